Source: an optimization exercise on an open RTL-to-GDS flow (aim: a short achievable clock period and few clock cycles). Production flows keep margins and buffers that such runs may drop.
Only simulation tests tie the RTL to the original design; equivalence was not proved.
Order is by start time. A run may have started before the one above it ended, and the first run may already hold edits.
Not every run is shown, and edits may drop behaviour that the tests do not exercise.

<file path="design.v">
`default_nettype none
package rv_core_pkg;
    localparam int XLEN     = 32;
    localparam int NUM_REGS = 32;
    typedef logic [XLEN-1:0]             word_t;
    typedef logic [$clog2(NUM_REGS)-1:0] reg_addr_t;
    localparam logic [6:0] OP_REG   = 7'b0110011;
    localparam logic [6:0] OP_IMM   = 7'b0010011;
    localparam logic [6:0] OP_LOAD  = 7'b0000011;
    localparam logic [6:0] OP_STORE = 7'b0100011;
    localparam logic [2:0] FUNCT3_ADD = 3'b000;
    localparam logic [2:0] FUNCT3_AND = 3'b111;
    localparam logic [2:0] FUNCT3_OR  = 3'b110;
    localparam logic [6:0] FUNCT7_SUB = 7'b0100000;
    typedef enum logic [1:0] {
        ALU_ADD = 2'b00,
        ALU_SUB = 2'b01,
        ALU_AND = 2'b10,
        ALU_OR  = 2'b11
    } alu_op_t;
    typedef enum logic [1:0] {
        FWD_REG = 2'b00,  
        FWD_WB  = 2'b01,
        FWD_MEM = 2'b10
    } fwd_sel_t;
    localparam word_t RESET_PC  = 32'h0000_0000;
    localparam word_t NOP_INSTR = 32'h0000_0013;  
    localparam word_t PC_STEP   = 32'd4;
endpackage
`default_nettype wire
`timescale 1ns/100ps
`default_nettype none
module fetch_stage (
    input  logic  i_clk,
    input  logic  i_rst_n,
    input  logic  i_stall,
    input  rv_core_pkg::word_t i_im_data,
    output rv_core_pkg::word_t o_im_addr,
    output rv_core_pkg::word_t o_instr,
    output rv_core_pkg::word_t o_pc
);
    rv_core_pkg::word_t pc;
    assign o_im_addr = pc;  
    always_ff @(posedge i_clk or negedge i_rst_n) begin
        if (!i_rst_n) begin
            pc      <= rv_core_pkg::RESET_PC;
            o_instr <= rv_core_pkg::NOP_INSTR;
            o_pc    <= rv_core_pkg::RESET_PC;
        end else if (!i_stall) begin
            pc      <= pc + rv_core_pkg::PC_STEP;
            o_instr <= i_im_data;
            o_pc    <= pc;
        end
    end
endmodule
`default_nettype wire
`timescale 1ns/100ps
`default_nettype none
module decode_stage (
    input  logic      i_clk,
    input  logic      i_rst_n,
    input  logic      i_stall,
    input  rv_core_pkg::word_t     i_instr,
    output rv_core_pkg::reg_addr_t o_rs1_addr,
    output rv_core_pkg::reg_addr_t o_rs2_addr,
    input  rv_core_pkg::word_t     i_rs1_data,
    input  rv_core_pkg::word_t     i_rs2_data,
    output rv_core_pkg::reg_addr_t o_ex_rs1_addr,
    output rv_core_pkg::reg_addr_t o_ex_rs2_addr,
    output rv_core_pkg::reg_addr_t o_ex_rd,
    output rv_core_pkg::word_t     o_ex_rs1_data,
    output rv_core_pkg::word_t     o_ex_rs2_data,
    output rv_core_pkg::word_t     o_ex_imm,
    output rv_core_pkg::alu_op_t   o_ex_alu_op,
    output logic      o_ex_use_imm,
    output logic      o_ex_mem_read,
    output logic      o_ex_mem_write,
    output logic      o_ex_reg_write,
    output logic      o_ex_mem_to_reg
);
    logic [6:0] opcode;
    logic [2:0] funct3;
    logic [6:0] funct7;
    rv_core_pkg::alu_op_t    alu_op;
    logic       legal;
    logic       is_reg, is_imm, is_load, is_store;
    rv_core_pkg::word_t      imm;
    assign opcode = i_instr[6:0];
    assign funct3 = i_instr[14:12];
    assign funct7 = i_instr[31:25];
    always_comb begin
        alu_op = rv_core_pkg::ALU_ADD;
        legal  = 1'b1;
        case (opcode)
            rv_core_pkg::OP_REG: begin
                case (funct3)
                    rv_core_pkg::FUNCT3_ADD: alu_op = (funct7 == rv_core_pkg::FUNCT7_SUB) ? rv_core_pkg::ALU_SUB : rv_core_pkg::ALU_ADD;
                    rv_core_pkg::FUNCT3_AND: alu_op = rv_core_pkg::ALU_AND;
                    rv_core_pkg::FUNCT3_OR:  alu_op = rv_core_pkg::ALU_OR;
                    default:    legal  = 1'b0;
                endcase
            end
            rv_core_pkg::OP_IMM: begin
                case (funct3)
                    rv_core_pkg::FUNCT3_ADD: alu_op = rv_core_pkg::ALU_ADD;
                    rv_core_pkg::FUNCT3_AND: alu_op = rv_core_pkg::ALU_AND;
                    default:    legal  = 1'b0;
                endcase
            end
            rv_core_pkg::OP_LOAD, rv_core_pkg::OP_STORE: alu_op = rv_core_pkg::ALU_ADD;  
            default:           legal  = 1'b0;     
        endcase
    end
    assign is_reg   = legal && (opcode == rv_core_pkg::OP_REG);
    assign is_imm   = legal && (opcode == rv_core_pkg::OP_IMM);
    assign is_load  = legal && (opcode == rv_core_pkg::OP_LOAD);
    assign is_store = legal && (opcode == rv_core_pkg::OP_STORE);
    assign o_rs1_addr = legal ? i_instr[19:15] : '0;
    assign o_rs2_addr = (is_reg || is_store) ? i_instr[24:20] : '0;
    assign imm = is_store ? {{20{i_instr[31]}}, i_instr[31:25], i_instr[11:7]}
                          : {{20{i_instr[31]}}, i_instr[31:20]};
    always_ff @(posedge i_clk or negedge i_rst_n) begin
        if (!i_rst_n) begin
            o_ex_rs1_addr   <= '0;
            o_ex_rs2_addr   <= '0;
            o_ex_rd         <= '0;
            o_ex_alu_op     <= rv_core_pkg::ALU_ADD;
            o_ex_use_imm    <= 1'b0;
            o_ex_mem_read   <= 1'b0;
            o_ex_mem_write  <= 1'b0;
            o_ex_reg_write  <= 1'b0;
            o_ex_mem_to_reg <= 1'b0;
        end else begin
            o_ex_rs1_addr   <= o_rs1_addr;
            o_ex_rs2_addr   <= o_rs2_addr;
            o_ex_rd         <= i_instr[11:7];
            o_ex_alu_op     <= alu_op;
            o_ex_use_imm    <= !is_reg;
            o_ex_mem_read   <= is_load && !i_stall;  
            o_ex_mem_write  <= is_store && !i_stall;
            o_ex_reg_write  <= (is_reg || is_imm || is_load) && !i_stall;
            o_ex_mem_to_reg <= is_load && !i_stall;
        end
    end
    always_ff @(posedge i_clk) begin
        o_ex_rs1_data <= i_rs1_data;
        o_ex_rs2_data <= i_rs2_data;
        o_ex_imm      <= imm;
    end
endmodule
`default_nettype wire
`timescale 1ns/100ps
`default_nettype none
module reg_file (
    input  logic      i_clk,
    input  logic      i_rst_n,
    input  rv_core_pkg::reg_addr_t i_rs1_addr,
    input  rv_core_pkg::reg_addr_t i_rs2_addr,
    input  rv_core_pkg::reg_addr_t i_wr_addr,
    input  logic      i_wr_en,
    input  rv_core_pkg::word_t     i_wr_data,
    output rv_core_pkg::word_t     o_rs1_data,
    output rv_core_pkg::word_t     o_rs2_data
);
    rv_core_pkg::word_t regs [1:31];  
    always_ff @(posedge i_clk or negedge i_rst_n) begin
        if (!i_rst_n) begin
            for (int i = 1; i < 32; i++) begin
                regs[i] <= '0;
            end
        end else if (i_wr_en && (i_wr_addr != '0)) begin
            regs[i_wr_addr] <= i_wr_data;
        end
    end
    assign o_rs1_data = (i_rs1_addr == '0)                         ? '0 :
                        (i_wr_en && (i_wr_addr == i_rs1_addr))     ? i_wr_data :
                                                                     regs[i_rs1_addr];
    assign o_rs2_data = (i_rs2_addr == '0)                         ? '0 :
                        (i_wr_en && (i_wr_addr == i_rs2_addr))     ? i_wr_data :
                                                                     regs[i_rs2_addr];
endmodule
`default_nettype wire
`timescale 1ns/100ps
`default_nettype none
module hazard_unit (
    input  rv_core_pkg::reg_addr_t i_id_rs1,
    input  rv_core_pkg::reg_addr_t i_id_rs2,
    input  rv_core_pkg::reg_addr_t i_ex_rs1,
    input  rv_core_pkg::reg_addr_t i_ex_rs2,
    input  rv_core_pkg::reg_addr_t i_ex_rd,
    input  rv_core_pkg::reg_addr_t i_mem_rd,
    input  rv_core_pkg::reg_addr_t i_wb_rd,
    input  logic      i_ex_mem_read,
    input  logic      i_mem_reg_write,
    input  logic      i_wb_reg_write,
    output logic      o_stall,
    output logic [1:0]             o_fwd_a,
    output logic [1:0]             o_fwd_b
);
    function automatic logic [1:0] fwd_pick(
        input rv_core_pkg::reg_addr_t rs,
        input rv_core_pkg::reg_addr_t mem_rd,
        input logic      mem_we,
        input rv_core_pkg::reg_addr_t wb_rd,
        input logic      wb_we
    );
        if (rs == '0)
            fwd_pick = rv_core_pkg::FWD_REG;
        else if (mem_we && (mem_rd == rs))
            fwd_pick = rv_core_pkg::FWD_MEM;  
        else if (wb_we && (wb_rd == rs))
            fwd_pick = rv_core_pkg::FWD_WB;
        else
            fwd_pick = rv_core_pkg::FWD_REG;
    endfunction
    assign o_stall = i_ex_mem_read && (i_ex_rd != '0) &&
                     ((i_ex_rd == i_id_rs1) || (i_ex_rd == i_id_rs2));
    assign o_fwd_a = fwd_pick(i_ex_rs1, i_mem_rd, i_mem_reg_write, i_wb_rd, i_wb_reg_write);
    assign o_fwd_b = fwd_pick(i_ex_rs2, i_mem_rd, i_mem_reg_write, i_wb_rd, i_wb_reg_write);
endmodule
`default_nettype wire
`timescale 1ns/100ps
`default_nettype none
module execute_stage (
    input  logic      i_clk,
    input  logic      i_rst_n,
    input  rv_core_pkg::reg_addr_t i_ex_rs1_addr,
    input  rv_core_pkg::reg_addr_t i_ex_rs2_addr,
    input  rv_core_pkg::reg_addr_t i_ex_rd,
    input  rv_core_pkg::word_t     i_ex_rs1_data,
    input  rv_core_pkg::word_t     i_ex_rs2_data,
    input  rv_core_pkg::word_t     i_ex_imm,
    input  rv_core_pkg::alu_op_t   i_ex_alu_op,
    input  logic      i_ex_use_imm,
    input  logic      i_ex_mem_read,
    input  logic      i_ex_mem_write,
    input  logic      i_ex_reg_write,
    input  logic      i_ex_mem_to_reg,
    input  logic [1:0]             i_fwd_a,
    input  logic [1:0]             i_fwd_b,
    input  rv_core_pkg::word_t     i_wb_data,
    output rv_core_pkg::word_t     o_mem_alu_result,
    output rv_core_pkg::word_t     o_mem_store_data,
    output rv_core_pkg::reg_addr_t o_mem_rd,
    output logic      o_mem_mem_read,
    output logic      o_mem_mem_write,
    output logic      o_mem_reg_write,
    output logic      o_mem_mem_to_reg
);
    rv_core_pkg::word_t op_a;
    rv_core_pkg::word_t rs2_val;
    rv_core_pkg::word_t op_b;
    rv_core_pkg::word_t alu_result;
    function automatic logic [31:0] fwd_mux(
        input logic [1:0]            sel,
        input rv_core_pkg::word_t    reg_val,
        input rv_core_pkg::word_t    wb_val,
        input rv_core_pkg::word_t    mem_val
    );
        case (sel)
            rv_core_pkg::FWD_MEM: fwd_mux = mem_val;
            rv_core_pkg::FWD_WB:  fwd_mux = wb_val;
            default: fwd_mux = reg_val;
        endcase
    endfunction
    assign op_a    = fwd_mux(i_fwd_a, i_ex_rs1_data, i_wb_data, o_mem_alu_result);
    assign rs2_val = fwd_mux(i_fwd_b, i_ex_rs2_data, i_wb_data, o_mem_alu_result);  
    assign op_b    = i_ex_use_imm ? i_ex_imm : rs2_val;
    always_comb begin
        case (i_ex_alu_op)
            rv_core_pkg::ALU_SUB: alu_result = op_a - op_b;
            rv_core_pkg::ALU_AND: alu_result = op_a & op_b;
            rv_core_pkg::ALU_OR:  alu_result = op_a | op_b;
            default: alu_result = op_a + op_b;
        endcase
    end
    always_ff @(posedge i_clk or negedge i_rst_n) begin
        if (!i_rst_n) begin
            o_mem_rd         <= '0;
            o_mem_mem_read   <= 1'b0;
            o_mem_mem_write  <= 1'b0;
            o_mem_reg_write  <= 1'b0;
            o_mem_mem_to_reg <= 1'b0;
        end else begin
            o_mem_rd         <= i_ex_rd;
            o_mem_mem_read   <= i_ex_mem_read;
            o_mem_mem_write  <= i_ex_mem_write;
            o_mem_reg_write  <= i_ex_reg_write;
            o_mem_mem_to_reg <= i_ex_mem_to_reg;
        end
    end
    always_ff @(posedge i_clk) begin
        o_mem_alu_result <= alu_result;
        o_mem_store_data <= rs2_val;
    end
endmodule
`default_nettype wire
`timescale 1ns/100ps
`default_nettype none
module mem_wb_stage (
    input  logic      i_clk,
    input  logic      i_rst_n,
    input  rv_core_pkg::word_t     i_mem_alu_result,
    input  rv_core_pkg::word_t     i_mem_store_data,
    input  rv_core_pkg::reg_addr_t i_mem_rd,
    input  logic      i_mem_mem_read,
    input  logic      i_mem_mem_write,
    input  logic      i_mem_reg_write,
    input  logic      i_mem_mem_to_reg,
    input  rv_core_pkg::word_t     i_dm_rdata,
    output rv_core_pkg::word_t     o_dm_addr,
    output rv_core_pkg::word_t     o_dm_wdata,
    output logic      o_dm_cs,
    output logic      o_dm_we,
    output rv_core_pkg::reg_addr_t o_wb_rd,
    output logic      o_wb_reg_write,
    output rv_core_pkg::word_t     o_wb_data
);
    logic  wb_mem_to_reg;
    rv_core_pkg::word_t wb_load_data;
    rv_core_pkg::word_t wb_alu_result;
    assign o_dm_addr  = i_mem_alu_result;
    assign o_dm_wdata = i_mem_store_data;
    assign o_dm_cs    = i_mem_mem_read || i_mem_mem_write;
    assign o_dm_we    = i_mem_mem_write;  
    always_ff @(posedge i_clk or negedge i_rst_n) begin
        if (!i_rst_n) begin
            o_wb_rd        <= '0;
            o_wb_reg_write <= 1'b0;
            wb_mem_to_reg  <= 1'b0;
        end else begin
            o_wb_rd        <= i_mem_rd;
            o_wb_reg_write <= i_mem_reg_write;
            wb_mem_to_reg  <= i_mem_mem_to_reg;
        end
    end
    always_ff @(posedge i_clk) begin
        wb_load_data  <= i_dm_rdata;
        wb_alu_result <= i_mem_alu_result;
    end
    assign o_wb_data = wb_mem_to_reg ? wb_load_data : wb_alu_result;
endmodule
`default_nettype wire
`timescale 1ns/100ps
`default_nettype none
module rv_core (
    input  logic  i_clk,
    input  logic  i_rst_n,
    output rv_core_pkg::word_t o_im_addr,
    input  rv_core_pkg::word_t i_im_data,
    output rv_core_pkg::word_t o_dm_addr,
    output rv_core_pkg::word_t o_dm_wdata,
    output logic  o_dm_cs,
    output logic  o_dm_we,
    input  rv_core_pkg::word_t i_dm_rdata
);
    logic      stall;
    logic [1:0]             fwd_a, fwd_b;
    rv_core_pkg::word_t     id_instr;
    rv_core_pkg::reg_addr_t id_rs1_addr, id_rs2_addr;
    rv_core_pkg::word_t     id_rs1_data, id_rs2_data;
    rv_core_pkg::reg_addr_t ex_rs1_addr, ex_rs2_addr, ex_rd;
    rv_core_pkg::word_t     ex_rs1_data, ex_rs2_data, ex_imm;
    rv_core_pkg::alu_op_t   ex_alu_op;
    logic      ex_use_imm, ex_mem_read, ex_mem_write, ex_reg_write, ex_mem_to_reg;
    rv_core_pkg::word_t     mem_alu_result, mem_store_data;
    rv_core_pkg::reg_addr_t mem_rd;
    logic      mem_mem_read, mem_mem_write, mem_reg_write, mem_mem_to_reg;
    rv_core_pkg::reg_addr_t wb_rd;
    logic      wb_reg_write;
    rv_core_pkg::word_t     wb_data;
    fetch_stage u_fetch (
        .i_clk     (i_clk),
        .i_rst_n   (i_rst_n),
        .i_stall   (stall),
        .i_im_data (i_im_data),
        .o_im_addr (o_im_addr),
        .o_instr   (id_instr),
        .o_pc      ()           
    );
    decode_stage u_decode (
        .i_clk           (i_clk),
        .i_rst_n         (i_rst_n),
        .i_stall         (stall),
        .i_instr         (id_instr),
        .o_rs1_addr      (id_rs1_addr),
        .o_rs2_addr      (id_rs2_addr),
        .i_rs1_data      (id_rs1_data),
        .i_rs2_data      (id_rs2_data),
        .o_ex_rs1_addr   (ex_rs1_addr),
        .o_ex_rs2_addr   (ex_rs2_addr),
        .o_ex_rd         (ex_rd),
        .o_ex_rs1_data   (ex_rs1_data),
        .o_ex_rs2_data   (ex_rs2_data),
        .o_ex_imm        (ex_imm),
        .o_ex_alu_op     (ex_alu_op),
        .o_ex_use_imm    (ex_use_imm),
        .o_ex_mem_read   (ex_mem_read),
        .o_ex_mem_write  (ex_mem_write),
        .o_ex_reg_write  (ex_reg_write),
        .o_ex_mem_to_reg (ex_mem_to_reg)
    );
    reg_file u_reg_file (
        .i_clk      (i_clk),
        .i_rst_n    (i_rst_n),
        .i_rs1_addr (id_rs1_addr),
        .i_rs2_addr (id_rs2_addr),
        .i_wr_addr  (wb_rd),
        .i_wr_en    (wb_reg_write),
        .i_wr_data  (wb_data),
        .o_rs1_data (id_rs1_data),
        .o_rs2_data (id_rs2_data)
    );
    hazard_unit u_hazard (
        .i_id_rs1        (id_rs1_addr),
        .i_id_rs2        (id_rs2_addr),
        .i_ex_rs1        (ex_rs1_addr),
        .i_ex_rs2        (ex_rs2_addr),
        .i_ex_rd         (ex_rd),
        .i_mem_rd        (mem_rd),
        .i_wb_rd         (wb_rd),
        .i_ex_mem_read   (ex_mem_read),
        .i_mem_reg_write (mem_reg_write),
        .i_wb_reg_write  (wb_reg_write),
        .o_stall         (stall),
        .o_fwd_a         (fwd_a),
        .o_fwd_b         (fwd_b)
    );
    execute_stage u_execute (
        .i_clk            (i_clk),
        .i_rst_n          (i_rst_n),
        .i_ex_rs1_addr    (ex_rs1_addr),
        .i_ex_rs2_addr    (ex_rs2_addr),
        .i_ex_rd          (ex_rd),
        .i_ex_rs1_data    (ex_rs1_data),
        .i_ex_rs2_data    (ex_rs2_data),
        .i_ex_imm         (ex_imm),
        .i_ex_alu_op      (ex_alu_op),
        .i_ex_use_imm     (ex_use_imm),
        .i_ex_mem_read    (ex_mem_read),
        .i_ex_mem_write   (ex_mem_write),
        .i_ex_reg_write   (ex_reg_write),
        .i_ex_mem_to_reg  (ex_mem_to_reg),
        .i_fwd_a          (fwd_a),
        .i_fwd_b          (fwd_b),
        .i_wb_data        (wb_data),
        .o_mem_alu_result (mem_alu_result),
        .o_mem_store_data (mem_store_data),
        .o_mem_rd         (mem_rd),
        .o_mem_mem_read   (mem_mem_read),
        .o_mem_mem_write  (mem_mem_write),
        .o_mem_reg_write  (mem_reg_write),
        .o_mem_mem_to_reg (mem_mem_to_reg)
    );
    mem_wb_stage u_mem_wb (
        .i_clk            (i_clk),
        .i_rst_n          (i_rst_n),
        .i_mem_alu_result (mem_alu_result),
        .i_mem_store_data (mem_store_data),
        .i_mem_rd         (mem_rd),
        .i_mem_mem_read   (mem_mem_read),
        .i_mem_mem_write  (mem_mem_write),
        .i_mem_reg_write  (mem_reg_write),
        .i_mem_mem_to_reg (mem_mem_to_reg),
        .i_dm_rdata       (i_dm_rdata),
        .o_dm_addr        (o_dm_addr),
        .o_dm_wdata       (o_dm_wdata),
        .o_dm_cs          (o_dm_cs),
        .o_dm_we          (o_dm_we),
        .o_wb_rd          (wb_rd),
        .o_wb_reg_write   (wb_reg_write),
        .o_wb_data        (wb_data)
    );
endmodule
`default_nettype wire
</file>
<file path="run.sh">
#!/bin/bash
# synth_recipe.tcl (not shown) runs the flow's synth.tcl, then flattens the netlist and writes it again
# the make line also repeats each setting of config.mk as NAME=value (left out here)
make -C /OpenROAD-flow-scripts/flow DESIGN_CONFIG=/design/flow/config.mk WORK_HOME=/design/flow/orfs CLKGATE_MAP_FILE= SYNTH_SCRIPT=/design/flow/synth_recipe.tcl finish
</file>
<file path="config.mk">
export PLATFORM = sky130hd
export DESIGN_NAME = rv_core
export DESIGN_NICKNAME = rv_core
export VERILOG_FILES = /design/flow/design.v
export SDC_FILE = /design/flow/constraint.sdc
export NUM_CORES = 4
export LEC_CHECK = 0
export CAP_MARGIN = 20
export CORE_MARGIN = 2
export CORE_UTILIZATION = 30
export PLACE_DENSITY = 0.5
export SLEW_MARGIN = 20
</file>
<file path="constraint.sdc">
create_clock -name core_clock -period 7.0 [get_ports {i_clk}]
set_input_delay 1.4000 -clock core_clock [delete_from_list [all_inputs] [get_ports {i_clk}]]
set_output_delay 1.4000 -clock core_clock [all_outputs]
set_load 0.01 [all_outputs]
</file>
==> results of run 1 <==
worst max-delay path: stages (launching register included):
cell	delay, ps
sky130_fd_sc_hd__dfrtp_1	400
sky130_fd_sc_hd__or4_1	570
sky130_fd_sc_hd__a21oi_1	150
sky130_fd_sc_hd__nor3_1	70
sky130_fd_sc_hd__buf_4	140
sky130_fd_sc_hd__ha_2	350
sky130_fd_sc_hd__buf_4	260
sky130_fd_sc_hd__buf_6	250
sky130_fd_sc_hd__or4bb_1	150
sky130_fd_sc_hd__o2111ai_1	230
sky130_fd_sc_hd__nand2b_1	230
sky130_fd_sc_hd__or4_4	470
sky130_fd_sc_hd__nor4_4	440
sky130_fd_sc_hd__buf_4	200
sky130_fd_sc_hd__nand3b_1	160
sky130_fd_sc_hd__o31ai_2	250
sky130_fd_sc_hd__xnor2_1	140
sky130_fd_sc_hd__mux2i_1	110
sky130_fd_sc_hd__ha_1	380
sky130_fd_sc_hd__a21o_1	220
sky130_fd_sc_hd__a21o_1	170
sky130_fd_sc_hd__a21o_1	180
sky130_fd_sc_hd__a21oi_1	160
sky130_fd_sc_hd__o31ai_1	120
sky130_fd_sc_hd__or3b_2	480
sky130_fd_sc_hd__a41o_1	180
sky130_fd_sc_hd__o211ai_1	80
per-layer routing:
| layer | vias to the layer above | wire length (µm) | track usage [%] |
|---|---|---|---|
| met5 | - | 240 | 0.138 |
| met4 | 30 | 23400 | 18.2 |
| met3 | 1293 | 44400 | 11.5 |
| met2 | 4620 | 135000 | 44.2 |
| met1 | 29137 | 124000 | 39.1 |
| li1 | 24161 | - | - |
cells by family (layout without fill, tap and decap cells):
logic type	count (synthesis)	in the layout	synth area share (%)
other cells	1	16	0.00615
buf+inv	635	750	4.06
mux	108	108	1.92
fa+ha+maj	70	70	1.35
compound gates	2416	2416	25.6
simple gates	1948	1948	14.0
xor+xnor	111	111	1.59
flops	1294	1294	51.4
area by class of cell:
| class | instances | area (µm²) |
|---|---|---|
| Timing Repair Buffer | 441 | 4110 |
| Inverter | 45 | 169 |
| Fill cell | 20434 | 130000 |
| Multi-Input combinational cell | 4655 | 28100 |
| Tap cell | 2672 | 3340 |
| Clock buffer | 215 | 4430 |
| Clock inverter | 49 | 490 |
| Antenna cell | 14 | 35.0 |
| Sequential cell | 1294 | 31400 |
stage by stage:
stage          instance area [µm²]  utilization (%)
6_report                     72100             35.7
5_1_grt                      72100             35.7
3_3_place_gp                 66900             33.1
3_5_place_dp                 67000             33.1
4_1_cts                      71900             35.6
2_1_floorplan                61000                -
placed cells by master, fill, tap and decap left out, types with 23 or more instances in the layout:
| cell | Yosys | routed |
|---|---|---|
| sky130_fd_sc_hd__dfrtp_1 | 1087 | 1085 |
| sky130_fd_sc_hd__xor2_1 | 53 | 53 |
| sky130_fd_sc_hd__nand3_1 | 81 | 81 |
| sky130_fd_sc_hd__nor4_1 | 45 | 38 |
| sky130_fd_sc_hd__nor3_2 | 2 | 27 |
| sky130_fd_sc_hd__a22oi_1 | 678 | 678 |
| sky130_fd_sc_hd__ha_1 | 44 | 41 |
| sky130_fd_sc_hd__a22o_1 | 134 | 134 |
| sky130_fd_sc_hd__mux2_2 | 62 | 62 |
| sky130_fd_sc_hd__maj3_1 | 25 | 25 |
| sky130_fd_sc_hd__clkbuf_16 | 0 | 156 |
| sky130_fd_sc_hd__buf_12 | 0 | 25 |
| sky130_fd_sc_hd__a221oi_1 | 132 | 132 |
| sky130_fd_sc_hd__nor3_1 | 109 | 79 |
| sky130_fd_sc_hd__clkdlybuf4s50_1 | 0 | 160 |
| sky130_fd_sc_hd__clkbuf_8 | 0 | 33 |
| sky130_fd_sc_hd__nand2_1 | 694 | 685 |
| sky130_fd_sc_hd__clkinv_2 | 0 | 31 |
| sky130_fd_sc_hd__xnor2_1 | 58 | 58 |
| sky130_fd_sc_hd__nand4_1 | 124 | 124 |
| sky130_fd_sc_hd__nor2_1 | 721 | 675 |
| sky130_fd_sc_hd__and2_1 | 23 | 23 |
| sky130_fd_sc_hd__a21oi_1 | 660 | 658 |
| sky130_fd_sc_hd__buf_4 | 3 | 247 |
| sky130_fd_sc_hd__dfxtp_1 | 204 | 204 |
| sky130_fd_sc_hd__inv_1 | 44 | 44 |
| sky130_fd_sc_hd__a222oi_1 | 43 | 43 |
| sky130_fd_sc_hd__nor2_4 | 0 | 40 |
| sky130_fd_sc_hd__clkbuf_1 | 482 | 27 |
| sky130_fd_sc_hd__o21ai_0 | 582 | 581 |
cell usage after synthesis (42+ instances only):
cell type	count	area share (%)
sky130_fd_sc_hd__nand3_1	81	0.66
sky130_fd_sc_hd__nand4_1	124	1.3
sky130_fd_sc_hd__ha_1	44	0.90
sky130_fd_sc_hd__nor2_1	721	4.4
sky130_fd_sc_hd__a22oi_1	678	8.3
sky130_fd_sc_hd__mux2_2	62	1.1
sky130_fd_sc_hd__xor2_1	53	0.76
sky130_fd_sc_hd__a21oi_1	660	5.4
sky130_fd_sc_hd__a222oi_1	43	0.71
sky130_fd_sc_hd__nor4_1	45	0.46
sky130_fd_sc_hd__buf_1	58	0.36
sky130_fd_sc_hd__nor3_1	109	0.89
sky130_fd_sc_hd__inv_1	44	0.27
sky130_fd_sc_hd__a221oi_1	132	1.9
sky130_fd_sc_hd__a22o_1	134	1.9
sky130_fd_sc_hd__buf_2	43	0.35
sky130_fd_sc_hd__dfrtp_1	1087	45
sky130_fd_sc_hd__mux2i_1	42	0.69
sky130_fd_sc_hd__xnor2_1	58	0.83
sky130_fd_sc_hd__clkbuf_1	482	3.0
sky130_fd_sc_hd__dfxtp_1	204	6.7
sky130_fd_sc_hd__o21ai_0	582	4.8
sky130_fd_sc_hd__nand2_1	694	4.3
what timing repair did:
item / 4_1_cts / 5_1_grt
resized for setup: 0 / 4
endpoints found under the setup margin: 0 / 1
hold buffers: 0 / 0
endpoints found under the hold margin: 0 / 0
how the worst min path moves through the flow:
stage,from,to,slack (ps),depth (start not counted)
2_1_floorplan,u_decode.o_ex_mem_write,u_execute.o_mem_mem_write,330,0
3_3_place_gp,u_decode.o_ex_mem_write,u_execute.o_mem_mem_write,350,0
3_5_place_dp,u_decode.o_ex_reg_write,u_execute.o_mem_reg_write,340,0
4_1_cts,u_decode.o_ex_reg_write,u_execute.o_mem_reg_write,370,0
5_1_grt,u_decode.o_ex_mem_write,u_execute.o_mem_mem_write,370,0
6_report,u_decode.o_ex_reg_write,u_execute.o_mem_reg_write,360,0
==> results.txt, run 1 <==
Run status
The run finished with no timing, DRC or antenna violations.

STA
Timing would allow up to 151 MHz. Final hold analysis gives a worst-case slack of 364 ps. Setup total negative slack on the finished layout was measured at 0 ps. Setup slack closes at 376 ps. Setup repair after global routing left no endpoint under its margin. The final period utilization is 94.6%.

The transition at the pin with the smallest max-transition slack is 1320 ps. The final hold violation count is 0. The total setup violations reported at the end of the flow is 0. The maximum clock skew at final layout is 37.7 ps.

After layout, the minimum clock period comes to 6620 ps. Headroom to the max-slew limit came out at 11.6%. The number of pins with negative max-slew slack in the final report is 0.

Global routing
The total global routing track utilization is 30.7%. Summed over all layers, the global routing overflow is 0. The first-pass GRT wire length is 448 mm.

The number of antenna violations at the first check in global routing is 21. The via count of the first global-routing pass is 54771. Entering global routing, the biggest net connects 150 pins.

Floorplanning
The initial core utilization is 30.2%. The floorplan core area is 202000 µm². The overall die area is 207000 µm². Row generation in the floorplan step produced 165 rows.

164 I/O pins were placed. The die is 455 µm tall. The die width is 455 µm.

Synthesis
The count of flip-flops with a built-in enable after synthesis is 0. After synthesis, flip-flops and latches occupy 51.4% of the total area. After synthesis, the mean cell area works out to 9.27 µm². Summing every instance area after synthesis gives 61000 µm². The synthesized netlist contains 90 unique library cells. The Yosys warning count is 7. After synthesis, the share of flip-flops with an asynchronous set or reset is 84.2%. The number of synthesized register bits is 1294. In the synthesized netlist the dominant register cell turns out to be sky130_fd_sc_hd__dfrtp_1.

Synthesis produced 6583 cells.

Final layout
The flip-flop count of the largest register after layout is 992. The post-route netlist has 11.3% of its cells at a drive strength greater than 1. Compared with the post-synthesis result, the final layout area differs by 18.1%. The count of cells in the finished layout, fillers not included, comes to 9385.

The register name with the most flops is u_reg_file.regs. At the end of the flow, the number of nets in the layout was 6695.

Detailed routing
The average vias per placed instance is 6.31. The length of the first detailed-routing pass in iterations is 9. The number of vias in the routed layout is 59241. The post-detailed-route wirelength per cell is 34.8 µm.

The first-iteration detailed-routing DRC count is 10237. In the routed design, unresolved DRC markers number 0. In this run the remaining antenna-violating nets after routing total 0.

The final routed wirelength across all metal layers is 327 mm.

Clock network
The count of H-tree levels built during CTS is 4. CTS saw 1294 sinks. TritonCTS built the clock tree.

The master cell of the clock root buffer is sky130_fd_sc_hd__clkbuf_16. Post-CTS timing repair inserted 0 buffers for setup. The clock passes through at most 3 buffers. After clock tree synthesis, the clock-pin slew on the worst setup and hold paths is 60 ps.

For the worst-skew pair, the clock arrives at the later sink with an insertion delay of 830 ps. TritonCTS created 147 clock buffers.

Placement
Detailed placement ended at an HPWL of 197 mm. The routability congestion estimate from global placement is 0.951. The cell count after placement is 9100. The count of port buffers added during placement is 161. The setup slack after placement is 252 ps.

Worst setup path
The endpoint identified for the worst register-to-register timing path is u_execute.o_mem_alu_result[31]. In this run the critical register-to-register path is launched from u_decode.o_ex_rs2_addr[1]. The critical path starts at u_decode.o_ex_rs2_addr[1].

The data required time of the worst path is 7750 ps. The worst setup slack for register-to-register paths is 380 ps. At the worst endpoint, the arrival time is 7370 ps. The most critical setup path has its endpoint at u_execute.o_mem_alu_result[31].

The cell count of the worst reg-to-reg path is 26. The element type at the critical path end is a flop. The critical path is of the flop to flop type. The biggest fanout along the worst timing path is 31. The type of element launching the critical path is a flop.

Flow run
The tool flagged a number of max-cap violations equal to 0.

Worst hold path
In this run the worst hold path is classified as flop to flop.
Testbench counts, summed over its fixed seeds: cycles 6,289.
Power of run 1 is not shown: the default activity estimate is doubtful for this run.
==> run 2, diff against run 1 <==
==> design.v (replaced) <==
`default_nettype none
package rv_core_pkg;
    localparam int XLEN     = 32;
    localparam int NUM_REGS = 32;
    typedef logic [XLEN-1:0]             word_t;
    typedef logic [$clog2(NUM_REGS)-1:0] reg_addr_t;
    localparam logic [6:0] OP_REG   = 7'b0110011;
    localparam logic [6:0] OP_IMM   = 7'b0010011;
    localparam logic [6:0] OP_LOAD  = 7'b0000011;
    localparam logic [6:0] OP_STORE = 7'b0100011;
    localparam logic [2:0] FUNCT3_ADD = 3'b000;
    localparam logic [2:0] FUNCT3_AND = 3'b111;
    localparam logic [2:0] FUNCT3_OR  = 3'b110;
    localparam logic [6:0] FUNCT7_SUB = 7'b0100000;
    typedef enum logic [1:0] {
        ALU_ADD = 2'b00,
        ALU_SUB = 2'b01,
        ALU_AND = 2'b10,
        ALU_OR  = 2'b11
    } alu_op_t;
    typedef enum logic [1:0] {
        FWD_REG = 2'b00,  
        FWD_WB  = 2'b01,
        FWD_MEM = 2'b10
    } fwd_sel_t;
    localparam word_t RESET_PC  = 32'h0000_0000;
    localparam word_t NOP_INSTR = 32'h0000_0013;  
    localparam word_t PC_STEP   = 32'd4;
endpackage
`default_nettype wire
`timescale 1ns/100ps
`default_nettype none
module alu_pg (
    input  logic m,       
    input  logic mn,      
    input  logic ea,      
    input  logic eb,      
    input  logic fa,      
    input  logic fbp,     
    input  logic fbn,     
    input  logic fb0,     
    output logic gn,      
    output logic tn,      
    output logic p        
);
    logic a, b;
    assign a  = (fa & m) | (!fa & ea);
    assign b  = (fbp & m) | (fbn & mn) | (fb0 & eb);
    assign gn = ~(a & b);
    assign tn = ~(a | b);
    assign p  = a ^ b;
endmodule
module pfx_np (
    input  logic gn_hi, tn_hi, gn_lo, tn_lo,
    output logic g, t
);
    assign g = ~(gn_hi & (tn_hi | gn_lo));
    assign t = ~(tn_hi | tn_lo);
endmodule
module pfx_pn (
    input  logic g_hi, t_hi, g_lo, t_lo,
    output logic gn, tn
);
    assign gn = ~(g_hi | (t_hi & g_lo));
    assign tn = ~(t_hi & t_lo);
endmodule
module alu_out (
    input  logic p, c, gn, tn,
    input  logic sadd, sand, sor,
    output logic r
);
    assign r = (sadd & (p ^ c)) | (sand & !gn) | (sor & !tn);
endmodule
module alu (
    input  rv_core_pkg::word_t m, mn, ea, eb,
    input  logic fa, fbp, fbn, fb0,
    input  logic cin,
    input  logic sadd, sand, sor,
    output rv_core_pkg::word_t r
);
    logic [31:0] gn0, tn0, p;
    for (genvar i = 0; i < 32; i++) begin : g_pg
        alu_pg u_pg (.m(m[i]), .mn(mn[i]), .ea(ea[i]), .eb(eb[i]), .fa(fa), .fbp(fbp),
                     .fbn(fbn), .fb0(fb0), .gn(gn0[i]), .tn(tn0[i]), .p(p[i]));
    end
    logic [32:0] gn_1, tn_1;
    assign gn_1 = {gn0, !cin};
    assign tn_1 = {tn0, 1'b1};
    logic [32:0] g_2, t_2;
    assign g_2[0] = !gn_1[0];
    assign t_2[0] = !tn_1[0];
    for (genvar j = 1; j < 33; j++) begin : g_l1
        pfx_np u (.gn_hi(gn_1[j]), .tn_hi(tn_1[j]), .gn_lo(gn_1[j-1]), .tn_lo(tn_1[j-1]),
                  .g(g_2[j]), .t(t_2[j]));
    end
    logic [32:0] gn_4, tn_4;
    for (genvar j = 0; j < 33; j++) begin : g_l2
        if (j < 2) begin : g_pass
            assign gn_4[j] = !g_2[j];
            assign tn_4[j] = !t_2[j];
        end else begin : g_node
            pfx_pn u (.g_hi(g_2[j]), .t_hi(t_2[j]), .g_lo(g_2[j-2]), .t_lo(t_2[j-2]),
                      .gn(gn_4[j]), .tn(tn_4[j]));
        end
    end
    logic [32:0] g_8, t_8;
    for (genvar j = 0; j < 33; j++) begin : g_l3
        if (j < 4) begin : g_pass
            assign g_8[j] = !gn_4[j];
            assign t_8[j] = !tn_4[j];
        end else begin : g_node
            pfx_np u (.gn_hi(gn_4[j]), .tn_hi(tn_4[j]), .gn_lo(gn_4[j-4]), .tn_lo(tn_4[j-4]),
                      .g(g_8[j]), .t(t_8[j]));
        end
    end
    logic [32:0] gn_16, tn_16;
    for (genvar j = 0; j < 33; j++) begin : g_l4
        if (j < 8) begin : g_pass
            assign gn_16[j] = !g_8[j];
            assign tn_16[j] = !t_8[j];
        end else begin : g_node
            pfx_pn u (.g_hi(g_8[j]), .t_hi(t_8[j]), .g_lo(g_8[j-8]), .t_lo(t_8[j-8]),
                      .gn(gn_16[j]), .tn(tn_16[j]));
        end
    end
    logic [32:0] g_32, t_32;
    for (genvar j = 0; j < 33; j++) begin : g_l5
        if (j < 16) begin : g_pass
            assign g_32[j] = !gn_16[j];
            assign t_32[j] = !tn_16[j];
        end else begin : g_node
            pfx_np u (.gn_hi(gn_16[j]), .tn_hi(tn_16[j]), .gn_lo(gn_16[j-16]),
                      .tn_lo(tn_16[j-16]), .g(g_32[j]), .t(t_32[j]));
        end
    end
    for (genvar i = 0; i < 32; i++) begin : g_out
        alu_out u_out (.p(p[i]), .c(g_32[i]), .gn(gn0[i]), .tn(tn0[i]),
                       .sadd(sadd), .sand(sand), .sor(sor), .r(r[i]));
    end
endmodule
`default_nettype wire
`timescale 1ns/100ps
`default_nettype none
module rv_core (
    input  logic  i_clk,
    input  logic  i_rst_n,
    output rv_core_pkg::word_t o_im_addr,
    input  rv_core_pkg::word_t i_im_data,
    output rv_core_pkg::word_t o_dm_addr,
    output rv_core_pkg::word_t o_dm_wdata,
    output logic  o_dm_cs,
    output logic  o_dm_we,
    input  rv_core_pkg::word_t i_dm_rdata
);
    logic [31:2] pc;
    logic [31:0] d_ins;
    logic [31:1] d_sel1, d_sel2;       
    logic        d_reg, d_imm, d_ld, d_st, d_wr, d_sub, d_and, d_or;
    logic        d_byp1, d_byp2;       
    logic        d_fwd1, d_fwd2;       
    logic        stall;                
    logic        e_wr, e_ld, e_st;
    logic [4:0]  e_rd;
    rv_core_pkg::word_t e_a, e_b, e_sd;
    logic        e_fa, e_fbp, e_fbn, e_fb0, e_fs, e_sub, e_and, e_or, e_add;
    logic        m_wr, m_ld, m_st, m_cs;
    logic [31:1] m_wsel;
    rv_core_pkg::word_t m_res, m_resn, m_sd;
    rv_core_pkg::word_t rf [1:31];
    assign o_im_addr = {pc, 2'b00};
    logic [6:0] f_opc;
    logic [2:0] f_f3;
    logic [4:0] f_rs1, f_rs2, f_rd;
    logic       f_reg, f_imm, f_ld, f_st, f_use1, f_use2;
    logic       f_m1, f_m2, f_e1, f_e2;
    assign f_opc = i_im_data[6:0];
    assign f_f3  = i_im_data[14:12];
    assign f_rd  = i_im_data[11:7];
    assign f_rs1 = i_im_data[19:15];
    assign f_rs2 = i_im_data[24:20];
    assign f_reg  = (f_opc == rv_core_pkg::OP_REG) &&
                    (f_f3 == rv_core_pkg::FUNCT3_ADD || f_f3 == rv_core_pkg::FUNCT3_AND ||
                     f_f3 == rv_core_pkg::FUNCT3_OR);
    assign f_imm  = (f_opc == rv_core_pkg::OP_IMM) &&
                    (f_f3 == rv_core_pkg::FUNCT3_ADD || f_f3 == rv_core_pkg::FUNCT3_AND);
    assign f_ld   = (f_opc == rv_core_pkg::OP_LOAD);
    assign f_st   = (f_opc == rv_core_pkg::OP_STORE);
    assign f_use1 = f_reg || f_imm || f_ld || f_st;
    assign f_use2 = f_reg || f_st;
    assign f_e1 = d_wr && (d_ins[11:7] == f_rs1);
    assign f_e2 = d_wr && (d_ins[11:7] == f_rs2);
    assign f_m1 = e_wr && (e_rd == f_rs1);
    assign f_m2 = e_wr && (e_rd == f_rs2);
    always_ff @(posedge i_clk or negedge i_rst_n) begin
        if (!i_rst_n) begin
            pc     <= '0;
            d_reg  <= 1'b0;
            d_imm  <= 1'b0;
            d_ld   <= 1'b0;
            d_st   <= 1'b0;
            d_wr   <= 1'b0;
            d_byp1 <= 1'b0;
            d_byp2 <= 1'b0;
            d_fwd1 <= 1'b0;
            d_fwd2 <= 1'b0;
            stall  <= 1'b0;
        end else if (stall) begin
            d_byp1 <= d_fwd1;
            d_byp2 <= d_fwd2;
            d_fwd1 <= 1'b0;
            d_fwd2 <= 1'b0;
            stall  <= 1'b0;
        end else begin
            pc     <= pc + 30'd1;
            d_reg  <= f_reg;
            d_imm  <= f_imm;
            d_ld   <= f_ld;
            d_st   <= f_st;
            d_wr   <= (f_reg || f_imm || f_ld) && (f_rd != 5'd0);
            d_byp1 <= f_m1 && f_use1;
            d_byp2 <= f_m2 && f_use2;
            d_fwd1 <= f_e1 && f_use1;
            d_fwd2 <= f_e2 && f_use2;
            stall  <= d_ld && ((f_e1 && f_use1) || (f_e2 && f_use2));
        end
    end
    always_ff @(posedge i_clk) begin
        if (!stall) begin
            d_ins <= i_im_data;
            d_sub <= (f_opc == rv_core_pkg::OP_REG) && (f_f3 == rv_core_pkg::FUNCT3_ADD) &&
                     (i_im_data[31:25] == rv_core_pkg::FUNCT7_SUB);
            d_and <= (f_opc == rv_core_pkg::OP_REG || f_opc == rv_core_pkg::OP_IMM) &&
                     (f_f3 == rv_core_pkg::FUNCT3_AND);
            d_or  <= (f_opc == rv_core_pkg::OP_REG) && (f_f3 == rv_core_pkg::FUNCT3_OR);
            for (int i = 1; i < 32; i++) begin
                d_sel1[i] <= (f_rs1 == 5'(i));
                d_sel2[i] <= (f_rs2 == 5'(i));
            end
        end
    end
    rv_core_pkg::word_t rf1, rf2, m_val, d_a, d_b, imm;
    always_comb begin
        rf1 = '0;
        rf2 = '0;
        for (int i = 1; i < 32; i++) begin
            rf1 = rf1 | ({32{d_sel1[i]}} & rf[i]);
            rf2 = rf2 | ({32{d_sel2[i]}} & rf[i]);
        end
    end
    assign m_val = m_ld ? i_dm_rdata : m_res;
    assign d_a = d_byp1 ? m_val : rf1;
    assign d_b = d_byp2 ? m_val : rf2;
    assign imm = d_st ? {{20{d_ins[31]}}, d_ins[31:25], d_ins[11:7]}
                      : {{20{d_ins[31]}}, d_ins[31:20]};
    always_ff @(posedge i_clk or negedge i_rst_n) begin
        if (!i_rst_n) begin
            e_wr <= 1'b0;
            e_ld <= 1'b0;
            e_st <= 1'b0;
        end else begin
            e_wr <= d_wr && !stall;
            e_ld <= d_ld && !stall;
            e_st <= d_st && !stall;
        end
    end
    always_ff @(posedge i_clk) begin
        e_rd  <= d_ins[11:7];
        e_a   <= d_a;
        e_b   <= d_reg ? (d_sub ? ~d_b : d_b) : imm;
        e_sd  <= d_b;
        e_fa  <= d_fwd1;
        e_fbp <= d_fwd2 && d_reg && !d_sub;
        e_fbn <= d_fwd2 && d_sub;
        e_fs  <= d_fwd2;
        e_fb0 <= !(d_fwd2 && d_reg);
        e_add <= !d_and && !d_or;
        e_sub <= d_sub;
        e_and <= d_and;
        e_or  <= d_or;
    end
    rv_core_pkg::word_t x_res, x_sd;
    assign x_sd = e_fs ? m_res : e_sd;
    alu u_alu (
        .m    (m_res),
        .mn   (m_resn),
        .ea   (e_a),
        .eb   (e_b),
        .fa   (e_fa),
        .fbp  (e_fbp),
        .fbn  (e_fbn),
        .fb0  (e_fb0),
        .cin  (e_sub),
        .sadd (e_add),
        .sand (e_and),
        .sor  (e_or),
        .r    (x_res)
    );
    always_ff @(posedge i_clk or negedge i_rst_n) begin
        if (!i_rst_n) begin
            m_wr <= 1'b0;
            m_ld <= 1'b0;
            m_st <= 1'b0;
            m_cs <= 1'b0;
        end else begin
            m_wr <= e_wr;
            m_ld <= e_ld;
            m_st <= e_st;
            m_cs <= e_ld || e_st;
        end
    end
    always_ff @(posedge i_clk) begin
        m_res  <= x_res;
        m_resn <= ~x_res;
        m_sd   <= x_sd;
        for (int i = 1; i < 32; i++) m_wsel[i] <= (e_rd == 5'(i));
    end
    always_ff @(posedge i_clk or negedge i_rst_n) begin
        if (!i_rst_n) begin
            for (int i = 1; i < 32; i++) rf[i] <= '0;
        end else begin
            for (int i = 1; i < 32; i++) begin
                if (m_wr && m_wsel[i]) rf[i] <= m_val;
            end
        end
    end
    assign o_dm_addr  = m_res;
    assign o_dm_wdata = m_sd;
    assign o_dm_cs    = m_cs;
    assign o_dm_we    = m_st;
endmodule
`default_nettype wire
--- a/config.mk
+++ b/config.mk
@@ -9,4 +9,6 @@
 export CORE_MARGIN = 2
 export CORE_UTILIZATION = 30
 export PLACE_DENSITY = 0.5
+export SETUP_SLACK_MARGIN = 4.5
 export SLEW_MARGIN = 20
+export SYNTH_HIERARCHICAL = 1
==> run 2 against run 1 <==
  * Critical path depth decreased by 25
  * Worst hold slack improved by 4.5 ps
  * Register-to-register slack improved by 3900 ps
  * Clock skew decreased by 0.91 ps
  * First-iteration DRC count increased by 2.6%
  * Global-route usage increased by 1.5 points
  * Highest routed layer unchanged
  * Via count increased by 0.44%
  * Final cell count decreased by 1.0%
  * Synthesized cell count decreased by 3.6%
  * Fmax increased by 140%
  * Cell area increased by 3.6%
==> results.txt, run 2 <==
Floorplanning
The die width is 458 µm. The floorplan die height is 458 µm. The overall die area is 210000 µm². The floorplan core area is 205000 µm².

The initial core utilization is 30.2%. The floorplan has 166 rows. The number of top-level pins is 164.

Placement
The half-perimeter wire length of the detailed placement result is 188 mm. At the end of routability-driven placement, the weighted congestion stood at 0.971. The count of port buffers added during placement is 161.

Final layout
For this run, the share of the core covered by cells in the final layout is 36.5%. The library cells used most frequently in the layout, excluding fill and tap cells, are sky130_fd_sc_hd__a21oi_1 (1122), sky130_fd_sc_hd__nor2_1 (1102), sky130_fd_sc_hd__dfrtp_1 (1028). The synthesis-to-finish area growth is 20.9%. The total number of nets in the final design is 6593. The register with the most flip-flops in the final layout is rf. Leaving out fill and tap cells, the most frequent cell in the layout is sky130_fd_sc_hd__a21oi_1.

The register with the most flip-flops in the layout has 992 of them. In the final layout, the share of cells above drive strength 1 is 17.8%.

Worst setup path
The slowest library cell on the worst path is sky130_fd_sc_hd__dfrtp_1. The type of element launching the critical path is a flop. Among cell families on the critical path, the largest total delay comes from flip-flops. The critical path in this run is classified as flop to output pin.

The worst setup slack for register-to-register paths is 4250 ps. The number of buffer and inverter instances along the worst setup path is 1. The worst register-to-register path ends at m_res[28]. The biggest fanout along the worst timing path is 3. The endpoint arrival time on the critical path is 1370 ps. The start of the worst register-to-register path is e_fbp.

The delay of the slowest cell on the worst path is 400 ps. Data on the critical path is required at its endpoint by 5600 ps. The element type at the critical path end is an output pin. The worst register-to-register path has a depth of 10. Walking the worst path, the cells encountered are buf_2.

STA
Setup repair after global routing could not meet its margin everywhere. The total setup violations reported at the end of the flow is 0. The total negative slack for setup checks is 0 ps.

At the pin with the least slew margin, the transition time is 1280 ps. Between clock sinks in the finished design, the worst skew comes to 36.8 ps. The final critical path takes up 39.6% of the cycle. The final hold violation count is 0. The minimum clock period after layout is 2770 ps.

The worst-case headroom to the max-slew limit is 14.9%. The number of pins with negative max-slew slack in the final report was 0. The upper clock frequency limit is 361 MHz.

Clock network
The clock tree from TritonCTS is built. The later-pin clock latency in the skew report is 830 ps. Clock tree synthesis found a total of 1357 sinks. The clock passes through at most 3 buffers.

The H-tree was split into 4 levels. The master cell of the clock root buffer is sky130_fd_sc_hd__clkbuf_16. The clock slew at the register clock pins of the worst setup and hold paths is 60 ps.

The hold-fix buffer count after cts is 0. Buffers inserted during clock tree synthesis total 147.

Global routing
The first-pass GRT wire length is 469 mm. For this run the aggregate overflow at the end of global routing stands at 0. The number of antenna violations at the first check in global routing is 24. Entering global routing, the biggest net connects 153 pins. The total global routing track utilization is 32.2%. The via count of the first global-routing pass is 55584.

Flow run
The max capacitance violation total is 0.

Synthesis
The Yosys step of the flow raised 8 warnings. Dividing the synthesized area by the synthesized cell count gives 9.73 µm². The number of cells produced by synthesis is 6346. The synthesized netlist occupies a cell area of 61800 µm².

Worst hold path
In this run the worst hold path is classified as flop to flop. Along the worst hold path, the cell count comes to 0. The end point of the worst hold path is m_st. The launch point of the worst hold path is e_st.

Detailed routing
The number of vias in the routed layout is 59502. The number of nets with antenna violations after detailed routing is 0. The first-iteration detailed-routing DRC count is 10508. Wires add up to 348 mm.

After detailed routing, the average wire length per cell comes to 37.4 µm. The average vias per placed instance is 6.40. The remaining routing DRC violations is 0. The length of the first detailed-routing pass in iterations is 9.

Run status
The run finished with no timing, DRC or antenna violations.
## run 2: how the worst max path moves through the flow
| stage | from | to | slack, ps | depth (start not counted) |
|---|---|---|---|---|
| floorplan | e_fb0 | m_res[31] | 4520 | 9 |
| global placement | i_dm_rdata[14] | e_b[14] | 3300 | 6 |
| detailed placement | i_dm_rdata[26] | e_b[26] | 3360 | 6 |
| CTS | pc[10] | o_im_addr[10] | 4160 | 1 |
| global route | e_fbp | m_res[31] | 4180 | 13 |
| finish | pc[10] | o_im_addr[10] | 4230 | 1 |
## run 2: final cells by class
cell class	instances	area, µm²
Inverter	178	709
Multi-Input combinational cell	4268	27300
Fill cell	20288	130000
Sequential cell	1357	33400
Clock inverter	50	629
Timing Repair Buffer	510	4810
Tap cell	2688	3360
Antenna cell	14	35.0
Clock buffer	225	4530
## run 2: repair_timing
action                                  4_1_cts  5_1_grt
gates cloned                                 23        2
gates resized for setup                     743       78
endpoints found under the setup margin      983      243
pin swaps                                   157       18
setup buffers                               130       52
## run 2: layer usage
layer	up-vias	track usage, %	share of wire [%]
li1	23451	-	-
met1	29351	40.5	37
met2	5174	44.4	40
met3	1494	12.5	14
met4	32	24.1	9.2
met5	-	0.367	0.10
## run 2: per-stage QoR
stage | worst slack [ps] | hold WS [ps] | instances | cell area [µm²]
finish | 4230 | 369 | 9290 | 74700
global route | 4180 | 397 | 9276 | 74700
CTS | 4160 | 369 | 9222 | 73900
detailed placement | 3360 | 356 | 8794 | 66600
global placement | 3300 | 361 | 8785 | 66400
floorplan | 4520 | 346 | 6347 | 61800
Testbench counts for the RTL of run 2, summed over its fixed seeds: cycles 6,289.
Power of run 2 is not shown: the default activity estimate is doubtful for this run.
==> run 3, diff against run 2 <==
--- a/design.v
+++ b/design.v
@@ -159,20 +159,23 @@
     logic        d_byp1, d_byp2;       
     logic        d_fwd1, d_fwd2;       
     logic        stall;                
+    logic        early;                
     logic        e_wr, e_ld, e_st;
     logic [4:0]  e_rd;
     rv_core_pkg::word_t e_a, e_b, e_sd;
     logic        e_fa, e_fbp, e_fbn, e_fb0, e_fs, e_sub, e_and, e_or, e_add;
-    logic        m_wr, m_ld, m_st, m_cs;
+    logic        m_wr, m_ld, m_st;
     logic [31:1] m_wsel;
     rv_core_pkg::word_t m_res, m_resn, m_sd;
+    rv_core_pkg::word_t a_q;
+    logic        cs_q;
     rv_core_pkg::word_t rf [1:31];
     assign o_im_addr = {pc, 2'b00};
     logic [6:0] f_opc;
     logic [2:0] f_f3;
     logic [4:0] f_rs1, f_rs2, f_rd;
     logic       f_reg, f_imm, f_ld, f_st, f_use1, f_use2;
-    logic       f_m1, f_m2, f_e1, f_e2;
+    logic       f_m1, f_m2, f_e1, f_e2, f_early;
     assign f_opc = i_im_data[6:0];
     assign f_f3  = i_im_data[14:12];
     assign f_rd  = i_im_data[11:7];
@@ -191,6 +194,7 @@
     assign f_e2 = d_wr && (d_ins[11:7] == f_rs2);
     assign f_m1 = e_wr && (e_rd == f_rs1);
     assign f_m2 = e_wr && (e_rd == f_rs2);
+    assign f_early = !stall && f_ld && (f_rs1 == 5'd0) && !d_st && !e_ld && !e_st;
     always_ff @(posedge i_clk or negedge i_rst_n) begin
         if (!i_rst_n) begin
             pc     <= '0;
@@ -204,17 +208,20 @@
             d_fwd1 <= 1'b0;
             d_fwd2 <= 1'b0;
             stall  <= 1'b0;
+            early  <= 1'b0;
         end else if (stall) begin
             d_byp1 <= d_fwd1;
             d_byp2 <= d_fwd2;
             d_fwd1 <= 1'b0;
             d_fwd2 <= 1'b0;
             stall  <= 1'b0;
+            early  <= 1'b0;
         end else begin
             pc     <= pc + 30'd1;
             d_reg  <= f_reg;
             d_imm  <= f_imm;
-            d_ld   <= f_ld;
+            d_ld   <= f_ld && !f_early;
+            early  <= f_early;
             d_st   <= f_st;
             d_wr   <= (f_reg || f_imm || f_ld) && (f_rd != 5'd0);
             d_byp1 <= f_m1 && f_use1;
@@ -248,7 +255,7 @@
         end
     end
     assign m_val = m_ld ? i_dm_rdata : m_res;
-    assign d_a = d_byp1 ? m_val : rf1;
+    assign d_a = early ? i_dm_rdata : (d_byp1 ? m_val : rf1);
     assign d_b = d_byp2 ? m_val : rf2;
     assign imm = d_st ? {{20{d_ins[31]}}, d_ins[31:25], d_ins[11:7]}
                       : {{20{d_ins[31]}}, d_ins[31:20]};
@@ -266,7 +273,7 @@
     always_ff @(posedge i_clk) begin
         e_rd  <= d_ins[11:7];
         e_a   <= d_a;
-        e_b   <= d_reg ? (d_sub ? ~d_b : d_b) : imm;
+        e_b   <= d_reg ? (d_sub ? ~d_b : d_b) : (early ? '0 : imm);
         e_sd  <= d_b;
         e_fa  <= d_fwd1;
         e_fbp <= d_fwd2 && d_reg && !d_sub;
@@ -300,18 +307,19 @@
             m_wr <= 1'b0;
             m_ld <= 1'b0;
             m_st <= 1'b0;
-            m_cs <= 1'b0;
+            cs_q <= 1'b0;
         end else begin
             m_wr <= e_wr;
             m_ld <= e_ld;
             m_st <= e_st;
-            m_cs <= e_ld || e_st;
+            cs_q <= f_early || e_ld || e_st;
         end
     end
     always_ff @(posedge i_clk) begin
         m_res  <= x_res;
         m_resn <= ~x_res;
         m_sd   <= x_sd;
+        a_q    <= f_early ? {{20{i_im_data[31]}}, i_im_data[31:20]} : x_res;
         for (int i = 1; i < 32; i++) m_wsel[i] <= (e_rd == 5'(i));
     end
     always_ff @(posedge i_clk or negedge i_rst_n) begin
@@ -323,9 +331,9 @@
             end
         end
     end
-    assign o_dm_addr  = m_res;
+    assign o_dm_addr  = a_q;
     assign o_dm_wdata = m_sd;
-    assign o_dm_cs    = m_cs;
+    assign o_dm_cs    = cs_q;
     assign o_dm_we    = m_st;
 endmodule
 `default_nettype wire
--- a/config.mk
+++ b/config.mk
@@ -6,9 +6,11 @@
 export NUM_CORES = 4
 export LEC_CHECK = 0
 export CAP_MARGIN = 20
+export CELL_PAD_IN_SITES_DETAIL_PLACEMENT = 1
+export CELL_PAD_IN_SITES_GLOBAL_PLACEMENT = 2
 export CORE_MARGIN = 2
 export CORE_UTILIZATION = 30
-export PLACE_DENSITY = 0.5
+export PLACE_DENSITY = 0.45
 export SETUP_SLACK_MARGIN = 4.5
 export SLEW_MARGIN = 20
 export SYNTH_HIERARCHICAL = 1
==> run 3 against run 2 <==
  * Via count is 0.50% higher
  * Worst setup slack worse by 270 ps
  * Final cell count is 4.0% higher
  * Utilization is 1.1 points higher
  * Still clean on timing, DRC and antenna
  * Critical endpoint is now a_q[9]
  * Area after synthesis is 2.2% higher
==> results.txt, run 3 <==
Run status
The flow ran to the end and the layout has no timing, DRC or antenna violations.

Worst setup path
The element type at the critical path end is a flop. For the worst setup path, the data arrival time is 3760 ps. The type of the worst setup path is flop to flop. STA classifies the critical path startpoint as a flop. The data required time of the worst path is 7720 ps. The worst flop-to-flop path endpoint is a_q[9]. The termination of the worst setup path is a_q[9].

Setup slack on the worst reg-to-reg path comes out at 3960 ps. The cell count of the worst reg-to-reg path is 14. The start of the worst register-to-register path is e_fbp.

The start point of the critical path is e_fbp. Along the worst path, the maximum fanout reaches 6.

Final layout
The register with the most flip-flops in the final layout is rf. The share of cells above drive strength 1 is 20.5%. In the final layout, the multi-input gates occupy 28500 µm². The total number of nets in the final design is 6829. The top cell types in the final layout, fill and taps aside, are sky130_fd_sc_hd__nor2_1 (1102), sky130_fd_sc_hd__a21oi_1 (1059), sky130_fd_sc_hd__dfrtp_1 (1028). The filler cells instantiated in the layout total 23062.

From synthesis to final layout, the design area changed by 24.7%. The area taken by flip-flops and latches is 34000 µm². The register with the most flip-flops in the layout has 992 of them. Cells fill 37.6% of the core in the end.

Leaving out fill and tap cells, the most frequent cell in the layout is sky130_fd_sc_hd__nor2_1.

Global routing
The total global routing track utilization is 37.4%. The aggregate global routing overflow is 0. The number of antenna violations at the first check in global routing is 44.

The pin count of the biggest net entering global routing is 142. The via count of the first global-routing pass came to 58885. The first-pass GRT wire length is 548 mm.

Clock network
The later-pin clock latency in the skew report is 850 ps. The longest clock path from root to sink contains 3 buffers. Clock-pin slew was measured on the worst setup and hold paths at 60 ps.

The total number of clock tree sinks is 1390. The master cell of the clock root buffer is sky130_fd_sc_hd__clkbuf_16. In this run the number of H-tree levels came out at 4. The clock tree from TritonCTS is built. For this design, the CTS-stage hold fixing added 0 buffers. The number of buffers created by CTS is 170.

STA
The clock period could shrink to 3040 ps. The worst-case headroom to the max-slew limit is 23.7%. Dividing the final minimum period by the clock period gives 43.4%. The maximum clock skew at final layout is 33.4 ps. The final hold violation count is 0. Setup repair after global routing could not meet its margin everywhere.

Static timing analysis puts the maximum clock frequency at 329 MHz. Summed over all failing endpoints, the final setup total negative slack is 0 ps. The transition at the pin with the smallest max-transition slack is 1120 ps. The number of pins with negative max-slew slack in the final report is 0. Setup slack closes at 3960 ps.

Setup violations remaining at the end of the flow were counted as 0.

Synthesis
Each instance of the synthesized netlist takes up on average 9.71 µm². The Yosys warning count is 8. Counting every instance in the synthesized netlist gives 6499.

After synthesis the cells add up to 63100 µm².

Placement
The wire-length estimate of the detail-placed layout is 236 mm. At the end of routability-driven placement, the weighted congestion stood at 0.868. Timing analysis after detailed placement gives a worst setup slack of 2520 ps.

Port buffering added 161 buffers.

Flow run
The max capacitance violation total is 0.

Worst hold path
The tightest min-delay check is of the flop to flop type.

Detailed routing
The number of vias in the routed layout is 59798. The post-detailed-route wirelength per cell is 42.5 µm. The final routed wirelength across all metal layers is 411 mm. After the first detailed-routing iteration, the DRC count stood at 7339. Once detail routing completed, the nets flagged for antenna violations numbered 0. The average vias per placed instance is 6.19. The length of the first detailed-routing pass in iterations is 6. The remaining routing DRC violations is 0.

Floorplanning
The overall die area is 214000 µm². For this configuration, the core starts out at a cell density of 30.2%. The floorplan core area is 209000 µm².

The row count is 168. The die width is 463 µm. During I/O placement, the number of pins put on the boundary was 164. In this run the vertical extent of the chip is 463 µm.
run 3: final cells by class:
cell class              count  share of cell area [%]
diodes                     13                  0.0413
clock buffers             273                    6.61
clock inverters            41                   0.428
inverters                 180                   0.908
multi-input cells        4376                    36.2
flip-flops and latches   1390                    43.2
well taps                2805                    4.46
repair buffers            578                    8.17
repair inverters            2                  0.0127
run 3: worst min path at each step:
stage	from	to	cells after the start
6_report	e_wr	m_wr	0
5_1_grt	e_wr	m_wr	0
4_1_cts	d_and	e_and	0
3_5_place_dp	e_wr	m_wr	0
3_3_place_gp	d_and	e_and	0
2_1_floorplan	d_sub	e_sub	0
run 3: timing repair:
| item | in CTS | in global routing |
|---|---|---|
| setup buffers | 144 | 69 |
| pin swaps | 147 | 93 |
| gates resized for setup | 963 | 238 |
| endpoints found under the setup margin | 1070 | 391 |
| gates cloned | 27 | 2 |
run 3: worst max-delay path: stages (launching register included):
cell and delay, ps:
sky130_fd_sc_hd__dfxtp_4 420, sky130_fd_sc_hd__buf_6 170, sky130_fd_sc_hd__buf_6 110, sky130_fd_sc_hd__a222oi_1 400, sky130_fd_sc_hd__ha_2 360, sky130_fd_sc_hd__nor2_2 100, sky130_fd_sc_hd__a21oi_4 230, sky130_fd_sc_hd__o21ai_4 110
sky130_fd_sc_hd__a21oi_4 200, sky130_fd_sc_hd__buf_4 150, sky130_fd_sc_hd__inv_2 30, sky130_fd_sc_hd__xor2_1 130, sky130_fd_sc_hd__a221o_1 340, sky130_fd_sc_hd__inv_2 100, sky130_fd_sc_hd__o21ai_2 50
run 3: stage by stage:
step	cells	hold WS, ps	cell area [µm²]
2_1_floorplan	6500	346	63200
3_3_place_gp	9083	361	68200
3_5_place_dp	9088	367	68300
4_1_cts	9573	385	77100
5_1_grt	9646	403	78700
6_report	9658	380	78700
run 3: layer usage:
| metal | share of wire [%] | vias to the layer above | global-route usage (%) |
|---|---|---|---|
| met1 | 41 | 31500 | 49.1 |
| met3 | 8.7 | 889 | 8.95 |
| met4 | 4.9 | 20 | 15.8 |
| met5 | 0.091 | - | 0.290 |
| met2 | 45 | 3254 | 58.5 |
| li1 | - | 24135 | - |
Testbench counts for the RTL of run 3, summed over its fixed seeds: cycles 6,103.
Power of run 3 is not shown: the default activity estimate is doubtful for this run.
==> run 4, diff against run 3 <==
--- a/design.v
+++ b/design.v
@@ -33,10 +33,13 @@
 module alu_pg (
     input  logic m,       
     input  logic mn,      
+    input  logic ld,      
     input  logic ea,      
     input  logic eb,      
     input  logic fa,      
     input  logic fbp,     
+    input  logic fla,     
+    input  logic flb,     
     input  logic fbn,     
     input  logic fb0,     
     output logic gn,      
@@ -44,8 +47,8 @@
     output logic p        
 );
     logic a, b;
-    assign a  = (fa & m) | (!fa & ea);
-    assign b  = (fbp & m) | (fbn & mn) | (fb0 & eb);
+    assign a  = (fa & m) | (fla & ld) | (!fa & !fla & ea);
+    assign b  = (fbp & m) | (flb & ld) | (fbn & mn) | (fb0 & eb);
     assign gn = ~(a & b);
     assign tn = ~(a | b);
     assign p  = a ^ b;
@@ -67,20 +70,24 @@
 module alu_out (
     input  logic p, c, gn, tn,
     input  logic sadd, sand, sor,
-    output logic r
+    output logic r,
+    output logic s        
 );
-    assign r = (sadd & (p ^ c)) | (sand & !gn) | (sor & !tn);
+    assign s = p ^ c;
+    assign r = (sadd & s) | (sand & !gn) | (sor & !tn);
 endmodule
 module alu (
-    input  rv_core_pkg::word_t m, mn, ea, eb,
-    input  logic fa, fbp, fbn, fb0,
+    input  rv_core_pkg::word_t m, mn, ld, ea, eb,
+    input  logic fa, fbp, fla, flb, fbn, fb0,
     input  logic cin,
     input  logic sadd, sand, sor,
-    output rv_core_pkg::word_t r
+    output rv_core_pkg::word_t r,
+    output rv_core_pkg::word_t s      
 );
     logic [31:0] gn0, tn0, p;
     for (genvar i = 0; i < 32; i++) begin : g_pg
-        alu_pg u_pg (.m(m[i]), .mn(mn[i]), .ea(ea[i]), .eb(eb[i]), .fa(fa), .fbp(fbp),
+        alu_pg u_pg (.m(m[i]), .mn(mn[i]), .ld(ld[i]), .ea(ea[i]), .eb(eb[i]), .fa(fa),
+                     .fbp(fbp), .fla(fla), .flb(flb),
                      .fbn(fbn), .fb0(fb0), .gn(gn0[i]), .tn(tn0[i]), .p(p[i]));
     end
     logic [32:0] gn_1, tn_1;
@@ -135,7 +142,7 @@
     end
     for (genvar i = 0; i < 32; i++) begin : g_out
         alu_out u_out (.p(p[i]), .c(g_32[i]), .gn(gn0[i]), .tn(tn0[i]),
-                       .sadd(sadd), .sand(sand), .sor(sor), .r(r[i]));
+                       .sadd(sadd), .sand(sand), .sor(sor), .r(r[i]), .s(s[i]));
     end
 endmodule
 `default_nettype wire
@@ -152,18 +159,19 @@
     output logic  o_dm_we,
     input  rv_core_pkg::word_t i_dm_rdata
 );
-    logic [31:2] pc;
+    logic [31:2] pc;                   
+    logic [31:2] pcn;                  
     logic [31:0] d_ins;
     logic [31:1] d_sel1, d_sel2;       
     logic        d_reg, d_imm, d_ld, d_st, d_wr, d_sub, d_and, d_or;
     logic        d_byp1, d_byp2;       
     logic        d_fwd1, d_fwd2;       
     logic        stall;                
-    logic        early;                
     logic        e_wr, e_ld, e_st;
     logic [4:0]  e_rd;
     rv_core_pkg::word_t e_a, e_b, e_sd;
     logic        e_fa, e_fbp, e_fbn, e_fb0, e_fs, e_sub, e_and, e_or, e_add;
+    logic        e_fla, e_flb, e_fls;   
     logic        m_wr, m_ld, m_st;
     logic [31:1] m_wsel;
     rv_core_pkg::word_t m_res, m_resn, m_sd;
@@ -175,7 +183,7 @@
     logic [2:0] f_f3;
     logic [4:0] f_rs1, f_rs2, f_rd;
     logic       f_reg, f_imm, f_ld, f_st, f_use1, f_use2;
-    logic       f_m1, f_m2, f_e1, f_e2, f_early;
+    logic       f_m1, f_m2, f_e1, f_e2;
     assign f_opc = i_im_data[6:0];
     assign f_f3  = i_im_data[14:12];
     assign f_rd  = i_im_data[11:7];
@@ -194,10 +202,10 @@
     assign f_e2 = d_wr && (d_ins[11:7] == f_rs2);
     assign f_m1 = e_wr && (e_rd == f_rs1);
     assign f_m2 = e_wr && (e_rd == f_rs2);
-    assign f_early = !stall && f_ld && (f_rs1 == 5'd0) && !d_st && !e_ld && !e_st;
     always_ff @(posedge i_clk or negedge i_rst_n) begin
         if (!i_rst_n) begin
             pc     <= '0;
+            pcn    <= 30'd1;
             d_reg  <= 1'b0;
             d_imm  <= 1'b0;
             d_ld   <= 1'b0;
@@ -208,27 +216,27 @@
             d_fwd1 <= 1'b0;
             d_fwd2 <= 1'b0;
             stall  <= 1'b0;
-            early  <= 1'b0;
         end else if (stall) begin
             d_byp1 <= d_fwd1;
             d_byp2 <= d_fwd2;
             d_fwd1 <= 1'b0;
             d_fwd2 <= 1'b0;
             stall  <= 1'b0;
-            early  <= 1'b0;
         end else begin
-            pc     <= pc + 30'd1;
+            pc     <= pcn;
+            pcn    <= pcn + 30'd1;
             d_reg  <= f_reg;
             d_imm  <= f_imm;
-            d_ld   <= f_ld && !f_early;
-            early  <= f_early;
+            d_ld   <= f_ld;
             d_st   <= f_st;
             d_wr   <= (f_reg || f_imm || f_ld) && (f_rd != 5'd0);
             d_byp1 <= f_m1 && f_use1;
             d_byp2 <= f_m2 && f_use2;
             d_fwd1 <= f_e1 && f_use1;
             d_fwd2 <= f_e2 && f_use2;
-            stall  <= d_ld && ((f_e1 && f_use1) || (f_e2 && f_use2));
+            stall  <= d_ld && f_e2 && (f_opc == rv_core_pkg::OP_REG) &&
+                      (f_f3 == rv_core_pkg::FUNCT3_ADD) &&
+                      (i_im_data[31:25] == rv_core_pkg::FUNCT7_SUB);
         end
     end
     always_ff @(posedge i_clk) begin
@@ -255,7 +263,7 @@
         end
     end
     assign m_val = m_ld ? i_dm_rdata : m_res;
-    assign d_a = early ? i_dm_rdata : (d_byp1 ? m_val : rf1);
+    assign d_a = d_byp1 ? m_val : rf1;
     assign d_b = d_byp2 ? m_val : rf2;
     assign imm = d_st ? {{20{d_ins[31]}}, d_ins[31:25], d_ins[11:7]}
                       : {{20{d_ins[31]}}, d_ins[31:20]};
@@ -273,34 +281,41 @@
     always_ff @(posedge i_clk) begin
         e_rd  <= d_ins[11:7];
         e_a   <= d_a;
-        e_b   <= d_reg ? (d_sub ? ~d_b : d_b) : (early ? '0 : imm);
+        e_b   <= d_reg ? (d_sub ? ~d_b : d_b) : imm;
         e_sd  <= d_b;
-        e_fa  <= d_fwd1;
-        e_fbp <= d_fwd2 && d_reg && !d_sub;
+        e_fa  <= d_fwd1 && !e_ld;
+        e_fla <= d_fwd1 && e_ld;
+        e_fbp <= d_fwd2 && d_reg && !d_sub && !e_ld;
+        e_flb <= d_fwd2 && d_reg && !d_sub && e_ld;
         e_fbn <= d_fwd2 && d_sub;
-        e_fs  <= d_fwd2;
+        e_fs  <= d_fwd2 && !e_ld;
+        e_fls <= d_fwd2 && e_ld;
         e_fb0 <= !(d_fwd2 && d_reg);
         e_add <= !d_and && !d_or;
         e_sub <= d_sub;
         e_and <= d_and;
         e_or  <= d_or;
     end
-    rv_core_pkg::word_t x_res, x_sd;
-    assign x_sd = e_fs ? m_res : e_sd;
+    rv_core_pkg::word_t x_res, x_sum, x_sd;
+    assign x_sd = e_fs ? m_res : (e_fls ? i_dm_rdata : e_sd);
     alu u_alu (
         .m    (m_res),
         .mn   (m_resn),
+        .ld   (i_dm_rdata),
         .ea   (e_a),
         .eb   (e_b),
         .fa   (e_fa),
         .fbp  (e_fbp),
+        .fla  (e_fla),
+        .flb  (e_flb),
         .fbn  (e_fbn),
         .fb0  (e_fb0),
         .cin  (e_sub),
         .sadd (e_add),
         .sand (e_and),
         .sor  (e_or),
-        .r    (x_res)
+        .r    (x_res),
+        .s    (x_sum)
     );
     always_ff @(posedge i_clk or negedge i_rst_n) begin
         if (!i_rst_n) begin
@@ -312,14 +327,14 @@
             m_wr <= e_wr;
             m_ld <= e_ld;
             m_st <= e_st;
-            cs_q <= f_early || e_ld || e_st;
+            cs_q <= e_ld || e_st;
         end
     end
     always_ff @(posedge i_clk) begin
         m_res  <= x_res;
         m_resn <= ~x_res;
         m_sd   <= x_sd;
-        a_q    <= f_early ? {{20{i_im_data[31]}}, i_im_data[31:20]} : x_res;
+        a_q    <= x_sum;
         for (int i = 1; i < 32; i++) m_wsel[i] <= (e_rd == 5'(i));
     end
     always_ff @(posedge i_clk or negedge i_rst_n) begin
==> run 4 against run 3 <==
  * Fmax rose by 2.9%
  * Critical path depth decreased by 4
  * Clock skew fell by 1.2 ps
  * Critical path type is now input pin to flop
  * Utilization shrank 0.40 points
  * Final cell count increased by 0.66%
  * Flip-flop and latch count is 32 higher
  * Non-clock buffer count is 107 lower
  * Register-to-register slack improved by 110 ps
  * Highest routed layer unchanged
  * Synthesized cell count grew 1.9%
  * Worst hold slack worse by 2.4 ps
  * Cell area up 1.5%
==> results.txt, run 4 <==
Clock network
The maximum count of clock buffers along a single path is 3. The number of buffers created by CTS is 176. For this design, the CTS-stage hold fixing added 0 buffers. The count of H-tree levels built during CTS is 4. The later-pin clock latency in the skew report is 860 ps. The clock tree from TritonCTS is built.

The master cell of the clock root buffer is sky130_fd_sc_hd__clkbuf_16. The clock net in this run drives a total of 1422 sinks. After clock tree synthesis, the clock-pin slew on the worst setup and hold paths is 60 ps.

STA
The final period utilization is 42.2%. The transition at the pin with the smallest max-transition slack is 1120 ps. Setup violations remaining at the end of the flow were counted as 0. The maximum clock skew at final layout is 32.3 ps. The final hold violation count was 0. The number of pins with negative max-slew slack in the final report is 0.

The worst-case headroom to the max-slew limit is 23.7%. For this run, the top clock speed supported by timing is 339 MHz. The total negative slack for setup checks is 0 ps. The minimum clock period after layout is 2950 ps. Setup repair after global routing could not meet its margin everywhere.

Global routing
The via count of the first global-routing pass was 59753. The most used routing layer is met2. The met1 global-route usage is 51.2%. Global routing consumed, over all layers together, 35.7% of the routing resources. For met2 alone, demand over resource in global routing was 52.7%. The first-pass GRT wire length is 537 mm. The aggregate global routing overflow is 0.

For this run, global-route usage on met3 was measured as 6.61%. The number of antenna violations at the first check in global routing is 22. Entering global routing, the biggest net connects 130 pins.

Worst setup path
For this run, the slowest stage of the critical path takes 360 ps. The most prevalent standard cell on the critical path is sky130_fd_sc_hd__o21ai_4. Along the worst path, the maximum fanout reaches 5. Data on the critical path is required at its endpoint by 7730 ps. By startpoint and endpoint, the worst setup path is classified as input pin to flop. Data on the critical path arrives at its endpoint at 3680 ps. The type of element launching the critical path is an input pin. The element type at the critical path end is a flop.

The slowest library cell on the worst path is sky130_fd_sc_hd__a221oi_2. The signal on the critical path passes through clkdlybuf4s15_2 > a221oi_2 > ha_4 > o21ai_4 > a21oi_4 > o21ai_4 > a21oi_4 > o21ai_4 > xor2_2 > a221o_1.

Floorplanning
For this configuration, the core starts out at a cell density of 30.2%. The die covers 220000 µm². The die width is 469 µm. The floorplan core area is 215000 µm². The number of top-level pins is 164. The die is 469 µm tall.

After floorplanning, the core was divided into 170 placement rows.

Detailed routing
The detail route stage leaves a number of antenna-violating nets equal to 0. Dividing the detail-routed via count by the number of cells gives 6.21. After detailed routing, the average wire length per cell comes to 41.7 µm. The first detailed-routing pass ran for 6 iterations. The final routed wirelength across all metal layers is 405 mm. After the first detailed-routing iteration, the DRC count stood at 7263. The remaining routing DRC violations is 0.

The number of vias in the routed layout is 60352.

Synthesis
The number of cells produced by synthesis is 6621. After synthesis the cells add up to 64800 µm². Dividing the synthesized area by the synthesized cell count gives 9.79 µm². The Yosys warning count is 8.

Final layout
The total number of nets in the final design is 6840. Counting flops per register, the top entry is rf. The commonest non-fill, non-tap cell in the layout is sky130_fd_sc_hd__a21oi_1. Cells fill 37.2% of the core in the end.

The layout has 23647 filler cells. The flip-flop count of the largest register after layout is 992. The share of cells above drive strength 1 is 19.2%. In the layout the commonest cells are sky130_fd_sc_hd__a21oi_1 (1120), sky130_fd_sc_hd__nor2_1 (1082), sky130_fd_sc_hd__dfrtp_1 (1062). The synthesis-to-finish area growth is 23.2%.

Placement
At the end of routability-driven placement, the weighted congestion stood at 0.869. During placement, the flow inserted port buffers numbering 161. Summed over all nets, the half-perimeter wirelength after detailed placement is 230 mm.

Worst hold path
In this run the worst hold path is classified as flop to flop.

Run status
The run finished with no timing, DRC or antenna violations.

Flow run
The max capacitance violation total is 0.
==> run 4: changes by cell type in the layout (fill, tap and decap cells not counted), sizes merged, moves of 33 or more <==
cell   before   now
a21oi    1113  1176
a22oi     320   384
o21ai     167   113
nor3       26    70
mux2       66    28
buf       510   409
and2       36    75
inv       183   122
nor3b       0    33
==> run 4: worst paths after layout <==
kind,endpoint,start,slack (ps),cells after the start
max in group asynchronous,d_byp1,i_rst_n,4840,2
hold reg to reg,m_st,e_st,380,0
hold / removal,m_st,e_st,380,0
setup / recovery,m_res[24],i_dm_rdata[5],4050,10
min in group asynchronous,rf[27][23],i_rst_n,570,1
setup reg to reg,m_res[24],e_fa,4070,13
==> run 4: metal layers <==
layer	wire, µm	vias up	part of all wire [%]
met2	172000	3126	42
met1	179000	31935	44
met5	66	-	0.016
li1	-	24537	-
met4	20100	10	5.0
met3	33900	744	8.4
==> run 4: through the flow <==
stage	instance area [µm²]	hold slack, ps	std cells	worst slack (ps)
after CTS	78800	384	9669	4140
after floorplan	65100	346	6622	3900
after detailed placement	70300	363	9262	2690
final	79900	377	9722	4050
after global routing	79900	389	9715	4030
after global placement	70200	351	9260	2690
==> run 4: what timing repair did <==
action	CTS	global route
endpoints found under the hold margin	0	0
setup buffers	65	17
pin swaps	77	60
cloned	18	7
gates resized for setup	961	177
endpoints found under the setup margin	791	428
==> run 4: layout make-up <==
class / instances / area (µm²) / area share (%)
Inverter: 115 / 490 / 0.614
Tap cell: 2838 / 3550 / 4.44
Sequential cell: 1422 / 34700 / 43.5
Clock buffer: 266 / 5210 / 6.52
Clock inverter: 58 / 593 / 0.742
Timing Repair Buffer: 471 / 5110 / 6.39
Multi-Input combinational cell: 4523 / 30100 / 37.7
Antenna cell: 29 / 72.6 / 0.0908
==> run 4: critical path: cells and delay by family <==
kind,cells,cell delay (ps)
buffers and inverters,1,250
adder cells (fa/ha/maj),1,260
AO/OA/AOI/OAI,7,1560
XOR/XNOR,1,200
Testbench counts for the RTL of run 4, summed over its fixed seeds: cycles 5,862.
Power of run 4 is not shown: the default activity estimate is doubtful for this run.
==> run 5, diff against run 4 <==
--- a/design.v
+++ b/design.v
@@ -37,21 +37,25 @@
     input  logic ea,      
     input  logic eb,      
     input  logic fa,      
+    input  logic fa0,     
     input  logic fbp,     
     input  logic fla,     
     input  logic flb,     
     input  logic fbn,     
     input  logic fb0,     
+    input  logic inv,     
     output logic gn,      
     output logic tn,      
-    output logic p        
+    output logic p,       
+    output logic pv       
 );
     logic a, b;
-    assign a  = (fa & m) | (fla & ld) | (!fa & !fla & ea);
+    assign a  = (fa & m) | (fla & ld) | (fa0 & ea);
     assign b  = (fbp & m) | (flb & ld) | (fbn & mn) | (fb0 & eb);
     assign gn = ~(a & b);
     assign tn = ~(a | b);
     assign p  = a ^ b;
+    assign pv = a ^ b ^ inv;
 endmodule
 module pfx_np (
     input  logic gn_hi, tn_hi, gn_lo, tn_lo,
@@ -68,27 +72,27 @@
     assign tn = ~(t_hi & t_lo);
 endmodule
 module alu_out (
-    input  logic p, c, gn, tn,
+    input  logic p, pv, c, gn, tn,
     input  logic sadd, sand, sor,
     output logic r,
     output logic s        
 );
-    assign s = p ^ c;
-    assign r = (sadd & s) | (sand & !gn) | (sor & !tn);
+    assign s  = p ^ c;
+    assign r  = (sadd & (pv ^ c)) | (sand & !gn) | (sor & !tn);
 endmodule
 module alu (
     input  rv_core_pkg::word_t m, mn, ld, ea, eb,
-    input  logic fa, fbp, fla, flb, fbn, fb0,
+    input  logic fa, fa0, fbp, fla, flb, fbn, fb0,
     input  logic cin,
-    input  logic sadd, sand, sor,
+    input  logic sadd, sinv, sand, sor,
     output rv_core_pkg::word_t r,
     output rv_core_pkg::word_t s      
 );
-    logic [31:0] gn0, tn0, p;
+    logic [31:0] gn0, tn0, p, pv;
     for (genvar i = 0; i < 32; i++) begin : g_pg
-        alu_pg u_pg (.m(m[i]), .mn(mn[i]), .ld(ld[i]), .ea(ea[i]), .eb(eb[i]), .fa(fa),
-                     .fbp(fbp), .fla(fla), .flb(flb),
-                     .fbn(fbn), .fb0(fb0), .gn(gn0[i]), .tn(tn0[i]), .p(p[i]));
+        alu_pg u_pg (.m(m[i]), .mn(mn[i]), .ld(ld[i]), .ea(ea[i]), .eb(eb[i]),
+                     .fa(fa), .fla(fla), .fa0(fa0), .fbp(fbp), .flb(flb), .fbn(fbn), .fb0(fb0),
+                     .inv(sinv), .gn(gn0[i]), .tn(tn0[i]), .p(p[i]), .pv(pv[i]));
     end
     logic [32:0] gn_1, tn_1;
     assign gn_1 = {gn0, !cin};
@@ -141,8 +145,9 @@
         end
     end
     for (genvar i = 0; i < 32; i++) begin : g_out
-        alu_out u_out (.p(p[i]), .c(g_32[i]), .gn(gn0[i]), .tn(tn0[i]),
-                       .sadd(sadd), .sand(sand), .sor(sor), .r(r[i]), .s(s[i]));
+        alu_out u_out (.p(p[i]), .pv(pv[i]), .c(g_32[i]), .gn(gn0[i]), .tn(tn0[i]),
+                       .sadd(sadd), .sand(sand), .sor(sor), .r(r[i]),
+                       .s(s[i]));
     end
 endmodule
 `default_nettype wire
@@ -166,12 +171,13 @@
     logic        d_reg, d_imm, d_ld, d_st, d_wr, d_sub, d_and, d_or;
     logic        d_byp1, d_byp2;       
     logic        d_fwd1, d_fwd2;       
-    logic        stall;                
     logic        e_wr, e_ld, e_st;
     logic [4:0]  e_rd;
     rv_core_pkg::word_t e_a, e_b, e_sd;
     logic        e_fa, e_fbp, e_fbn, e_fb0, e_fs, e_sub, e_and, e_or, e_add;
     logic        e_fla, e_flb, e_fls;   
+    logic        e_fa0;
+    logic        e_inv;                
     logic        m_wr, m_ld, m_st;
     logic [31:1] m_wsel;
     rv_core_pkg::word_t m_res, m_resn, m_sd;
@@ -215,13 +221,6 @@
             d_byp2 <= 1'b0;
             d_fwd1 <= 1'b0;
             d_fwd2 <= 1'b0;
-            stall  <= 1'b0;
-        end else if (stall) begin
-            d_byp1 <= d_fwd1;
-            d_byp2 <= d_fwd2;
-            d_fwd1 <= 1'b0;
-            d_fwd2 <= 1'b0;
-            stall  <= 1'b0;
         end else begin
             pc     <= pcn;
             pcn    <= pcn + 30'd1;
@@ -234,23 +233,18 @@
             d_byp2 <= f_m2 && f_use2;
             d_fwd1 <= f_e1 && f_use1;
             d_fwd2 <= f_e2 && f_use2;
-            stall  <= d_ld && f_e2 && (f_opc == rv_core_pkg::OP_REG) &&
-                      (f_f3 == rv_core_pkg::FUNCT3_ADD) &&
-                      (i_im_data[31:25] == rv_core_pkg::FUNCT7_SUB);
         end
     end
     always_ff @(posedge i_clk) begin
-        if (!stall) begin
-            d_ins <= i_im_data;
-            d_sub <= (f_opc == rv_core_pkg::OP_REG) && (f_f3 == rv_core_pkg::FUNCT3_ADD) &&
-                     (i_im_data[31:25] == rv_core_pkg::FUNCT7_SUB);
-            d_and <= (f_opc == rv_core_pkg::OP_REG || f_opc == rv_core_pkg::OP_IMM) &&
-                     (f_f3 == rv_core_pkg::FUNCT3_AND);
-            d_or  <= (f_opc == rv_core_pkg::OP_REG) && (f_f3 == rv_core_pkg::FUNCT3_OR);
-            for (int i = 1; i < 32; i++) begin
-                d_sel1[i] <= (f_rs1 == 5'(i));
-                d_sel2[i] <= (f_rs2 == 5'(i));
-            end
+        d_ins <= i_im_data;
+        d_sub <= (f_opc == rv_core_pkg::OP_REG) && (f_f3 == rv_core_pkg::FUNCT3_ADD) &&
+                 (i_im_data[31:25] == rv_core_pkg::FUNCT7_SUB);
+        d_and <= (f_opc == rv_core_pkg::OP_REG || f_opc == rv_core_pkg::OP_IMM) &&
+                 (f_f3 == rv_core_pkg::FUNCT3_AND);
+        d_or  <= (f_opc == rv_core_pkg::OP_REG) && (f_f3 == rv_core_pkg::FUNCT3_OR);
+        for (int i = 1; i < 32; i++) begin
+            d_sel1[i] <= (f_rs1 == 5'(i));
+            d_sel2[i] <= (f_rs2 == 5'(i));
         end
     end
     rv_core_pkg::word_t rf1, rf2, m_val, d_a, d_b, imm;
@@ -265,6 +259,8 @@
     assign m_val = m_ld ? i_dm_rdata : m_res;
     assign d_a = d_byp1 ? m_val : rf1;
     assign d_b = d_byp2 ? m_val : rf2;
+    logic d_lsub;
+    assign d_lsub = d_fwd2 && d_sub && e_ld;
     assign imm = d_st ? {{20{d_ins[31]}}, d_ins[31:25], d_ins[11:7]}
                       : {{20{d_ins[31]}}, d_ins[31:20]};
     always_ff @(posedge i_clk or negedge i_rst_n) begin
@@ -273,26 +269,28 @@
             e_ld <= 1'b0;
             e_st <= 1'b0;
         end else begin
-            e_wr <= d_wr && !stall;
-            e_ld <= d_ld && !stall;
-            e_st <= d_st && !stall;
+            e_wr <= d_wr;
+            e_ld <= d_ld;
+            e_st <= d_st;
         end
     end
     always_ff @(posedge i_clk) begin
         e_rd  <= d_ins[11:7];
-        e_a   <= d_a;
+        e_a   <= d_lsub ? ~d_a : d_a;
         e_b   <= d_reg ? (d_sub ? ~d_b : d_b) : imm;
         e_sd  <= d_b;
         e_fa  <= d_fwd1 && !e_ld;
         e_fla <= d_fwd1 && e_ld;
+        e_fa0 <= !d_fwd1;
         e_fbp <= d_fwd2 && d_reg && !d_sub && !e_ld;
-        e_flb <= d_fwd2 && d_reg && !d_sub && e_ld;
-        e_fbn <= d_fwd2 && d_sub;
+        e_flb <= d_fwd2 && d_reg && e_ld;
+        e_fbn <= d_fwd2 && d_sub && !e_ld;
         e_fs  <= d_fwd2 && !e_ld;
         e_fls <= d_fwd2 && e_ld;
         e_fb0 <= !(d_fwd2 && d_reg);
-        e_add <= !d_and && !d_or;
-        e_sub <= d_sub;
+        e_add <= !d_and && !d_or && !(d_lsub && d_fwd1);
+        e_sub <= d_sub && !d_lsub;
+        e_inv <= d_lsub && !d_fwd1;
         e_and <= d_and;
         e_or  <= d_or;
     end
@@ -305,6 +303,7 @@
         .ea   (e_a),
         .eb   (e_b),
         .fa   (e_fa),
+        .fa0  (e_fa0),
         .fbp  (e_fbp),
         .fla  (e_fla),
         .flb  (e_flb),
@@ -312,6 +311,7 @@
         .fb0  (e_fb0),
         .cin  (e_sub),
         .sadd (e_add),
+        .sinv (e_inv),
         .sand (e_and),
         .sor  (e_or),
         .r    (x_res),
==> flow/run.sh (new file) <==
#!/bin/bash
set -euo pipefail
bash standard.sh ADDER_MAP_FILE= "BUFFER_PORTS_ARGS=-buffer_cell sky130_fd_sc_hd__buf_4" finish > flow_make.log 2>&1
==> standard.sh (new file) <==
#!/bin/bash
# synth_recipe.tcl (not shown) runs the flow's synth.tcl, then flattens the netlist and writes it again
# the make line also repeats each setting of config.mk as NAME=value (left out here)
make -C /OpenROAD-flow-scripts/flow DESIGN_CONFIG=/design/flow/config.mk WORK_HOME=/design/flow/orfs CLKGATE_MAP_FILE= SYNTH_SCRIPT=/design/flow/synth_recipe.tcl "${@:-finish}"
removed: run.sh
==> run 5 against run 4 <==
  * Still clean
  * Clock skew decreased by 16 ps
  * Critical path depth increased by 3
  * Area after synthesis decreased by 1.1%
  * Utilization increased by 0.65 points
  * Non-clock buffer count increased by 78
  * Worst setup slack improved by 140 ps
  * Count of clock-buffer cells in the layout decreased by 4
  * Critical endpoint is now m_res[21]
  * Largest cell class unchanged
==> results.txt, run 5 <==
Synthesis
The combined area of all synthesized cells is 64100 µm². During synthesis, Yosys emitted a total of 8 warnings. The mean instance size in the synthesized netlist is 9.63 µm². In the synthesized netlist, the number of instances is 6660.

STA
Setup repair after global routing could not meet its margin everywhere. Setup violations remaining at the end of the flow were counted as 0. Derived from the worst setup path, the maximum achievable clock frequency is 356 MHz. On the final layout, the worst clock skew is 16.0 ps. In the final timing run, aggregate negative setup slack is 0 ps. The final period utilization is 40.2%.

The worst hold slack after final layout is 346 ps. Counting I/O delays and the setup requirement, the final critical path takes 2810 ps. The number of pins with negative max-slew slack in the final report is 0. For the pin with the worst max-slew slack, the measured transition is 1050 ps. The final hold violation count is 0. The worst-case headroom to the max-slew limit is 28.6%.

Worst setup path
The worst register-to-register path begins at e_fb0. The element type at the critical path end is a flop. The critical path starts at e_fb0.

The data required time of the worst path is 7710 ps. The endpoint arrival time on the critical path is 3520 ps. In this run the worst path has a maximum fanout of 8. The setup path with the least slack is of type flop to flop. The worst setup path is launched from a flop.

The termination of the worst setup path is m_res[21]. The cell count of the worst reg-to-reg path is 13. The worst setup slack for register-to-register paths is 4190 ps. The worst flop-to-flop path endpoint is m_res[21].

Global routing
The pin count of the biggest net entering global routing is 149. The number of antenna violations at the first check in global routing was 28. The aggregate global routing overflow is 0.

The first global-routing pass estimated 547 mm of wire. In the global route stage, overall resource usage came out at 36.8%. The via count of the first global-routing pass is 60062.

Clock network
The maximum count of clock buffers along a single path is 3. The total number of clock tree sinks is 1423. TritonCTS built the clock tree. The number of buffers created by CTS is 176. Clock latency on the worst-skew pair, taken at its later pin, is 840 ps. The tree is rooted in a sky130_fd_sc_hd__clkbuf_16. The clock slew at the register clock pins of the worst setup and hold paths is 60 ps. The count of H-tree levels built during CTS is 4.

Floorplanning
The overall die area is 217000 µm². The number of top-level pins is 164. For this configuration, the core starts out at a cell density of 30.2%.

The die width is 466 µm. The floorplan step defined a core boundary enclosing 212000 µm². The floorplan has 169 rows. The floorplan step set the die height to 466 µm.

Detailed routing
Summed over all layers, the routed wires come to 414 mm. Across all layers, the routed design uses 60910 vias. The count of nets left with antenna violations once routing finished came out at 0. The met2 wirelength from detailed routing is 176 mm. Dividing the detail-routed wire length by the instance count gives 42.2 µm. The met3 wire length is 35.0 mm. The top layer reached by signal wires is met5.

For this run, design rule violations remaining after detail routing come to 0. The average vias per placed instance is 6.21. After detailed routing, the wire length on met1 is 179 mm. The length of the first detailed-routing pass in iterations is 6. The first-iteration detailed-routing DRC count is 7851.

Placement
Detailed placement ended at an HPWL of 234 mm. After detailed placement, the design holds a cell count of 9251. The count of port buffers added during placement is 161. The congestion estimate from routability-driven global placement came to 0.872.

Final layout
The synthesis-to-finish area growth is 25.3%. The flip-flop count of the largest register after layout is 992. The total number of nets in the final design is 6891. Leaving out fill and tap cells, the most frequent cells in the layout are sky130_fd_sc_hd__a21oi_1 (1112), sky130_fd_sc_hd__nor2_1 (1085), sky130_fd_sc_hd__dfrtp_1 (1062). The register name with the most flops is rf.

Once layout is complete, the cells apart from fillers number 9812. Leaving out fill and tap cells, the most frequent cell in the layout is sky130_fd_sc_hd__a21oi_1. Cells with a size suffix above 1 make up 21.8% of the layout.

Worst hold path
The launch point of the worst hold path is d_ld. The worst hold path class is flop to flop.

Run status
The run finished with no timing, DRC or antenna violations.

Flow run
The tool flagged a number of max-cap violations equal to 0.
-- run 5: layout make-up --
| cell class | instances | area [µm²] |
|---|---|---|
| fillers | 23307 | 132000 |
| flip-flops and latches | 1423 | 34200 |
| multi-input cells | 4592 | 30000 |
| repair buffers | 549 | 6120 |
| clock buffers | 262 | 5230 |
| well taps | 2821 | 3530 |
| clock inverters | 71 | 970 |
| inverters | 83 | 317 |
| diodes | 11 | 27.5 |
-- run 5: layer usage --
layer | global-route usage [%] | vias up
met5 | 0 | -
met4 | 17.6 | 18
met3 | 7.66 | 868
met2 | 54.2 | 3425
met1 | 51.2 | 32069
li1 | - | 24530
-- run 5: worst min path at each step --
stage	slack [ps]	cells past startpoint	to
final	350	0	e_ld
after global routing	370	0	e_ld
after CTS	350	0	e_ld
after detailed placement	340	0	e_ld
after global placement	330	0	e_ld
after floorplan	330	0	e_ld
-- run 5: through the flow --
step | utilization, % | instance area, µm² | worst slack (ps)
final | 37.8 | 80300 | 4190
after global routing | 37.8 | 80300 | 4150
after CTS | 37.2 | 79000 | 4180
after detailed placement | 32.6 | 69100 | 3150
after global placement | 32.5 | 69100 | 3190
after floorplan | - | 64400 | 3980
-- run 5: timing repair --
action                     CTS  global route
hold buffers                 0             0
setup buffers              129            63
resized for setup          574           138
pin swaps                   91            54
setup endpoints to repair  808           362
cloned                      16             9
-- run 5: critical path: stages (launching register included) --
cell and delay (ps):
sky130_fd_sc_hd__dfxtp_4 350, sky130_fd_sc_hd__buf_12 150, sky130_fd_sc_hd__buf_16 180, sky130_fd_sc_hd__buf_4 150
sky130_fd_sc_hd__a22oi_2 150, sky130_fd_sc_hd__nand2_2 120, sky130_fd_sc_hd__nor2_4 190, sky130_fd_sc_hd__nor2_2 110
sky130_fd_sc_hd__a21oi_2 270, sky130_fd_sc_hd__o21ai_2 160, sky130_fd_sc_hd__a21oi_2 200, sky130_fd_sc_hd__o21ai_4 110
sky130_fd_sc_hd__xor2_1 150, sky130_fd_sc_hd__a221o_1 360
Testbench counts for the RTL of run 5, summed over its fixed seeds: cycles 5,824.
Power of run 5 is not shown: the default activity estimate is doubtful for this run.
==> run 6, diff against run 5 <==
==> config.mk (replaced) <==
export PLATFORM = sky130hd
export DESIGN_NAME = rv_core
export DESIGN_NICKNAME = rv_core
export VERILOG_FILES = /design/flow/design.v
export SDC_FILE = /design/flow/constraint.sdc
export NUM_CORES = 4
export LEC_CHECK = 0
export CAP_MARGIN = 20
export CORE_MARGIN = 2
export CORE_UTILIZATION = 30
export PLACE_DENSITY = 0.5
export SETUP_SLACK_MARGIN = 4.5
export SLEW_MARGIN = 20
export SYNTH_HIERARCHICAL = 1
==> run 6 against run 5 <==
  * Via count is 0.99% lower
  * Count of clock-buffer cells in the layout shrank 41
  * Still clean on timing, DRC and antenna
  * Area after synthesis unchanged
  * Critical endpoint is now o_im_addr[2]
  * Utilization shrank 1.4 points
  * Die area stayed put
  * Largest cell class unchanged
  * Non-clock buffer count fell by 100
  * Critical path depth shrank 12
==> results.txt, run 6 <==
Final layout
rf holds more flip-flops than any other register. The share of cells above drive strength 1 is 19.4%. The commonest non-fill, non-tap cell in the layout is sky130_fd_sc_hd__a21oi_1. The flip-flop count of the largest register after layout is 992. In the layout the commonest cells are sky130_fd_sc_hd__a21oi_1 (1121), sky130_fd_sc_hd__nor2_1 (1086), sky130_fd_sc_hd__dfrtp_1 (1060). The count of cells in the finished layout, fillers not included, comes to 9666. The total number of nets in the final design is 6766.

The synthesis-to-finish area growth is 20.6%. At the end of the flow the core is filled with cells to 36.4%.

STA
The final hold violation count is 0. After layout, the worst path uses 40.1% of the clock period. The total negative slack for setup checks is 0 ps.

The clock arrives with 26.4 ps of skew. The transition at the pin with the smallest max-transition slack is 1200 ps. The total setup violations reported at the end of the flow is 0.

The number of pins with negative max-slew slack in the final report is 0. Static timing analysis puts the maximum clock frequency at 357 MHz. Headroom to the max-slew limit came out at 20.1%. The minimum clock period after layout is 2800 ps. Setup repair after global routing could not meet its margin everywhere.

Global routing
The aggregate global routing overflow is 0. The first global-routing pass estimated 463 mm of wire. The via count of the first global-routing pass came to 57234. Global routing used 30.2% of the available tracks. The pin count of the biggest net entering global routing is 168.

The number of antenna violations at the first check in global routing is 12.

Synthesis
The combined area of all synthesized cells is 64100 µm². During synthesis, Yosys emitted a total of 8 warnings. Each instance of the synthesized netlist takes up on average 9.63 µm².

The number of cells produced by synthesis is 6660.

Worst setup path
The delay of the slowest cell on the worst path is 430 ps. The type of element launching the critical path is a flop. The element type at the critical path end is an output pin. The number of buffers and inverters on the critical path is 1. The data required time of the worst path is 5600 ps. Setup slack on the worst reg-to-reg path comes out at 4250 ps. Traced cell by cell, the critical path runs through buf_6. For the worst setup path, the data arrival time is 1400 ps. The start point of the critical path is pc[2].

In this run the worst path has a maximum fanout of 1. The worst setup path is of the flop to output pin kind. The endpoint identified for the worst register-to-register timing path is m_res[18]. The slowest library cell on the worst path is sky130_fd_sc_hd__dfrtp_1.

For the worst flop-to-flop path, the logic depth is 11. The start of the worst register-to-register path is e_fbn. The cell family contributing the most delay on the critical path is flip-flops.

Worst hold path
The path with the worst hold slack has its endpoint at e_ld. The launch point of the worst hold path is d_ld. The worst hold path passes through 0 cells.

The worst hold path class is flop to flop.

Clock network
After clock tree synthesis, the clock-pin slew on the worst setup and hold paths is 60 ps. The clock tree from TritonCTS is built. The clock passes through at most 3 buffers. The total number of clock tree sinks is 1423.

The H-tree generated during clock tree synthesis spans 4 levels. For this design, the CTS-stage hold fixing added 0 buffers. The number of buffers created by CTS is 155. The later pin in the worst-skew pair is clocked with a latency of 850 ps. The master cell of the clock root buffer is sky130_fd_sc_hd__clkbuf_16.

Detailed routing
Dividing the detail-routed wire length by the instance count gives 35.3 µm. The length of the first detailed-routing pass in iterations is 9. In this run the remaining antenna-violating nets after routing total 0. The remaining routing DRC violations is 0. The number of vias in the routed layout is 60307. For this block, the routed nets add up to 341 mm of wire. Dividing the detail-routed via count by the number of cells gives 6.24. In this run, the number of DRC markers left after iteration 0 of detailed routing was 10335.

Floorplanning
The floorplan step set the die height to 466 µm. The region available for standard cell placement spans 212000 µm². The row count is 169.

The die covers 217000 µm². For this configuration, the core starts out at a cell density of 30.2%. 164 I/O pins were placed. Measured along the x axis, the die boundary spans 466 µm.

Flow run
Max-cap violations in this run came to 0.

Placement
The cell count after placement is 9256. The routability congestion estimate from global placement is 0.921. Input and output buffers added on the ports amount to 161.

The wire-length estimate of the detail-placed layout is 191 mm.

Run status
The run finished with no timing, DRC or antenna violations.
-- run 6: worst max-delay path by stage --
stage                     depth (start not counted)            to  slack [ps]
after CTS                                         1  o_im_addr[2]        4140
after detailed placement                         11     m_res[18]        3280
after global routing                              1  o_im_addr[2]        4160
final                                             1  o_im_addr[2]        4200
after floorplan                                  10     m_res[31]        3980
after global placement                           11     m_res[18]        3230
-- run 6: stage by stage --
stage               worst slack, ps  hold WS, ps  cell area [µm²]
global placement               3230          339            68900
detailed placement             3280          339            68900
floorplan                      3980          331            64400
global route                   4160          368            77300
CTS                            4140          357            76300
finish                         4200          355            77300
-- run 6: area by class of cell --
cell class / instances / area, µm²
clock inverter: 64 / 805
multi-input combinational: 4588 / 29600
tap: 2821 / 3530
timing repair buffer: 449 / 4520
sequential: 1423 / 34100
clock buffer: 221 / 4470
fill: 21267 / 135000
antenna: 17 / 42.5
inverter: 83 / 314
-- run 6: layer usage --
layer / global-route usage [%] / vias up / wire [µm]
li1: - / 24258 / -
met1: 39.7 / 29852 / 131000
met2: 42.2 / 4849 / 138000
met3: 10.8 / 1340 / 45900
met4: 18.2 / 8 / 25900
met5: 0.264 / - / 119
-- run 6: repair_timing --
item / 4_1_cts / 5_1_grt
endpoints found under the setup margin: 1037 / 502
resized for setup: 412 / 148
cloned: 5 / 9
setup buffers: 59 / 35
pin swaps: 90 / 60
Power of run 6 is not shown: the default activity estimate is doubtful for this run.
==> run 7, diff against run 6 <==
--- a/design.v
+++ b/design.v
@@ -57,6 +57,29 @@
     assign p  = a ^ b;
     assign pv = a ^ b ^ inv;
 endmodule
+module alu_pg8 (
+    input  logic       clk,
+    input  logic [7:0] m, mn, ld, ea, eb,
+    input  logic       fa_d, fla_d, fa0_d, fbp_d, flb_d, fbn_d, fb0_d,   
+    input  logic       inv,
+    output logic [7:0] gn, tn, p, pv
+);
+    logic fa, fla, fa0, fbp, flb, fbn, fb0;
+    always_ff @(posedge clk) begin
+        fa  <= fa_d;
+        fla <= fla_d;
+        fa0 <= fa0_d;
+        fbp <= fbp_d;
+        flb <= flb_d;
+        fbn <= fbn_d;
+        fb0 <= fb0_d;
+    end
+    for (genvar i = 0; i < 8; i++) begin : g_bit
+        alu_pg u_pg (.m(m[i]), .mn(mn[i]), .ld(ld[i]), .ea(ea[i]), .eb(eb[i]),
+                     .fa(fa), .fla(fla), .fa0(fa0), .fbp(fbp), .flb(flb), .fbn(fbn), .fb0(fb0),
+                     .inv(inv), .gn(gn[i]), .tn(tn[i]), .p(p[i]), .pv(pv[i]));
+    end
+endmodule
 module pfx_np (
     input  logic gn_hi, tn_hi, gn_lo, tn_lo,
     output logic g, t
@@ -81,18 +104,22 @@
     assign r  = (sadd & (pv ^ c)) | (sand & !gn) | (sor & !tn);
 endmodule
 module alu (
+    input  logic clk,
     input  rv_core_pkg::word_t m, mn, ld, ea, eb,
-    input  logic fa, fa0, fbp, fla, flb, fbn, fb0,
+    input  logic fa_d, fla_d, fa0_d, fbp_d, flb_d, fbn_d, fb0_d,
     input  logic cin,
     input  logic sadd, sinv, sand, sor,
     output rv_core_pkg::word_t r,
     output rv_core_pkg::word_t s      
 );
     logic [31:0] gn0, tn0, p, pv;
-    for (genvar i = 0; i < 32; i++) begin : g_pg
-        alu_pg u_pg (.m(m[i]), .mn(mn[i]), .ld(ld[i]), .ea(ea[i]), .eb(eb[i]),
-                     .fa(fa), .fla(fla), .fa0(fa0), .fbp(fbp), .flb(flb), .fbn(fbn), .fb0(fb0),
-                     .inv(sinv), .gn(gn0[i]), .tn(tn0[i]), .p(p[i]), .pv(pv[i]));
+    for (genvar k = 0; k < 4; k++) begin : g_pg
+        alu_pg8 u_pg8 (.clk(clk), .m(m[8*k +: 8]), .mn(mn[8*k +: 8]), .ld(ld[8*k +: 8]),
+                       .ea(ea[8*k +: 8]), .eb(eb[8*k +: 8]),
+                       .fa_d(fa_d), .fla_d(fla_d), .fa0_d(fa0_d), .fbp_d(fbp_d),
+                       .flb_d(flb_d), .fbn_d(fbn_d), .fb0_d(fb0_d), .inv(sinv),
+                       .gn(gn0[8*k +: 8]), .tn(tn0[8*k +: 8]), .p(p[8*k +: 8]),
+                       .pv(pv[8*k +: 8]));
     end
     logic [32:0] gn_1, tn_1;
     assign gn_1 = {gn0, !cin};
@@ -174,9 +201,8 @@
     logic        e_wr, e_ld, e_st;
     logic [4:0]  e_rd;
     rv_core_pkg::word_t e_a, e_b, e_sd;
-    logic        e_fa, e_fbp, e_fbn, e_fb0, e_fs, e_sub, e_and, e_or, e_add;
-    logic        e_fla, e_flb, e_fls;   
-    logic        e_fa0;
+    logic        e_fs, e_sub, e_and, e_or, e_add;
+    logic        e_fls;                
     logic        e_inv;                
     logic        m_wr, m_ld, m_st;
     logic [31:1] m_wsel;
@@ -210,8 +236,6 @@
     assign f_m2 = e_wr && (e_rd == f_rs2);
     always_ff @(posedge i_clk or negedge i_rst_n) begin
         if (!i_rst_n) begin
-            pc     <= '0;
-            pcn    <= 30'd1;
             d_reg  <= 1'b0;
             d_imm  <= 1'b0;
             d_ld   <= 1'b0;
@@ -222,8 +246,6 @@
             d_fwd1 <= 1'b0;
             d_fwd2 <= 1'b0;
         end else begin
-            pc     <= pcn;
-            pcn    <= pcn + 30'd1;
             d_reg  <= f_reg;
             d_imm  <= f_imm;
             d_ld   <= f_ld;
@@ -236,6 +258,15 @@
         end
     end
     always_ff @(posedge i_clk) begin
+        if (!i_rst_n) begin
+            pc  <= '0;
+            pcn <= 30'd1;
+        end else begin
+            pc  <= pcn;
+            pcn <= pcn + 30'd1;
+        end
+    end
+    always_ff @(posedge i_clk) begin
         d_ins <= i_im_data;
         d_sub <= (f_opc == rv_core_pkg::OP_REG) && (f_f3 == rv_core_pkg::FUNCT3_ADD) &&
                  (i_im_data[31:25] == rv_core_pkg::FUNCT7_SUB);
@@ -279,15 +310,8 @@
         e_a   <= d_lsub ? ~d_a : d_a;
         e_b   <= d_reg ? (d_sub ? ~d_b : d_b) : imm;
         e_sd  <= d_b;
-        e_fa  <= d_fwd1 && !e_ld;
-        e_fla <= d_fwd1 && e_ld;
-        e_fa0 <= !d_fwd1;
-        e_fbp <= d_fwd2 && d_reg && !d_sub && !e_ld;
-        e_flb <= d_fwd2 && d_reg && e_ld;
-        e_fbn <= d_fwd2 && d_sub && !e_ld;
         e_fs  <= d_fwd2 && !e_ld;
         e_fls <= d_fwd2 && e_ld;
-        e_fb0 <= !(d_fwd2 && d_reg);
         e_add <= !d_and && !d_or && !(d_lsub && d_fwd1);
         e_sub <= d_sub && !d_lsub;
         e_inv <= d_lsub && !d_fwd1;
@@ -296,19 +320,28 @@
     end
     rv_core_pkg::word_t x_res, x_sum, x_sd;
     assign x_sd = e_fs ? m_res : (e_fls ? i_dm_rdata : e_sd);
+    logic x_fa_d, x_fla_d, x_fa0_d, x_fbp_d, x_flb_d, x_fbn_d, x_fb0_d;
+    assign x_fa_d  = d_fwd1 && !e_ld;
+    assign x_fla_d = d_fwd1 && e_ld;
+    assign x_fa0_d = !d_fwd1;
+    assign x_fbp_d = d_fwd2 && d_reg && !d_sub && !e_ld;
+    assign x_flb_d = d_fwd2 && d_reg && e_ld;
+    assign x_fbn_d = d_fwd2 && d_sub && !e_ld;
+    assign x_fb0_d = !(d_fwd2 && d_reg);
     alu u_alu (
+        .clk  (i_clk),
         .m    (m_res),
         .mn   (m_resn),
         .ld   (i_dm_rdata),
         .ea   (e_a),
         .eb   (e_b),
-        .fa   (e_fa),
-        .fa0  (e_fa0),
-        .fbp  (e_fbp),
-        .fla  (e_fla),
-        .flb  (e_flb),
-        .fbn  (e_fbn),
-        .fb0  (e_fb0),
+        .fa_d (x_fa_d),
+        .fla_d(x_fla_d),
+        .fa0_d(x_fa0_d),
+        .fbp_d(x_fbp_d),
+        .flb_d(x_flb_d),
+        .fbn_d(x_fbn_d),
+        .fb0_d(x_fb0_d),
         .cin  (e_sub),
         .sadd (e_add),
         .sinv (e_inv),
@@ -322,12 +355,10 @@
             m_wr <= 1'b0;
             m_ld <= 1'b0;
             m_st <= 1'b0;
-            cs_q <= 1'b0;
         end else begin
             m_wr <= e_wr;
             m_ld <= e_ld;
             m_st <= e_st;
-            cs_q <= e_ld || e_st;
         end
     end
     always_ff @(posedge i_clk) begin
@@ -335,6 +366,7 @@
         m_resn <= ~x_res;
         m_sd   <= x_sd;
         a_q    <= x_sum;
+        cs_q   <= e_ld || e_st;    
         for (int i = 1; i < 32; i++) m_wsel[i] <= (e_rd == 5'(i));
     end
     always_ff @(posedge i_clk or negedge i_rst_n) begin
--- a/config.mk
+++ b/config.mk
@@ -6,9 +6,11 @@
 export NUM_CORES = 4
 export LEC_CHECK = 0
 export CAP_MARGIN = 20
+export CELL_PAD_IN_SITES_DETAIL_PLACEMENT = 1
+export CELL_PAD_IN_SITES_GLOBAL_PLACEMENT = 2
 export CORE_MARGIN = 2
 export CORE_UTILIZATION = 30
-export PLACE_DENSITY = 0.5
+export PLACE_DENSITY = 0.45
 export SETUP_SLACK_MARGIN = 4.5
 export SLEW_MARGIN = 20
 export SYNTH_HIERARCHICAL = 1
==> run 7 against run 6 <==
  * Still clean on timing, DRC and antenna
  * Cell area rose by 3.1%
  * Area after synthesis rose by 0.62%
  * Sequential share of layout area fell by 1.1 points
  * Critical path depth did not move
  * Via count fell by 0.33%
  * Global-route usage rose by 6.5 points
  * Count of clock-buffer cells in the layout rose by 48
  * Worst setup slack improved by 44 ps
  * Non-clock buffer count rose by 49
  * Worst hold slack got worse by 5.2 ps
==> results.txt, run 7 <==
Run status
The run finished with no timing, DRC or antenna violations.

Clock network
The count of H-tree levels built during CTS is 4. The maximum count of clock buffers along a single path is 3. The clock reaches the later pin of the worst-skew pair after 850 ps. The clock tree from TritonCTS is built.

The master cell of the clock root buffer is sky130_fd_sc_hd__clkbuf_16. The number of buffers created by CTS is 176. The total number of clock tree sinks is 1444.

Hold repair after CTS inserted 0 buffers. After clock tree synthesis, the clock-pin slew on the worst setup and hold paths is 60 ps.

Worst setup path
The gate family responsible for the most delay along the worst path is flip-flops. STA puts the critical path data required time at 5600 ps. In this run the critical register-to-register path is captured at e_a[6]. The number of buffer and inverter instances along the worst setup path is 1. Setup slack on the worst reg-to-reg path comes out at 4400 ps. The start point of the critical path is m_st.

The largest individual stage delay along the critical path comes from the cell sky130_fd_sc_hd__dfrtp_1. In this run the worst setup path terminates at o_dm_we. At the worst endpoint, the arrival time is 1360 ps. Along the worst path, the maximum fanout reaches 1. The element type at the critical path end is an output pin.

The cell count of the worst reg-to-reg path is 7. In this run the number of cells on the critical path is 1. The signal on the critical path passes through buf_6. The type of the worst setup path is flop to output pin. The start of the worst register-to-register path is d_sel1[12]. STA classifies the critical path startpoint as a flop. On the worst path, the slowest cell contributes a delay of 390 ps.

Detailed routing
Dividing the detail-routed wire length by the instance count gives 41.6 µm. The number of vias in the routed layout is 60105. The number of nets with antenna violations after detailed routing is 0.

The remaining routing DRC violations is 0. The first TritonRoute pass finished after 5 iterations. The routed design has 409 mm of wire. The average vias per placed instance is 6.10.

The first-iteration detailed-routing DRC count is 7152.

Final layout
The utilization after layout is 37.2%. In the final design database the tool counted 6925 nets. In the layout the commonest cells are sky130_fd_sc_hd__a21oi_1 (1118), sky130_fd_sc_hd__nor2_1 (1088), sky130_fd_sc_hd__dfrtp_1 (1001). The register with the most flip-flops in the layout has 992 of them. Summing all non-filler instances in the final layout gives an area of 79800 µm².

The final cell count without fillers is 9850. The post-route netlist has 21.4% of its cells at a drive strength greater than 1. The register name with the most flops is rf. The library cell used most frequently in the layout, excluding fill and tap cells, is sky130_fd_sc_hd__a21oi_1. Relative to the synthesized area, the layout overhead comes to 23.6%.

STA
The final period utilization is 39.4%. In this run the tightest slew margin relative to its limit is 21.4%. Between clock sinks in the finished design, the worst skew comes to 25.1 ps. The total setup violations reported at the end of the flow is 0.

At the pin with the least slew margin, the transition time is 1180 ps. The routed design could run at a clock period as short as 2760 ps. The final hold violation count was 0. The number of pins with negative max-slew slack in the final report is 0. Setup repair after global routing could not meet its margin everywhere. The total negative slack for setup checks is 0 ps. For this run, the top clock speed supported by timing is 362 MHz.

Placement
The number of placed instances, taps included, is 9353. The cell area after placement is 69800 µm². Summed over all nets, the half-perimeter wirelength after detailed placement is 236 mm.

The congestion estimate from routability-driven global placement came to 0.887. Input and output buffers added on the ports amount to 161.

Floorplanning
The number of top-level pins is 164. The total area inside the core boundary comes to 214000 µm². The initial core utilization is 30.1%. The row count is 170. The die covers 219000 µm².

The die is 468 µm tall. The die is 468 µm wide.

Global routing
After global routing the overflow that remains totals 0. The first global-routing pass estimated 546 mm of wire. Across every metal layer, demand over resource in global routing totals 36.7%.

The pin count of the biggest net entering global routing is 147. The via count of the first global-routing pass is 59697. The number of antenna violations at the first check in global routing was 33.

Worst hold path
The worst hold path belongs to the class flop to flop.

Flow run
Max-cap violations in this run came to 0.

Synthesis
The mean instance size in the synthesized netlist is 9.56 µm². The combined area of all synthesized cells is 64500 µm². The Yosys warning count is 9. The cell count after synthesis came out at 6744.
[run 7: worst min-delay path by stage]
stage / to / from / depth (start not counted) / slack [ps]
final: e_ld / d_ld / 0 / 350
after global routing: e_ld / d_ld / 0 / 360
after CTS: e_ld / d_ld / 0 / 350
after detailed placement: e_ld / d_ld / 0 / 340
after global placement: e_ld / d_ld / 0 / 340
after floorplan: e_ld / d_ld / 0 / 330
[run 7: timing repair]
| item | in CTS | in global routing |
|---|---|---|
| gates resized for setup | 478 | 224 |
| gates cloned | 18 | 0 |
| setup buffers | 83 | 64 |
| endpoints found under the setup margin | 1063 | 192 |
| pin swaps | 115 | 103 |
[run 7: final cells by class]
cell class	count	area [µm²]
inverter	84	325
clock buffer	269	5370
clock inverter	52	571
antenna	10	25.0
multi-input combinational	4655	30400
timing repair buffer	498	5230
fill	23569	134000
sequential	1444	34300
tap	2838	3550
[run 7: worst reg2reg max path, cell delays in order, from the launching register on]
cell and delay, ps:
sky130_fd_sc_hd__dfxtp_2 320, sky130_fd_sc_hd__buf_4 480, sky130_fd_sc_hd__buf_4 710, sky130_fd_sc_hd__a221oi_1 200, sky130_fd_sc_hd__nand4_1 140, sky130_fd_sc_hd__nor3_1 70
sky130_fd_sc_hd__a21oi_1 420, sky130_fd_sc_hd__xnor2_1 130
[run 7: metal layers]
layer	global-route usage, %	share of wire, %	vias to the layer above
met5	0	0.035	-
met1	49.4	43	31484
met3	8.62	8.1	868
met4	19.7	6.3	10
met2	54.3	43	3063
li1	-	-	24680
[run 7: stage by stage]
stage | hold slack [ps] | setup slack [ps]
3_3_place_gp | 336 | 3370
4_1_cts | 352 | 4170
5_1_grt | 359 | 4190
3_5_place_dp | 337 | 3380
6_report | 350 | 4240
2_1_floorplan | 331 | 3980
Testbench counts for the RTL of run 7, summed over its fixed seeds: cycles 5,824.
Power of run 7 is not shown: the default activity estimate is doubtful for this run.
==> run 8, diff against run 7 <==
==> config.mk (replaced) <==
export PLATFORM = sky130hd
export DESIGN_NAME = rv_core
export DESIGN_NICKNAME = rv_core
export VERILOG_FILES = /design/flow/design.v
export SDC_FILE = /design/flow/constraint.sdc
export NUM_CORES = 4
export LEC_CHECK = 0
export CAP_MARGIN = 20
export CORE_MARGIN = 2
export CORE_UTILIZATION = 30
export PLACE_DENSITY = 0.5
export SETUP_SLACK_MARGIN = 4.5
export SLEW_MARGIN = 20
export SYNTH_HIERARCHICAL = 1
==> run 8 against run 7 <==
  * Still clean on timing, DRC and antenna
  * Die area is the same
  * Worst hold slack worse by 1.6 ps
  * Flip-flop and latch count stayed put
  * Fmax is 0.96% higher
  * Synthesized cell count unchanged
  * Worst setup slack improved by 26 ps
  * Wire length shrank 18%
  * Cell area is 2.1% lower
  * Critical endpoint unchanged
==> results.txt, run 8 <==
STA
In the finished design, the share of the clock period the worst path needs comes to 39.1%. For the pin with the worst max-slew slack, the measured transition is 1160 ps. Setup repair after global routing could not meet its margin everywhere. The routed design could run at a clock period as short as 2730 ps. The total negative slack for setup checks is 0 ps. Setup violations remaining at the end of the flow were counted as 0. The maximum clock skew at final layout is 36.4 ps.

The final hold violation count is 0. Measured against its own limit, the worst slew margin works out to 22.4%. The number of pins with negative max-slew slack in the final report is 0. For this run, the top clock speed supported by timing is 366 MHz.

The worst hold slack after final layout is 348 ps.

Worst setup path
The start point of the critical path is m_st. The element type at the critical path end is an output pin. In this run the worst path has a maximum fanout of 1. The worst setup path is launched from a flop. The worst setup path is of the flop to output pin kind. The start of the worst register-to-register path is d_sel1[28]. Traced cell by cell, the critical path runs through buf_6. On the worst path, the slowest cell contributes a delay of 400 ps. The endpoint arrival time on the critical path is 1330 ps. The slowest library cell on the worst path is sky130_fd_sc_hd__dfrtp_1. Grouping stages by cell kind, the critical path spends the most delay in flip-flops. Together, buffers and inverters on the worst path number 1. The data required time of the worst path is 5600 ps.

Floorplanning
The floorplan core area is 214000 µm². For this configuration, the core starts out at a cell density of 30.1%. The row count is 170. The die is 468 µm tall. 164 I/O pins were placed.

In this run the horizontal extent of the chip is 468 µm. The die covers 219000 µm².

Flow run
The max capacitance violation total is 0.

Global routing
The first global-routing pass estimated 455 mm of wire. The most used routing layer is met2. The total global routing track utilization is 29.5%. The number of antenna violations at the first check in global routing is 13. The via count of the first global-routing pass is 56515.

For this run, global-route usage on met1 was measured as 38.9%. The routing usage on met2 is 41.4%. Entering global routing, the biggest net connects 200 pins. In the global route stage, met3 resource usage came out at 10.4%.

The aggregate global routing overflow is 0.

Detailed routing
The post-detailed-route wirelength per cell is 34.4 µm. The final routed wirelength across all metal layers is 337 mm. In this run, the number of DRC markers left after iteration 0 of detailed routing was 10570. Dividing the detail-routed via count by the number of cells gives 6.18. The first TritonRoute pass finished after 8 iterations.

The number of vias in the routed layout is 60367. The remaining routing DRC violations is 0. The number of nets with antenna violations after detailed routing is 0.

Placement
The routability congestion estimate from global placement is 0.923. The count of port buffers added during placement is 161. The HPWL after detailed placement is 192 mm.

Clock network
TritonCTS built the clock tree. Clock latency on the worst-skew pair, taken at its later pin, is 830 ps. For this design, the CTS-stage hold fixing added 0 buffers. The maximum count of clock buffers along a single path is 3.

The clock tree synthesis step divided the H-tree into 4 levels. Counting the buffers created by CTS gives 155. The clock slew at the register clock pins of the worst setup and hold paths is 60 ps.

Clock tree synthesis found a total of 1444 sinks. The tree is rooted in a sky130_fd_sc_hd__clkbuf_16.

Run status
The run finished with no timing, DRC or antenna violations.

Final layout
More flip-flops sit in one register than any other, and that register is rf. The register with the most flip-flops in the layout has 992 of them. Compared with the post-synthesis result, the final layout area differs by 21.1%. The post-route netlist has 20.2% of its cells at a drive strength greater than 1.

The top cell types in the final layout, fill and taps aside, are sky130_fd_sc_hd__a21oi_1 (1119), sky130_fd_sc_hd__nor2_1 (1092), sky130_fd_sc_hd__dfrtp_1 (1001). Leaving out fill and tap cells, the most frequent cell in the layout is sky130_fd_sc_hd__a21oi_1. The number of inserted filler cells in the final layout is 21293. The final layout contains 6865 nets.

Synthesis
The combined area of all synthesized cells is 64500 µm². The mean instance size in the synthesized netlist is 9.56 µm². The number of cells produced by synthesis is 6744. During synthesis, Yosys emitted a total of 9 warnings.

Worst hold path
In this run the most critical hold path is launched from d_ld. The tightest min-delay check is of the flop to flop type.
-- run 8: metal layers --
| layer | vias up | routed length [µm] | share of wire [%] |
|---|---|---|---|
| met5 | - | 54 | 0.016 |
| met4 | 8 | 25600 | 7.6 |
| met2 | 4677 | 136000 | 40 |
| li1 | 24536 | - | - |
| met3 | 1274 | 44500 | 13 |
| met1 | 29872 | 131000 | 39 |
-- run 8: stage by stage --
step / cells / setup slack, ps / area, µm² / utilization (%)
global placement: 9329 / 3390 / 69400 / 32.4
global route: 9761 / 4210 / 78100 / 36.5
finish: 9774 / 4270 / 78100 / 36.5
CTS: 9697 / 4220 / 76900 / 35.9
detailed placement: 9330 / 3410 / 69400 / 32.4
floorplan: 6745 / 3980 / 65000 / -
-- run 8: path summary, 6_finish.rpt --
check                              to  slack (ps)  cells past startpoint
min in group asynchronous  rf[12][21]         580                      1
min                              e_ld         350                      0
max                           o_dm_we        4270                      1
max in group asynchronous   rf[31][2]        4870                      3
max reg2reg                   e_a[27]        4390                      7
min reg2reg                      e_ld         350                      0
-- run 8: what timing repair did --
action,4_1_cts,5_1_grt
gates resized for setup,417,161
setup buffers,81,57
gates cloned,6,4
setup endpoints to repair,952,386
pin swaps,91,77
-- run 8: worst register-to-register path, delay by kind of cell (launching register included) --
| family | cells | cell delay (ps) |
|---|---|---|
| buf+inv | 1 | 680 |
| simple gates | 2 | 280 |
| xor+xnor | 1 | 140 |
| compound gates | 3 | 640 |
| flops | 1 | 700 |
-- run 8: area by class of cell --
cell class / instances / area, µm² / area share [%]
Inverter: 84 / 318 / 0.407
Sequential cell: 1444 / 34300 / 43.9
Tap cell: 2838 / 3550 / 4.55
Antenna cell: 14 / 35.0 / 0.0448
Timing Repair Buffer: 467 / 4650 / 5.95
Clock inverter: 57 / 564 / 0.722
Clock buffer: 223 / 4710 / 6.03
Multi-Input combinational cell: 4647 / 30000 / 38.4
Power of run 8 is not shown: the default activity estimate is doubtful for this run.
==> run 9, diff against run 8 <==
--- a/config.mk
+++ b/config.mk
@@ -6,9 +6,11 @@
 export NUM_CORES = 4
 export LEC_CHECK = 0
 export CAP_MARGIN = 20
+export CELL_PAD_IN_SITES_DETAIL_PLACEMENT = 1
+export CELL_PAD_IN_SITES_GLOBAL_PLACEMENT = 2
 export CORE_MARGIN = 2
-export CORE_UTILIZATION = 30
-export PLACE_DENSITY = 0.5
+export CORE_UTILIZATION = 45
+export PLACE_DENSITY = 0.6
 export SETUP_SLACK_MARGIN = 4.5
 export SLEW_MARGIN = 20
 export SYNTH_HIERARCHICAL = 1
==> run 9 against run 8 <==
  * Critical path type is now input pin to flop
  * First-iteration DRC count shrank 17%
  * Still clean
  * Worst setup slack improved by 17 ps
  * Die area is 33% lower
==> results.txt, run 9 <==
Run status
The run finished with no timing, DRC or antenna violations.

STA
Setup repair after global routing could not meet its margin everywhere. Headroom to the max-slew limit came out at 20.8%. The total setup violations reported at the end of the flow is 0.

The maximum clock skew at final layout is 32.5 ps. For this run, the top clock speed supported by timing is 368 MHz. The number of pins with negative max-slew slack in the final report is 0. The final hold violation count was 0.

The transition at the pin with the smallest max-transition slack is 1190 ps. The clock period could shrink to 2720 ps. The total negative slack for setup checks is 0 ps. After layout, the worst path uses 38.8% of the clock period.

Global routing
The number of antenna violations at the first check in global routing is 21. The via count of the first global-routing pass is 60869. The total global routing track utilization is 45.5%. Entering global routing, the biggest net connects 168 pins.

The first-pass GRT wire length is 470 mm. Global routing finished with a remaining overflow of 0.

Synthesis
The mean instance size in the synthesized netlist is 9.56 µm². The number of cells produced by synthesis is 6744. The Yosys warning count is 9. The combined area of all synthesized cells is 64500 µm².

Detailed routing
Once detail routing completed, the nets flagged for antenna violations numbered 0. The remaining routing DRC violations is 0. The average vias per placed instance is 6.98. The number of vias in the routed layout is 61665. After the first detailed-routing iteration, the DRC count stood at 8784. The post-detailed-route wirelength per cell is 39.0 µm. Summed over all layers, the routed wires come to 344 mm. The pre-antenna-repair detailed-routing pass consisted of 7 iterations.

Floorplanning
The region available for standard cell placement spans 142000 µm². The die width is 383 µm. After floorplanning, the core was divided into 138 placement rows. The overall die area is 146000 µm².

The floorplan die height is 383 µm. The initial utilization of the core area, before any placement, comes to 45.4%. For this design the top-level I/O count stands at 164.

Placement
Buffers placed on the I/O ports in this run total 161. The number of placed instances, taps included, is 8390. After detailed placement, the total cell area comes to 68300 µm². At the end of routability-driven placement, the weighted congestion stood at 0.934. The half-perimeter wire length of the detailed placement result is 196 mm.

Final layout
The register name with the most flops is rf. Once layout is done, the placed cells without fillers occupy 77000 µm². The multi-input logic area is 30100 µm². The flip-flop count of the largest register after layout is 992.

The sequential cells in the finished layout cover a total of 34300 µm². The final layout contains 6856 nets. The finished layout holds 8829 standard cells, fillers aside. The synthesis-to-finish area growth is 19.4%.

Leaving out fill and tap cells, the most frequent cell in the layout is sky130_fd_sc_hd__a21oi_1. Leaving out fill and tap cells, the most frequent cells in the layout are sky130_fd_sc_hd__a21oi_1 (1114), sky130_fd_sc_hd__nor2_1 (1088), sky130_fd_sc_hd__dfrtp_1 (1001). In the final layout, the share of cells above drive strength 1 is 20.3%. The number of inserted filler cells in the final layout is 15308.

Worst setup path
The type of the worst setup path is input pin to flop. The worst setup path is captured at a flop. The biggest fanout along the worst timing path is 4. The endpoint arrival time on the critical path is 3380 ps. For the worst setup path, the data required time is 7660 ps. The worst setup path is launched from an input pin.

Clock network
The later-pin clock latency in the skew report is 810 ps. The number of buffers created by CTS is 160. The clock tree from TritonCTS is built. Clock tree synthesis found a total of 1444 sinks. The clock tree synthesis step divided the H-tree into 4 levels. The clock slew at the register clock pins of the worst setup and hold paths is 60 ps. The cell sitting at the root of the clock tree is a sky130_fd_sc_hd__clkbuf_16. Hold repair after CTS inserted 0 buffers.

The maximum count of clock buffers along a single path is 3.

Flow run
Across the run, the number of max-cap violations was 0.

Worst hold path
The worst hold path belongs to the class flop to flop.
[run 9: changes by cell type in the layout (fill, tap and decap cells not counted), moves of 5 or more]
cell and delta:
sky130_fd_sc_hd__o31a_1 -6, sky130_fd_sc_hd__nor2_4 +5, sky130_fd_sc_hd__nand2_1 -9, sky130_fd_sc_hd__a21oi_4 +5, sky130_fd_sc_hd__mux2i_2 -9, sky130_fd_sc_hd__buf_4 -10, sky130_fd_sc_hd__nor3_2 +5, sky130_fd_sc_hd__a21oi_1 -5
sky130_fd_sc_hd__nand2_2 +11, sky130_fd_sc_hd__buf_8 +7, sky130_fd_sc_hd__clkinv_2 -5, sky130_fd_sc_hd__o31a_2 +6, sky130_fd_sc_hd__clkbuf_1 +18, sky130_fd_sc_hd__clkbuf_16 -5
[run 9: worst max-delay path: stages]
cell and delay [ps]:
sky130_fd_sc_hd__buf_8 100, sky130_fd_sc_hd__a22oi_2 170, sky130_fd_sc_hd__nand2_2 110, sky130_fd_sc_hd__nor2_4 220, sky130_fd_sc_hd__buf_6 140, sky130_fd_sc_hd__o21ai_4 80, sky130_fd_sc_hd__a21oi_4 230, sky130_fd_sc_hd__o21ai_4 100
sky130_fd_sc_hd__a21oi_2 190, sky130_fd_sc_hd__o21ai_4 130, sky130_fd_sc_hd__xor2_1 190, sky130_fd_sc_hd__a221o_1 320
[run 9: worst paths after layout]
check	from	endpoint	slack, ps	depth (start not counted)
setup / recovery	i_dm_rdata[3]	m_res[18]	4280	12
hold / removal	d_ld	e_ld	350	0
setup reg to reg	d_sel2[10]	e_b[3]	4340	7
hold reg to reg	d_ld	e_ld	350	0
max in group asynchronous	i_rst_n	rf[6][15]	4730	2
min in group asynchronous	i_rst_n	rf[28][26]	640	1
[run 9: final cells by class]
cell class | instances | share of cell area, %
Antenna cell | 18 | 0.0585
Clock buffer | 237 | 6.08
Clock inverter | 56 | 0.865
Inverter | 84 | 0.410
Multi-Input combinational cell | 4641 | 39.1
Sequential cell | 1444 | 44.5
Tap cell | 1890 | 3.07
Timing Repair Buffer | 459 | 5.92
[run 9: through the flow]
| step | worst slack [ps] | utilization, % | hold slack [ps] |
|---|---|---|---|
| CTS | 4280 | 53.4 | 351 |
| detailed placement | 3370 | 48.2 | 338 |
| global placement | 3380 | 48.1 | 333 |
| global route | 4210 | 54.2 | 368 |
| finish | 4280 | 54.2 | 349 |
| floorplan | 3980 | - | 331 |
[run 9: routing by layer]
layer / track usage, % / vias to the layer above / wire, µm
li1: - / 24475 / -
met1: 57.9 / 31162 / 129000
met2: 65.4 / 4595 / 145000
met3: 15.4 / 1416 / 42100
met4: 30.5 / 17 / 28400
met5: 0.298 / - / 528
[run 9: repair_timing]
action	CTS	global route
setup endpoints to repair	958	530
cloned	0	3
pin swaps	89	52
hold endpoints to repair	0	0
gates resized for setup	402	205
setup buffers	79	45
Power of run 9 is not shown: the default activity estimate is doubtful for this run.

re-timing with driven ports:
How much do the figures lean on ideal ports? The routed layouts below were timed once more, with nothing changed but the port constraints. Step 1 sets driving cells, clkbuf_16 on the clock port and buf_2 on the other inputs (assumed; they add their load-dependent delay and slew). Step 2, shift: input delay + t, output delay - t, t = (earliest + latest rising clock arrival at the registers) / 2. This alone moves slack from input paths to output paths. Three values: ideal, step 1, step 2; two values: the first two.
run | t, ns | setup slack, ns | clock arrival spread, ns | worst data-port slew with drivers (ns)
run 1 | 0.912 | 0.376 / 0.376 / 0.376 | 0.039 / 0.038 | 0.08
run 2 | 0.891 | 4.231 / 4.151 / 3.637 | 0.037 / 0.037 | 0.09
run 3 | 0.925 | 3.961 / 3.961 / 3.576 | 0.035 / 0.035 | 0.24
run 4 | 0.929 | 4.047 / 4.065 / 3.181 | 0.033 / 0.034 | 0.20
run 5 | 0.927 | 4.188 / 4.154 / 3.356 | 0.021 / 0.021 | 0.12
run 6 | 0.928 | 4.195 / 4.097 / 3.412 | 0.031 / 0.032 | 0.14
run 7 | 0.938 | 4.239 / 4.139 / 3.439 | 0.032 / 0.032 | 0.09
run 8 | 0.893 | 4.265 / 4.179 / 3.445 | 0.038 / 0.038 | 0.31
run 9 | 0.884 | 4.282 / 4.226 / 3.391 | 0.034 / 0.034 | 0.28
After both steps setup and hold are still met in every run listed. The setup slack of run 9, which loses most, moves by -0.056 ns with the drivers and by -0.891 ns with both steps.
